Source: an optimization exercise on an open RTL-to-GDS flow (aim: small area). Production flows keep margins and buffers that such runs may drop. At most, simulation tests tie the RTL to the original design; equivalence was not proved. The runs stand in the order in which they began. Some may have run side by side, so a run need not build on the results above it, and the first need not be the original design. Not every run is shown, and edits may drop behaviour that the tests do not exercise. Only the layout flow was run in run 5; the RTL was not checked for function there. Power and IR drop assume default switching activity.

### flow/config.mk
export PLATFORM = sky130hd
export DESIGN_NAME = zigzag_dcpred
export DESIGN_NICKNAME = zigzag_dcpred
export VERILOG_FILES = /design/flow/design.v
export SDC_FILE = /design/flow/constraint.sdc
export NUM_CORES = 4
export LEC_CHECK = 0
export CAP_MARGIN = 20
export CORE_MARGIN = 2
export CORE_UTILIZATION = 40
export PLACE_DENSITY = 0.6
export SLEW_MARGIN = 20
### flow/constraint.sdc
create_clock -name core_clock -period 7.0 [get_ports {clk}]
set_input_delay 1.4000 -clock core_clock [delete_from_list [all_inputs] [get_ports {clk}]]
set_output_delay 1.4000 -clock core_clock [all_outputs]
set_load 0.01 [all_outputs]
### flow/design.v
package jpeg_pkg;
  typedef enum logic [1:0] {
    COMP_Y  = 2'd0,
    COMP_CB = 2'd1,
    COMP_CR = 2'd2
  } comp_e;
  typedef enum logic {
    S_IDLE = 1'b0,
    S_READ = 1'b1
  } rd_state_e;
  localparam logic [383:0] ZZ = {
    6'd63, 6'd62, 6'd55, 6'd47, 6'd54, 6'd61, 6'd60, 6'd53,
    6'd46, 6'd39, 6'd31, 6'd38, 6'd45, 6'd52, 6'd59, 6'd58,
    6'd51, 6'd44, 6'd37, 6'd30, 6'd23, 6'd15, 6'd22, 6'd29,
    6'd36, 6'd43, 6'd50, 6'd57, 6'd56, 6'd49, 6'd42, 6'd35,
    6'd28, 6'd21, 6'd14, 6'd7,  6'd6,  6'd13, 6'd20, 6'd27,
    6'd34, 6'd41, 6'd48, 6'd40, 6'd33, 6'd26, 6'd19, 6'd12,
    6'd5,  6'd4,  6'd11, 6'd18, 6'd25, 6'd32, 6'd24, 6'd17,
    6'd10, 6'd3,  6'd2,  6'd9,  6'd16, 6'd8,  6'd1,  6'd0
  };
  function automatic logic [5:0] tr(input logic [5:0] n);
    tr = {n[2:0], n[5:3]};
  endfunction
endpackage
module zigzag_lut
(
  input  logic [5:0] k,
  output logic [5:0] addr
);
  always_comb begin
    addr = jpeg_pkg::tr(jpeg_pkg::ZZ[6*k +: 6]);
  end
endmodule
module zigzag_dcpred
#(
  parameter int W = 12
) (
  input  logic         clk,
  input  logic         rst,
  input  logic         q_en,
  input  logic [W-1:0] q,
  input  logic [1:0]   blk_comp,
  input  logic         frame_start,
  output logic         o_en,
  output logic [W:0]   o_data,
  output logic         o_sop,
  output logic         o_eop,
  output logic [1:0]   o_comp
);
  logic [W-1:0] mem_q [128];
  logic [5:0] wcnt_q, wcnt_d;
  logic       wb_q, wb_d, rb_q, rb_d;
  logic [1:0] full_q, full_d;
  logic [1:0] comp0_q, comp0_d, comp1_q, comp1_d;
  jpeg_pkg::rd_state_e  state_q, state_d;
  logic [5:0] k_q, k_d;
  logic       rd_act;
  logic [5:0] rd_addr;
  logic         rd_vld_q, rd_vld_d, rd_sop_q, rd_sop_d, rd_eop_q, rd_eop_d;
  logic [1:0]   rd_comp_q, rd_comp_d;
  logic [W-1:0] rd_dat_q, rd_dat_d;
  logic signed [W-1:0] pred0_q, pred0_d, pred1_q, pred1_d, pred2_q, pred2_d;
  logic signed [W-1:0] pred_sel;
  logic         o_en_q, o_en_d, o_sop_q, o_sop_d, o_eop_q, o_eop_d;
  logic [W:0]   o_data_q, o_data_d;
  logic [1:0]   o_comp_q, o_comp_d;
  logic [W:0]   dc_ext, pred_ext;
  zigzag_lut u_lut (
    .k    (k_q),
    .addr (rd_addr)
  );
  always_comb begin
    wcnt_d  = wcnt_q;
    wb_d    = wb_q;
    rb_d    = rb_q;
    full_d  = full_q;
    comp0_d = comp0_q;
    comp1_d = comp1_q;
    state_d = state_q;
    k_d     = k_q;
    rd_act  = 1'b0;
    if (q_en) begin
      wcnt_d = wcnt_q + 6'd1;
      if (wcnt_q == 6'd0) begin
        if (wb_q) comp1_d = blk_comp;
        else      comp0_d = blk_comp;
      end
      if (wcnt_q == 6'd63) begin
        full_d[wb_q] = 1'b1;
        wb_d         = ~wb_q;
      end
    end
    case (state_q)
      jpeg_pkg::S_IDLE: begin
        if (full_q[rb_q]) begin
          rd_act  = 1'b1;
          k_d     = 6'd1;
          state_d = jpeg_pkg::S_READ;
        end
      end
      jpeg_pkg::S_READ: begin
        rd_act = 1'b1;
        k_d    = k_q + 6'd1;
        if (k_q == 6'd63) begin
          full_d[rb_q] = 1'b0;
          rb_d         = ~rb_q;
          state_d      = full_q[~rb_q] ? jpeg_pkg::S_READ : jpeg_pkg::S_IDLE;
        end
      end
      default: state_d = jpeg_pkg::S_IDLE;
    endcase
    rd_vld_d  = rd_act;
    rd_sop_d  = rd_act && (k_q == 6'd0);
    rd_eop_d  = rd_act && (k_q == 6'd63);
    rd_comp_d = rb_q ? comp1_q : comp0_q;
    rd_dat_d  = mem_q[{rb_q, rd_addr}];
  end
  always_comb begin
    dc_ext   = {rd_dat_q[W-1], rd_dat_q};
    case (rd_comp_q)
      2'd0:    pred_sel = pred0_q;
      2'd1:    pred_sel = pred1_q;
      2'd2:    pred_sel = pred2_q;
      default: pred_sel = '0;
    endcase
    pred_ext = frame_start ? '0 : {pred_sel[W-1], pred_sel};
    pred0_d  = pred0_q;
    pred1_d  = pred1_q;
    pred2_d  = pred2_q;
    if (frame_start) begin
      pred0_d = '0;
      pred1_d = '0;
      pred2_d = '0;
    end
    if (rd_vld_q && rd_sop_q) begin
      case (rd_comp_q)
        2'd0:    pred0_d = rd_dat_q;
        2'd1:    pred1_d = rd_dat_q;
        2'd2:    pred2_d = rd_dat_q;
        default: ;
      endcase
    end
    o_en_d   = rd_vld_q;
    o_sop_d  = rd_vld_q && rd_sop_q;
    o_eop_d  = rd_vld_q && rd_eop_q;
    o_comp_d = rd_vld_q ? rd_comp_q : o_comp_q;
    o_data_d = '0;
    if (rd_vld_q) o_data_d = rd_sop_q ? (dc_ext - pred_ext) : dc_ext;
  end
  always_ff @(posedge clk) begin
    if (q_en) mem_q[{wb_q, wcnt_q}] <= q;
  end
  always_ff @(posedge clk) begin
    if (rst) begin
      wcnt_q    <= '0;
      wb_q      <= 1'b0;
      rb_q      <= 1'b0;
      full_q    <= '0;
      comp0_q   <= '0;
      comp1_q   <= '0;
      state_q   <= jpeg_pkg::S_IDLE;
      k_q       <= '0;
      rd_vld_q  <= 1'b0;
      rd_sop_q  <= 1'b0;
      rd_eop_q  <= 1'b0;
      rd_comp_q <= '0;
      rd_dat_q  <= '0;
      pred0_q   <= '0;
      pred1_q   <= '0;
      pred2_q   <= '0;
      o_en_q    <= 1'b0;
      o_sop_q   <= 1'b0;
      o_eop_q   <= 1'b0;
      o_comp_q  <= '0;
      o_data_q  <= '0;
    end else begin
      wcnt_q    <= wcnt_d;
      wb_q      <= wb_d;
      rb_q      <= rb_d;
      full_q    <= full_d;
      comp0_q   <= comp0_d;
      comp1_q   <= comp1_d;
      state_q   <= state_d;
      k_q       <= k_d;
      rd_vld_q  <= rd_vld_d;
      rd_sop_q  <= rd_sop_d;
      rd_eop_q  <= rd_eop_d;
      rd_comp_q <= rd_comp_d;
      rd_dat_q  <= rd_dat_d;
      pred0_q   <= pred0_d;
      pred1_q   <= pred1_d;
      pred2_q   <= pred2_d;
      o_en_q    <= o_en_d;
      o_sop_q   <= o_sop_d;
      o_eop_q   <= o_eop_d;
      o_comp_q  <= o_comp_d;
      o_data_q  <= o_data_d;
    end
  end
  assign o_en   = o_en_q;
  assign o_sop  = o_sop_q;
  assign o_eop  = o_eop_q;
  assign o_comp = o_comp_q;
  assign o_data = o_data_q;
endmodule
### flow/run.sh
#!/bin/bash
# synth_recipe.tcl (not shown) runs the flow's synth.tcl, then flattens the netlist and writes it again
# the make line also repeats each setting of config.mk as NAME=value (left out here)
make -C /OpenROAD-flow-scripts/flow DESIGN_CONFIG=/design/flow/config.mk WORK_HOME=/design/flow/orfs CLKGATE_MAP_FILE= SYNTH_SCRIPT=/design/flow/synth_recipe.tcl finish
==> results.py, run 1 <==
metrics = {
    "sta": {
        "rsz0062_at_grt": "false",
        "clock.fmax_mhz": 171,
        "period_minus_slack_ns": 5.85,
        "clock_skew_ns": 0.0297,
        "setup-violations-final": 0,
        "slew_headroom": 0.228,
        "worstMarginPinSlew_ns": 1.15,
        "slew_viol_final": 0,
        "hold_viol": 0,
        "fin_crit_sh": 0.835,
        "tns_ns": 0,
    },
    "logic_synthesis": {
        "synth_xor_area_frac": 0.00214,
        "synth_nets": 4825,
        "synth_comb_area_leader": "simple AND/OR/NAND/NOR gates",
        "syn_inst": 4776,
        "synth.avg_cell_area_um2": 13.7,
        "synth_mux_area_frac": 0.0515,
        "synth_edf_count": 1536,
        "synth_compound_area_frac": 0.0744,
        "synth_fa_ha_area_frac": 0.00604,
        "ys_seq_area_frac": 0.733,
        "synth.largest_area_cell": "edfxtp_1",
        "yosys.cell_types.count": 55,
        "netlist_area_um2": 65500,
        "synth_area_leaders": "edfxtp_1, nand2_1, mux2i_1",
        "synth-simple-area-share": 0.112,
        "synth-seq-cells": 1628,
        "yosysTopAreaCellShare": 0.704,
        "async_flop_share": 0,
        "yosysWarnings": 2,
        "synth_ff_type": "edfxtp_1",
    },
    "worst_setup_path": {
        "cp_max_fo": 35,
        "crit_arrival_ns": 6.53,
        "required_ns": 7.69,
        "cp-start-kind": "flop",
        "crit_type": "flop to flop",
        "cp-end-kind": "flop",
    },
    "detailed_routing": {
        "wl_per_cell_um": 25.5,
        "first_pass_iters": 8,
        "postRouteAntennaNets": 0,
        "routed_via_density": 5.71,
        "drc_errors": 0,
        "first_iter_violations": 5084,
        "vias": 41100,
        "totalWireLength_um": 184000,
    },
    "power_and_ir_drop": {
        "pwr-share-seq": 0.545,
        "intPower_uw": 15600,
        "combPwrFrac": 0.016,
        "p_sw_uw": 4040,
        "p_per_area_nw_per_um2": 263,
        "power.share.switching": 0.206,
        "p_leak_uw": 0.0253,
        "pwr-share-clk": 0.439,
        "peakVddDrop_uv": 210,
    },
    "clock_network": {
        "cts_buffers": 166,
        "holdBufCountCts": 0,
        "cts_tree": "built",
        "cts_root_buffer": "clkbuf_16",
        "clk_pin_slew_worst_paths_ns": 0.06,
        "clockBufferDepth": 3,
        "postCtsResizedCells": 0,
        "clk_latency_ns": 0.82,
        "cts_sinks": 1628,
        "post-cts-setup-buffers": 0,
        "ctsHtreeMaxLevel": 4,
    },
    "place": {
        "finalWeightedCongestion": 0.852,
        "dp.cells": 6891,
        "port_buffers": 35,
        "dp_hpwl_um": 107000,
    },
    "cells_and_area": {
        "layout-area-overhead-vs-synth_pct": 14.0,
        "final_nets": 4934,
        "layout.cells.non_filler": 7199,
        "drive_above_1_share": 0.118,
        "fillers": 14300,
        "regArea_um2": 48000,
        "multi_input_area_um2": 16500,
    },
    "grt": {
        "met2_usage": 0.348,
        "overflow": 0,
        "globalRoute.busiestLayer": "met2",
        "grt_max_degree": 100,
        "grt.total_usage": 0.216,
        "grtUsageMet3": 0.0350,
        "grt_pass1_wl_um": 269000,
        "grt_pass1_vias": 39100,
        "met1_usage": 0.304,
        "antenna_found_initial": 3,
    },
    "floorplanning": {
        "core_um2": 163000,
        "die_h_um": 409,
        "pin_count": 36,
        "die_area_um2": 167000,
        "initial_core_util": 0.403,
        "row_count": 148,
        "die_w_um": 409,
    },
    "run_status": {
        "status": "timing/DRC/antenna clean",
    },
    "job": {
        "drv_cap": 0,
    },
    "hold_path": {
        "min_path_type": "flop to flop",
    },
}
-- per-stage QoR --
step	util	setup WS [ns]	area, µm²	total power (µW)	hold slack (ns)
CTS	0.459	1.15	74600	19700	0.444
global placement	0.426	0.169	69200	11200	0.435
global route	0.459	0.980	74600	20100	0.466
floorplan	-	3.30	65500	11000	0.406
detailed placement	0.427	1.18	69300	11200	0.430
finish	0.459	1.15	74600	19600	0.435
-- final cells by class --
class                           instances  share of cell area
Tap cell                             2175              0.0365
Multi-Input combinational cell       2815               0.220
Clock inverter                         85              0.0104
Timing Repair Buffer                  255              0.0290
Clock buffer                          220              0.0601
Antenna cell                            2           0.0000671
Sequential cell                      1628               0.643
Inverter                               19            0.000955
-- metal layers --
layer	part of all wire	vias to the layer above
li1	-	18200
met1	0.42	20900
met2	0.48	1740
met3	0.079	284
met4	0.024	2
met5	0.000038	-
-- critical path, cell delays in order (launching register included) --
cell and delay, ns:
dfxtp_1 0.73, inv_1 0.24, ha_1 0.44, inv_1 0.11
mux4_2 0.23, a2bb2oi_1 0.34, and2_4 0.65, buf_12 0.29
buf_4 0.36, mux4_2 0.56, a2111oi_0 0.42, nor3_1 0.21
nor4_1 0.74, buf_4 0.25, o21ai_1 0.06
-- cells by family (layout without fill, tap and decap cells) --
logic type,after synthesis,count (layout)
AOI/OAI and AO/OA,767,767
xor gates and xnor gates,16,16
adders and majority gates,31,31
buffers and inverters,333,579
DFF,1628,1628
muxes,273,273
other,0,2
and+or+nand+nor,1728,1728
-- cell usage in the layout (no fill, tap or decap), types with 96 or more instances in the layout --
cell          n
nand3_1     308
buf_4       212
mux2i_1     220
nand2_1    1040
nor2_1      139
a21oi_1     246
clkbuf_16   169
o22ai_1      96
edfxtp_1   1536
o21ai_0     127
a211oi_1    105
-- synthesized netlist by cell type (24+ instances only) --
cell type and n:
nor3_1 66, dfxtp_1 92, o21ai_0 127, edfxtp_1 1536, o22ai_1 97, a21oi_1 246, nor2_1 181, a2111oi_0 96
mux2i_1 220, clkbuf_1 209, nand2_1 1043, a311oi_1 50, ha_1 30, nand3_1 308, nand3b_1 27, buf_2 55
nand2b_1 26, mux4_2 51, nor4_1 24, a211oi_1 105, buf_1 36
-- state kept, by name, summed over array words and instances (netlist names), 2 cells and up --
signal	count
mem_q	1536
o_data_q	13
pred0_q	12
pred1_q	12
pred2_q	12
rd_dat_q	12
k_q	6
wcnt_q	6
comp0_q	2
comp1_q	2
full_q	2
o_comp_q	2
rd_comp_q	2
-- power by group through the flow --
stage | combinational (µW) | sequential [µW] | clock (µW)
floorplan | 89.4 | 10900 | 0
global placement | 308 | 10900 | 0
detailed placement | 319 | 10900 | 0
CTS | 320 | 10700 | 8730
global route | 342 | 10700 | 9090
finish | 319 | 10700 | 8610
-- path summary, 6_finish.rpt --
kind,endpoint,startpoint,slack [ns],cells after the start
setup / recovery,rd_dat_q[6],k_q[0],1.15,14
hold / removal,o_eop_q,rd_eop_q,0.43,1
setup reg to reg,rd_dat_q[6],k_q[0],1.15,14
hold reg to reg,o_eop_q,rd_eop_q,0.43,1
==> inputs of run 2 (changes only) <==
==> flow/design.v (replaced) <==
package jpeg_pkg;
  typedef enum logic [1:0] {
    COMP_Y  = 2'd0,
    COMP_CB = 2'd1,
    COMP_CR = 2'd2
  } comp_e;
endpackage
module zigzag_lut
(
  input  logic [5:0] n,
  input  logic [1:0] j3,
  input  logic [2:0] j7,
  input  logic [3:0] j10,
  output logic [5:0] addr
);
  logic [1:0] cls;    
  logic [1:0] cid;
  logic [3:0] pos;
  logic [4:0] s10;
  logic [3:0] s7;
  logic [2:0] s3;
  logic [3:0] r10;
  logic [2:0] r7;
  logic [1:0] r3;
  always_comb begin
    case (n)
      6'd0: begin cls = 2'd3; cid = 2'd0; pos = 4'd0; end
      6'd1: begin cls = 2'd1; cid = 2'd0; pos = 4'd0; end
      6'd2: begin cls = 2'd1; cid = 2'd0; pos = 4'd6; end
      6'd3: begin cls = 2'd1; cid = 2'd0; pos = 4'd5; end
      6'd4: begin cls = 2'd1; cid = 2'd0; pos = 4'd3; end
      6'd5: begin cls = 2'd0; cid = 2'd0; pos = 4'd0; end
      6'd6: begin cls = 2'd0; cid = 2'd0; pos = 4'd4; end
      6'd7: begin cls = 2'd0; cid = 2'd1; pos = 4'd0; end
      6'd8: begin cls = 2'd1; cid = 2'd0; pos = 4'd1; end
      6'd9: begin cls = 2'd1; cid = 2'd0; pos = 4'd4; end
      6'd10: begin cls = 2'd1; cid = 2'd0; pos = 4'd2; end
      6'd11: begin cls = 2'd3; cid = 2'd1; pos = 4'd0; end
      6'd12: begin cls = 2'd2; cid = 2'd0; pos = 4'd0; end
      6'd13: begin cls = 2'd0; cid = 2'd2; pos = 4'd0; end
      6'd14: begin cls = 2'd0; cid = 2'd2; pos = 4'd3; end
      6'd15: begin cls = 2'd0; cid = 2'd3; pos = 4'd0; end
      6'd16: begin cls = 2'd0; cid = 2'd0; pos = 4'd1; end
      6'd17: begin cls = 2'd0; cid = 2'd1; pos = 4'd1; end
      6'd18: begin cls = 2'd2; cid = 2'd0; pos = 4'd1; end
      6'd19: begin cls = 2'd2; cid = 2'd0; pos = 4'd2; end
      6'd20: begin cls = 2'd0; cid = 2'd0; pos = 4'd9; end
      6'd21: begin cls = 2'd0; cid = 2'd0; pos = 4'd3; end
      6'd22: begin cls = 2'd0; cid = 2'd2; pos = 4'd9; end
      6'd23: begin cls = 2'd0; cid = 2'd0; pos = 4'd8; end
      6'd24: begin cls = 2'd0; cid = 2'd0; pos = 4'd5; end
      6'd25: begin cls = 2'd0; cid = 2'd2; pos = 4'd1; end
      6'd26: begin cls = 2'd0; cid = 2'd1; pos = 4'd2; end
      6'd27: begin cls = 2'd0; cid = 2'd0; pos = 4'd6; end
      6'd28: begin cls = 2'd0; cid = 2'd2; pos = 4'd5; end
      6'd29: begin cls = 2'd0; cid = 2'd1; pos = 4'd6; end
      6'd30: begin cls = 2'd0; cid = 2'd3; pos = 4'd5; end
      6'd31: begin cls = 2'd0; cid = 2'd1; pos = 4'd8; end
      6'd32: begin cls = 2'd0; cid = 2'd2; pos = 4'd4; end
      6'd33: begin cls = 2'd0; cid = 2'd0; pos = 4'd2; end
      6'd34: begin cls = 2'd0; cid = 2'd2; pos = 4'd2; end
      6'd35: begin cls = 2'd0; cid = 2'd1; pos = 4'd9; end
      6'd36: begin cls = 2'd0; cid = 2'd3; pos = 4'd9; end
      6'd37: begin cls = 2'd0; cid = 2'd2; pos = 4'd8; end
      6'd38: begin cls = 2'd0; cid = 2'd1; pos = 4'd5; end
      6'd39: begin cls = 2'd0; cid = 2'd3; pos = 4'd8; end
      6'd40: begin cls = 2'd0; cid = 2'd3; pos = 4'd1; end
      6'd41: begin cls = 2'd0; cid = 2'd1; pos = 4'd3; end
      6'd42: begin cls = 2'd0; cid = 2'd3; pos = 4'd6; end
      6'd43: begin cls = 2'd0; cid = 2'd3; pos = 4'd2; end
      6'd44: begin cls = 2'd2; cid = 2'd1; pos = 4'd0; end
      6'd45: begin cls = 2'd2; cid = 2'd1; pos = 4'd2; end
      6'd46: begin cls = 2'd0; cid = 2'd2; pos = 4'd7; end
      6'd47: begin cls = 2'd0; cid = 2'd3; pos = 4'd4; end
      6'd48: begin cls = 2'd0; cid = 2'd0; pos = 4'd7; end
      6'd49: begin cls = 2'd0; cid = 2'd1; pos = 4'd7; end
      6'd50: begin cls = 2'd0; cid = 2'd1; pos = 4'd4; end
      6'd51: begin cls = 2'd2; cid = 2'd1; pos = 4'd1; end
      6'd52: begin cls = 2'd3; cid = 2'd2; pos = 4'd0; end
      6'd53: begin cls = 2'd1; cid = 2'd1; pos = 4'd0; end
      6'd54: begin cls = 2'd1; cid = 2'd1; pos = 4'd2; end
      6'd55: begin cls = 2'd1; cid = 2'd1; pos = 4'd6; end
      6'd56: begin cls = 2'd0; cid = 2'd2; pos = 4'd6; end
      6'd57: begin cls = 2'd0; cid = 2'd3; pos = 4'd7; end
      6'd58: begin cls = 2'd0; cid = 2'd3; pos = 4'd3; end
      6'd59: begin cls = 2'd1; cid = 2'd1; pos = 4'd1; end
      6'd60: begin cls = 2'd1; cid = 2'd1; pos = 4'd3; end
      6'd61: begin cls = 2'd1; cid = 2'd1; pos = 4'd4; end
      6'd62: begin cls = 2'd1; cid = 2'd1; pos = 4'd5; end
      6'd63: begin cls = 2'd3; cid = 2'd3; pos = 4'd0; end
      default: begin cls = 2'd0; cid = 2'd0; pos = 4'd0; end
    endcase
    s10 = {1'b0, pos} + {1'b0, j10};
    r10 = (s10 >= 5'd10) ? 4'(s10 - 5'd10) : s10[3:0];
    s7  = {1'b0, pos[2:0]} + {1'b0, j7};
    r7  = (s7 >= 4'd7) ? 3'(s7 - 4'd7) : s7[2:0];
    s3  = {1'b0, pos[1:0]} + {1'b0, j3};
    r3  = (s3 >= 3'd3) ? 2'(s3 - 3'd3) : s3[1:0];
    case (cls)
      2'd0: addr = {cid, r10};
      2'd1: begin
        case ({cid[0], r7})
          4'd0: addr = 6'd10;
          4'd1: addr = 6'd11;
          4'd2: addr = 6'd12;
          4'd3: addr = 6'd13;
          4'd4: addr = 6'd14;
          4'd5: addr = 6'd15;
          4'd6: addr = 6'd26;
          4'd8: addr = 6'd27;
          4'd9: addr = 6'd28;
          4'd10: addr = 6'd29;
          4'd11: addr = 6'd30;
          4'd12: addr = 6'd31;
          4'd13: addr = 6'd42;
          4'd14: addr = 6'd43;
          default: addr = 6'd0;
        endcase
      end
      2'd2: begin
        case ({cid[0], r3})
          3'd0: addr = 6'd44;
          3'd1: addr = 6'd45;
          3'd2: addr = 6'd46;
          3'd4: addr = 6'd47;
          3'd5: addr = 6'd58;
          3'd6: addr = 6'd59;
          default: addr = 6'd0;
        endcase
      end
      default: begin
        case (cid)
          2'd0: addr = 6'd60;
          2'd1: addr = 6'd61;
          2'd2: addr = 6'd62;
          2'd3: addr = 6'd63;
          default: addr = 6'd0;
        endcase
      end
    endcase
  end
endmodule
module zigzag_dcpred
#(
  parameter int W = 12
) (
  input  logic         clk,
  input  logic         rst,
  input  logic         q_en,
  input  logic [W-1:0] q,
  input  logic [1:0]   blk_comp,
  input  logic         frame_start,
  output logic         o_en,
  output logic [W:0]   o_data,
  output logic         o_sop,
  output logic         o_eop,
  output logic [1:0]   o_comp
);
  logic [W-1:0] mem_q [64];
  logic [5:0] wcnt_q;
  logic [1:0] j3_q;       
  logic [2:0] j7_q;
  logic [3:0] j10_q;
  logic [1:0] wcomp_q, rcomp_q;
  logic       last;
  logic [5:0] waddr;
  logic       rbusy_q;    
  logic [5:0] kr_q;       
  logic [5:0] raddr;
  logic [W-1:0] rd_q;
  logic       v_q;        
  logic       sop_l;      
  logic signed [W-1:0] pred0_q, pred1_q, pred2_q;
  logic signed [W-1:0] pred_sel;
  logic [W:0]   sub_ext;
  logic         o_en_q, o_sop_q, o_eop_q;
  logic [W:0]   o_data_q;
  logic [1:0]   o_comp_q;
  assign last = q_en && (wcnt_q == 6'd63);
  zigzag_lut u_wlut (.n(wcnt_q), .j3(j3_q), .j7(j7_q), .j10(j10_q), .addr(waddr));
  zigzag_lut u_rlut (.n(kr_q),   .j3(j3_q), .j7(j7_q), .j10(j10_q), .addr(raddr));
  always_ff @(posedge clk) begin
    if (q_en) mem_q[waddr] <= q;
  end
  always_ff @(posedge clk) begin
    if (rst) begin
      wcnt_q <= '0;
      j3_q   <= '0;
      j7_q   <= '0;
      j10_q  <= '0;
    end else begin
      if (q_en) wcnt_q <= wcnt_q + 6'd1;
      if (last) begin
        j3_q  <= (j3_q == 2'd2) ? 2'd0 : j3_q + 2'd1;
        j7_q  <= (j7_q == 3'd6) ? 3'd0 : j7_q + 3'd1;
        j10_q <= (j10_q == 4'd9) ? 4'd0 : j10_q + 4'd1;
      end
    end
  end
  always_ff @(posedge clk) begin
    if (q_en && wcnt_q == 6'd0) wcomp_q <= blk_comp;
    if (last) rcomp_q <= wcomp_q;
  end
  always_ff @(posedge clk) begin
    if (rst) begin
      rbusy_q <= 1'b0;
    end else if (last) begin
      rbusy_q <= 1'b1;
    end else if (kr_q == 6'd63) begin
      rbusy_q <= 1'b0;
    end
  end
  always_ff @(posedge clk) begin
    if (last) kr_q <= 6'd0;
    else      kr_q <= kr_q + 6'd1;
    rd_q <= mem_q[raddr];
  end
  assign sop_l = v_q && (kr_q == 6'd1);
  always_comb begin
    case (rcomp_q)
      2'd0:    pred_sel = pred0_q;
      2'd1:    pred_sel = pred1_q;
      default: pred_sel = pred2_q;
    endcase
    sub_ext = (sop_l && !frame_start) ? {pred_sel[W-1], pred_sel} : '0;
  end
  always_ff @(posedge clk) begin
    if (rst) begin
      v_q     <= 1'b0;
      o_en_q  <= 1'b0;
      o_sop_q <= 1'b0;
      o_eop_q <= 1'b0;
      pred0_q <= '0;
      pred1_q <= '0;
      pred2_q <= '0;
    end else begin
      v_q     <= rbusy_q;
      o_en_q  <= v_q;
      o_sop_q <= sop_l;
      o_eop_q <= v_q && (kr_q == 6'd0);
      if (frame_start) begin
        pred0_q <= '0;
        pred1_q <= '0;
        pred2_q <= '0;
      end
      if (sop_l) begin
        case (rcomp_q)
          2'd0:    pred0_q <= rd_q;
          2'd1:    pred1_q <= rd_q;
          default: pred2_q <= rd_q;
        endcase
      end
    end
  end
  always_ff @(posedge clk) begin
    o_data_q <= {rd_q[W-1], rd_q} - sub_ext;
    if (sop_l) o_comp_q <= rcomp_q;
  end
  assign o_en   = o_en_q;
  assign o_sop  = o_sop_q;
  assign o_eop  = o_eop_q;
  assign o_comp = o_comp_q;
  assign o_data = o_data_q;
endmodule
==> results.py, run 2 <==
metrics = {
    "detailed_routing": {
        "totalWireLength_um": 101000,
        "first_pass_iters": 6,
        "drc_errors": 0,
        "routed_via_density": 5.66,
        "wl_per_cell_um": 23.4,
        "wl_met2_um": 47600,
        "first_iter_violations": 2684,
        "wl_met1_um": 42800,
        "wl_met3_um": 7380,
        "top_layer": "met4",
        "postRouteAntennaNets": 0,
        "vias": 24400,
    },
    "power_and_ir_drop": {
        "peakVddDrop_uv": 167,
        "p_leak_uw": 0.0142,
        "p_per_area_nw_per_um2": 256,
    },
    "sta": {
        "hold_viol": 0,
        "clock_skew_ns": 0.0496,
        "period_minus_slack_ns": 6.12,
        "clock.fmax_mhz": 163,
        "slew_headroom": 0.271,
        "rsz0062_at_grt": "false",
        "hold_slack_ns": 0.420,
        "slew_viol_final": 0,
        "worstMarginPinSlew_ns": 1.09,
        "setup-violations-final": 0,
        "fin_crit_sh": 0.874,
        "postLayoutSetupSlackWorst_ns": 0.880,
        "tns_ns": 0,
    },
    "logic_synthesis": {
        "synth.avg_cell_area_um2": 12.7,
        "synth_most_common_cell": "edfxtp_1",
        "synth-seq-cells": 877,
        "yosysWarnings": 2,
        "synth_ff_type": "edfxtp_1",
        "synthTopCellsByCount": "edfxtp_1, nand2_1, nand3_1",
        "syn_inst": 2961,
        "yosysTopAreaCellShare": 0.616,
        "synth_nets": 3053,
        "ys_seq_area_frac": 0.670,
        "netlist_area_um2": 37700,
        "synth_edf_count": 774,
        "synth.largest_area_cell": "edfxtp_1",
        "synth_area_leaders": "edfxtp_1, nand2_1, dfxtp_1",
        "yosys.cell_types.count": 76,
        "async_flop_share": 0,
    },
    "floorplanning": {
        "die_area_um2": 96800,
        "initial_core_util": 0.404,
        "core_um2": 93500,
        "die_w_um": 311,
        "pin_count": 36,
        "row_count": 112,
        "die_h_um": 311,
    },
    "worst_setup_path": {
        "crit_type": "flop to flop",
        "critPathMaxStageDelay_ns": 0.77,
        "cp-end-kind": "flop",
        "crit_chain": "ha_1 > fa_1 > ha_1 > o2bb2ai_2 > mux2i_1 > inv_1 > ha_1 > o21ai_0 > a21oi_1 > a21oi_1 > o31ai_4 > buf_4 > and2_1 > nor2_1 > a31oi_1 > a32oi_1 > nand3_1 > a31o_1",
        "path_common_cell": "ha_1",
        "crit_family": "compound AO/OA/AOI/OAI gates",
        "path_buf_inv": 2,
        "crit_slowest_cell": "nor2_1",
        "cp-start-kind": "flop",
        "cp_max_fo": 20,
        "required_ns": 7.56,
        "crit_arrival_ns": 6.68,
    },
    "cells_and_area": {
        "final_cell_mix": "edfxtp_1, nand2_1, nand3_1",
        "fillers": 8306,
        "utilization": 0.455,
        "antenna_cells": 0,
        "layout-area-overhead-vs-synth_pct": 12.6,
        "final_common_cell": "edfxtp_1",
        "reg_top3": "mem_q x768, o_data_q x13",
        "final_nets": 3080,
        "drive_above_1_share": 0.104,
        "largest_register_ffs": 768,
        "largest-register": "mem_q",
    },
    "grt": {
        "grt_max_degree": 158,
        "grt_pass1_wl_um": 151000,
        "overflow": 0,
        "grt_pass1_vias": 23800,
        "grt.total_usage": 0.205,
        "antenna_found_initial": 0,
    },
    "clock_network": {
        "cts_buffers": 93,
        "postCtsResizedCells": 0,
        "clk_latency_ns": 0.68,
        "clockBufferDepth": 3,
        "clk_pin_slew_worst_paths_ns": 0.06,
        "cts_sinks": 877,
        "holdBufCountCts": 0,
        "ctsHtreeMaxLevel": 3,
        "cts_tree": "built",
        "post-cts-setup-buffers": 0,
        "cts_root_buffer": "clkbuf_16",
    },
    "place": {
        "dp_hpwl_um": 60900,
        "port_buffers": 35,
        "finalWeightedCongestion": 0.862,
        "place_ws_ns": 1.11,
    },
    "job": {
        "drv_cap": 0,
    },
    "hold_path": {
        "min_path_type": "flop to flop",
    },
    "run_status": {
        "status": "timing/DRC/antenna clean",
    },
}
## run 2: cell types whose count changed after synthesis, moves of 46 or more
cell / before / now
edfxtp_1: 1536 / 774
nand2_1: 1043 / 570
o21ai_0: 127 / 65
nand3_1: 308 / 244
a21oi_1: 246 / 132
o22ai_1: 97 / 27
mux2i_1: 220 / 69
a31oi_1: 3 / 49
clkbuf_1: 209 / 94
a2111oi_0: 96 / 1
a211oi_1: 105 / 27
## run 2: cells by family after synthesis
kind of cell    Yosys count  synth area share
simple gates           1171             0.139
compound gates          449            0.0778
buf+inv                 233            0.0273
flops                   877             0.670
mux                     128            0.0527
xor+xnor                 29           0.00713
fa+ha+maj                74            0.0259
## run 2: layout make-up
class / instances / area (µm²) / share of cell area
timing repair buffer: 106 / 896 / 0.0211
clock inverter: 49 / 518 / 0.0122
inverter: 59 / 221 / 0.00521
clock buffer: 122 / 2470 / 0.0581
sequential: 877 / 25300 / 0.595
multi-input combinational: 1851 / 11500 / 0.271
tap: 1254 / 1570 / 0.0369
## run 2: final timing paths
kind	start	endpoint	slack, ns	cells after the start
worst min-delay path	wcomp_q[0]	rcomp_q[0]	0.42	0
worst min register to register	wcomp_q[0]	rcomp_q[0]	0.42	0
worst max register to register	j7_q[0]	rd_q[2]	0.88	18
worst max-delay path	j7_q[0]	rd_q[2]	0.88	18
## run 2: metal layers
metal  vias up  GRT usage
met5         -          0
met4         0     0.0737
met3       162     0.0370
met2       916      0.328
met1     12300      0.282
li1      11000          -
## run 2: through the flow
stage               instance area (µm²)  power [µW]  std cells
floorplan                         37700        5980       2961
global placement                  39400        6140       4141
detailed placement                39500        6150       4146
CTS                               42500       10900       4317
global route                      42500       11200       4318
finish                            42500       10900       4318
## run 2: where the power goes
group          switching (µW)  internal [µW]
clock network            2060           2760
logic                     235           59.2
registers                13.4           5740
total                    2310           8550
==> inputs of run 3 (changes only) <==
==> flow/design.v (replaced) <==
package jpeg_pkg;
  typedef enum logic [1:0] {
    COMP_Y  = 2'd0,
    COMP_CB = 2'd1,
    COMP_CR = 2'd2
  } comp_e;
  localparam logic [440:0] SLOT_CODE = {
    7'd117, 7'd116, 7'd115, 7'd83, 7'd82, 7'd81, 7'd80, 7'd79, 7'd78,
    7'd77, 7'd76, 7'd75, 7'd74, 7'd73, 7'd72, 7'd71, 7'd70, 7'd69,
    7'd68, 7'd67, 7'd66, 7'd65, 7'd64, 7'd51, 7'd50, 7'd49, 7'd48,
    7'd47, 7'd46, 7'd45, 7'd44, 7'd43, 7'd42, 7'd41, 7'd40, 7'd39,
    7'd38, 7'd37, 7'd36, 7'd35, 7'd34, 7'd33, 7'd32, 7'd19, 7'd18,
    7'd17, 7'd16, 7'd15, 7'd14, 7'd13, 7'd12, 7'd11, 7'd10, 7'd9,
    7'd8, 7'd7, 7'd6, 7'd5, 7'd4, 7'd3, 7'd2, 7'd1, 7'd0
  };
endpackage
module zigzag_rom
(
  input  logic [5:0] idx,
  output logic [1:0] x,
  output logic [4:0] y
);
  always_comb begin
    case (idx)
      6'd0: begin x = 2'd2; y = 5'd12; end
      6'd1: begin x = 2'd2; y = 5'd12; end
      6'd2: begin x = 2'd3; y = 5'd19; end
      6'd3: begin x = 2'd3; y = 5'd20; end
      6'd4: begin x = 2'd1; y = 5'd9; end
      6'd5: begin x = 2'd0; y = 5'd6; end
      6'd6: begin x = 2'd2; y = 5'd4; end
      6'd7: begin x = 2'd2; y = 5'd18; end
      6'd8: begin x = 2'd2; y = 5'd9; end
      6'd9: begin x = 2'd0; y = 5'd1; end
      6'd10: begin x = 2'd2; y = 5'd17; end
      6'd11: begin x = 2'd0; y = 5'd17; end
      6'd12: begin x = 2'd1; y = 5'd6; end
      6'd13: begin x = 2'd0; y = 5'd3; end
      6'd14: begin x = 2'd0; y = 5'd19; end
      6'd15: begin x = 2'd2; y = 5'd11; end
      6'd16: begin x = 2'd0; y = 5'd14; end
      6'd17: begin x = 2'd1; y = 5'd14; end
      6'd18: begin x = 2'd0; y = 5'd7; end
      6'd19: begin x = 2'd2; y = 5'd14; end
      6'd20: begin x = 2'd1; y = 5'd15; end
      6'd21: begin x = 2'd1; y = 5'd10; end
      6'd22: begin x = 2'd2; y = 5'd19; end
      6'd23: begin x = 2'd0; y = 5'd2; end
      6'd24: begin x = 2'd2; y = 5'd5; end
      6'd25: begin x = 2'd0; y = 5'd12; end
      6'd26: begin x = 2'd1; y = 5'd11; end
      6'd27: begin x = 2'd2; y = 5'd3; end
      6'd28: begin x = 2'd0; y = 5'd13; end
      6'd29: begin x = 2'd2; y = 5'd8; end
      6'd30: begin x = 2'd1; y = 5'd13; end
      6'd31: begin x = 2'd1; y = 5'd17; end
      6'd32: begin x = 2'd1; y = 5'd0; end
      6'd33: begin x = 2'd1; y = 5'd19; end
      6'd34: begin x = 2'd1; y = 5'd3; end
      6'd35: begin x = 2'd1; y = 5'd1; end
      6'd36: begin x = 2'd2; y = 5'd6; end
      6'd37: begin x = 2'd2; y = 5'd13; end
      6'd38: begin x = 2'd0; y = 5'd5; end
      6'd39: begin x = 2'd1; y = 5'd5; end
      6'd40: begin x = 2'd2; y = 5'd10; end
      6'd41: begin x = 2'd0; y = 5'd0; end
      6'd42: begin x = 2'd2; y = 5'd0; end
      6'd43: begin x = 2'd2; y = 5'd2; end
      6'd44: begin x = 2'd0; y = 5'd18; end
      6'd45: begin x = 2'd3; y = 5'd21; end
      6'd46: begin x = 2'd2; y = 5'd16; end
      6'd47: begin x = 2'd0; y = 5'd9; end
      6'd48: begin x = 2'd1; y = 5'd16; end
      6'd49: begin x = 2'd0; y = 5'd11; end
      6'd50: begin x = 2'd0; y = 5'd16; end
      6'd51: begin x = 2'd1; y = 5'd8; end
      6'd52: begin x = 2'd1; y = 5'd7; end
      6'd53: begin x = 2'd2; y = 5'd15; end
      6'd54: begin x = 2'd2; y = 5'd7; end
      6'd55: begin x = 2'd1; y = 5'd18; end
      6'd56: begin x = 2'd2; y = 5'd1; end
      6'd57: begin x = 2'd1; y = 5'd2; end
      6'd58: begin x = 2'd0; y = 5'd8; end
      6'd59: begin x = 2'd0; y = 5'd10; end
      6'd60: begin x = 2'd0; y = 5'd4; end
      6'd61: begin x = 2'd0; y = 5'd15; end
      6'd62: begin x = 2'd1; y = 5'd12; end
      6'd63: begin x = 2'd1; y = 5'd4; end
      default: begin x = 2'd0; y = 5'd0; end
    endcase
  end
endmodule
module zigzag_rot
(
  input  logic [1:0] x,
  input  logic [4:0] y,
  input  logic [1:0] b3,
  input  logic [4:0] b19,
  output logic [6:0] slot
);
  logic [2:0] sx;
  logic [5:0] sy;
  logic [1:0] rx;
  logic [4:0] ry;
  always_comb begin
    sx = {1'b0, x} + {1'b0, b3};
    case (sx) 3'd3: rx = 2'd0; 3'd4: rx = 2'd1; default: rx = sx[1:0]; endcase
    sy = {1'b0, y} + {1'b0, b19};
    ry = (sy >= 6'd19) ? 5'(sy - 6'd19) : sy[4:0];
    slot = {(x == 2'd3) ? x : rx, (y >= 5'd19) ? y : ry};
  end
endmodule
module zigzag_lut
(
  input  logic [5:0] idx,
  input  logic [1:0] b3,
  input  logic [4:0] b19,
  output logic [6:0] slot
);
  logic [1:0] x;
  logic [4:0] y;
  zigzag_rom  u_rom (.idx(idx), .x(x), .y(y));
  zigzag_rot  u_rot (.x(x), .y(y), .b3(b3), .b19(b19), .slot(slot));
endmodule
module zigzag_rlut
(
  input  logic [5:0] idx,
  input  logic [1:0] b3,
  input  logic [4:0] b19,
  output logic [6:0] slot
);
  logic [1:0] x;
  logic [4:0] y;
  zigzag_rom  u_rom (.idx(idx), .x(x), .y(y));
  zigzag_rot  u_rot (.x(x), .y(y), .b3(b3), .b19(b19), .slot(slot));
endmodule
module zigzag_dcpred
#(
  parameter int W = 12
) (
  input  logic         clk,
  input  logic         rst,
  input  logic         q_en,
  input  logic [W-1:0] q,
  input  logic [1:0]   blk_comp,
  input  logic         frame_start,
  output logic         o_en,
  output logic [W:0]   o_data,
  output logic         o_sop,
  output logic         o_eop,
  output logic [1:0]   o_comp
);
  logic [62:0][W-1:0] mem_q;
  logic [62:0]        we, rsel;
  logic [20:0]        rd_n [W];    
  logic [W-1:0]       rd_d;
  logic [5:0]   cnt_q;      
  logic [W-1:0] q_r;        
  logic         qv_r;
  logic [4:0]   b19_q, b19_d;   
  logic [1:0]   b3_q, b3_d;
  logic [1:0]   wcomp_q, rcomp_q;
  logic         slast;      
  logic         wlast;      
  logic [6:0]   waddr;
  logic         rbusy_q;    
  logic [5:0]   kr_q, kr_d;  
  logic [6:0]   raddr_d, raddr_q;   
  logic [W-1:0] rd_q;
  logic         v_q;        
  logic         sop_l;      
  logic signed [W-1:0] pred0_q, pred1_q, pred2_q;
  logic signed [W-1:0] pred_sel;
  logic [W:0]   sub_ext;
  logic         o_en_q, o_sop_q, o_eop_q;
  logic [W:0]   o_data_q;
  logic [1:0]   o_comp_q;
  assign slast = q_en && (cnt_q == 6'd63);
  assign wlast = qv_r && (cnt_q == 6'd0);
  zigzag_lut  u_wlut (.idx(cnt_q), .b3(b3_q), .b19(b19_q), .slot(waddr));
  zigzag_rlut u_rlut (.idx(kr_d),  .b3(b3_d), .b19(b19_d), .slot(raddr_d));
  always_comb begin
    for (int i = 0; i < 63; i++) begin
      we[i]   = qv_r && (waddr == jpeg_pkg::SLOT_CODE[7*i +: 7]);
      rsel[i] = (raddr_q == jpeg_pkg::SLOT_CODE[7*i +: 7]);
    end
  end
  always_ff @(posedge clk) begin
    q_r <= q;
    for (int i = 0; i < 63; i++) begin
      if (we[i]) mem_q[i] <= q_r;
    end
  end
  for (genvar b = 0; b < W; b++) begin : g_rbit
    for (genvar g = 0; g < 21; g++) begin : g_grp
      zigzag_aoi3 u_aoi (
        .a (mem_q[3*g][b]),   .sa (rsel[3*g]),
        .b (mem_q[3*g+1][b]), .sb (rsel[3*g+1]),
        .c (mem_q[3*g+2][b]), .sc (rsel[3*g+2]),
        .y (rd_n[b][g])
      );
    end
    assign rd_d[b] = ~&rd_n[b];
  end
  always_comb begin
    b19_d = b19_q;
    b3_d  = b3_q;
    if (rst) begin
      b19_d = '0;
      b3_d  = '0;
    end else if (wlast) begin
      b19_d = (b19_q >= 5'd11) ? b19_q - 5'd11 : b19_q + 5'd8;
      b3_d  = (b3_q == 2'd2) ? 2'd0 : b3_q + 2'd1;
    end
    kr_d = slast ? 6'd0 : kr_q + 6'd1;
  end
  always_ff @(posedge clk) begin
    b19_q <= b19_d;
    b3_q  <= b3_d;
    if (rst) begin
      qv_r  <= 1'b0;
      cnt_q <= '0;
    end else begin
      qv_r <= q_en;
      if (q_en) cnt_q <= cnt_q + 6'd1;
    end
  end
  always_ff @(posedge clk) begin
    if (q_en && cnt_q == 6'd0) wcomp_q <= blk_comp;
    if (slast) rcomp_q <= wcomp_q;
  end
  always_ff @(posedge clk) begin
    if (rst) begin
      rbusy_q <= 1'b0;
    end else if (slast) begin
      rbusy_q <= 1'b1;
    end else if (kr_q == 6'd63) begin
      rbusy_q <= 1'b0;
    end
  end
  always_ff @(posedge clk) begin
    kr_q    <= kr_d;
    raddr_q <= raddr_d;
    rd_q    <= rd_d;
  end
  assign sop_l = v_q && (kr_q == 6'd1);
  always_comb begin
    case (rcomp_q)
      2'd0:    pred_sel = pred0_q;
      2'd1:    pred_sel = pred1_q;
      default: pred_sel = pred2_q;
    endcase
    sub_ext = (sop_l && !frame_start) ? {pred_sel[W-1], pred_sel} : '0;
  end
  always_ff @(posedge clk) begin
    if (rst) begin
      v_q     <= 1'b0;
      o_en_q  <= 1'b0;
      o_sop_q <= 1'b0;
      o_eop_q <= 1'b0;
      pred0_q <= '0;
      pred1_q <= '0;
      pred2_q <= '0;
    end else begin
      v_q     <= rbusy_q;
      o_en_q  <= v_q;
      o_sop_q <= sop_l;
      o_eop_q <= v_q && (kr_q == 6'd0);
      if (frame_start) begin
        pred0_q <= '0;
        pred1_q <= '0;
        pred2_q <= '0;
      end
      if (sop_l) begin
        case (rcomp_q)
          2'd0:    pred0_q <= rd_q;
          2'd1:    pred1_q <= rd_q;
          default: pred2_q <= rd_q;
        endcase
      end
    end
  end
  always_ff @(posedge clk) begin
    o_data_q <= {rd_q[W-1], rd_q} - sub_ext;
    if (sop_l) o_comp_q <= rcomp_q;
  end
  assign o_en   = o_en_q;
  assign o_sop  = o_sop_q;
  assign o_eop  = o_eop_q;
  assign o_comp = o_comp_q;
  assign o_data = o_data_q;
endmodule
module zigzag_aoi3
(
  input  logic a,
  input  logic sa,
  input  logic b,
  input  logic sb,
  input  logic c,
  input  logic sc,
  output logic y
);
  assign y = ~((a & sa) | (b & sb) | (c & sc));
endmodule
==> flow/flow/run.sh (new file) <==
#!/bin/bash
# The standard ORFS layout (standard.sh) with three changes that only affect how the
# layout is built: clock tree synthesis adds no dummy loads and drives clusters of up to
# 16 flip-flops with clkbuf_8 leaf buffers, and port buffers use buf_1.
set -euo pipefail
export CTS_ARGS="-sink_clustering_enable -repair_clock_nets -dont_use_dummy_load -buf_list sky130_fd_sc_hd__clkbuf_8 -sink_clustering_size 16 -sink_clustering_max_diameter 60"
export BUFFER_PORTS_ARGS="-buffer_cell sky130_fd_sc_hd__buf_1"
bash standard.sh > flow_standard.log 2>&1
==> flow/standard.sh (new file) <==
#!/bin/bash
# synth_recipe.tcl (not shown) runs the flow's synth.tcl, then flattens the netlist and writes it again
# the make line also repeats each setting of config.mk as NAME=value (left out here)
make -C /OpenROAD-flow-scripts/flow DESIGN_CONFIG=/design/flow/config.mk WORK_HOME=/design/flow/orfs CLKGATE_MAP_FILE= SYNTH_SCRIPT=/design/flow/synth_recipe.tcl "${@:-finish}"
--- a/flow/config.mk
+++ b/flow/config.mk
@@ -6,7 +6,9 @@
 export NUM_CORES = 4
 export LEC_CHECK = 0
 export CAP_MARGIN = 20
+export CELL_PAD_IN_SITES_DETAIL_PLACEMENT = 1
 export CORE_MARGIN = 2
 export CORE_UTILIZATION = 40
 export PLACE_DENSITY = 0.6
 export SLEW_MARGIN = 20
+export SYNTH_HIERARCHICAL = 1
removed: flow/run.sh
==> results.py, run 3 <==
metrics = {
    "run_status": {
        "status": "timing/DRC/antenna clean",
    },
    "detailed_routing": {
        "drc_errors": 0,
        "routed_via_density": 6.21,
        "postRouteAntennaNets": 0,
        "first_pass_iters": 10,
        "totalWireLength_um": 93900,
        "wl_per_cell_um": 27.4,
        "vias": 21300,
        "first_iter_violations": 3083,
    },
    "logic_synthesis": {
        "synth_nets": 2231,
        "synth_compound_area_frac": 0.119,
        "synth_ff_type": "edfxtp_1",
        "synth.largest_area_cell": "edfxtp_1",
        "yosys.cell_types.count": 78,
        "synth_most_common_cell": "edfxtp_1",
        "synth-simple-area-share": 0.0884,
        "async_flop_share": 0,
        "synth_mux_area_frac": 0.0105,
        "yosysWarnings": 10,
        "netlist_area_um2": 33800,
        "synth_comb_area_leader": "compound AO/OA/AOI/OAI gates",
        "ys_seq_area_frac": 0.739,
        "synth_fa_ha_area_frac": 0.0209,
        "synth_xor_area_frac": 0.00803,
        "synth-seq-cells": 867,
        "synth.avg_cell_area_um2": 15.7,
        "synth_area_leaders": "edfxtp_1, a222oi_1, dfxtp_1",
        "synth_edf_count": 762,
        "syn_inst": 2161,
        "synthTopCellsByCount": "edfxtp_1, a222oi_1, nor2_1",
        "yosysTopAreaCellShare": 0.676,
    },
    "worst_setup_path": {
        "required_ns": 7.39,
        "cp-start-kind": "flop",
        "crit_arrival_ns": 6.78,
        "crit_type": "flop to flop",
        "cp_max_fo": 15,
        "reg2reg_slack_ns": 0.62,
        "r2r_start": "cnt_q[1]",
        "r2r_end": "mem_q[388]",
        "r2r_cells": 18,
        "cp-end-kind": "flop",
    },
    "clock_network": {
        "clockBufferDepth": 3,
        "post-cts-setup-buffers": 0,
        "postCtsResizedCells": 0,
        "clk_pin_slew_worst_paths_ns": 0.07,
        "cts_tree": "built",
        "cts_root_buffer": "clkbuf_8",
        "cts_sinks": 867,
        "cts_buffers": 74,
        "ctsHtreeMaxLevel": 3,
        "clk_latency_ns": 0.71,
        "holdBufCountCts": 0,
    },
    "power_and_ir_drop": {
        "p_per_area_nw_per_um2": 244,
        "peakVddDrop_uv": 157,
        "p_leak_uw": 0.0116,
    },
    "cells_and_area": {
        "reg_top3": "mem_q x756, o_data_q x13",
        "stdcell_area_um2": 36800,
        "final_common_cell": "edfxtp_1",
        "largest_register_ffs": 756,
        "multi_input_area_um2": 8400,
        "final_cell_mix": "edfxtp_1, a222oi_1, nor2_1",
        "drive_above_1_share": 0.0963,
        "layout-area-overhead-vs-synth_pct": 8.78,
        "fillers": 8248,
        "utilization": 0.440,
        "final_nets": 2367,
        "largest-register": "mem_q",
        "regArea_um2": 25000,
    },
    "hold_path": {
        "min_path_type": "flop to flop",
        "holdPathEnd": "rcomp_q[0]",
        "whs_path_depth": 0,
        "holdCritStartpoint": "wcomp_q[0]",
    },
    "grt": {
        "grt_pass1_wl_um": 140000,
        "grt.total_usage": 0.215,
        "antenna_found_initial": 2,
        "overflow": 0,
        "grt_pass1_vias": 21600,
        "grt_max_degree": 64,
    },
    "sta": {
        "rsz0062_at_grt": "false",
        "tns_ns": 0,
        "fin_crit_sh": 0.912,
        "worstMarginPinSlew_ns": 1.24,
        "setup-violations-final": 0,
        "period_minus_slack_ns": 6.38,
        "clock.fmax_mhz": 157,
        "slew_viol_final": 0,
        "clock_skew_ns": 0.0996,
        "slew_headroom": 0.165,
        "hold_viol": 0,
    },
    "place": {
        "finalWeightedCongestion": 0.888,
        "port_buffers": 35,
        "dp_hpwl_um": 60900,
        "postPlaceCellArea_um2": 35800,
    },
    "floorplanning": {
        "die_w_um": 295,
        "die_h_um": 295,
        "die_area_um2": 86900,
        "pin_count": 36,
        "core_um2": 83700,
        "initial_core_util": 0.404,
        "row_count": 106,
    },
    "job": {
        "drv_cap": 0,
    },
}
-- run 3: cell types whose count changed in the layout (fill, tap and decap cells not counted), sizes merged, moves of 54 or more --
cell    before  now
nand2      570  146
a222oi       0  252
nand3      244   35
a21oi      132   70
mux4        56    2
-- run 3: routing by layer --
metal  share of wire  track usage
met1            0.41        0.294
met2            0.48        0.354
met3           0.075       0.0317
met4           0.031       0.0686
met5         0.00017            0
-- run 3: stage by stage --
step	instances	power, µW	setup WS [ns]	hold slack [ns]
6_report	3430	8970	0.615	0.432
5_1_grt	3430	9250	0.174	0.450
4_1_cts	3429	9030	0.692	0.436
3_5_place_dp	3355	6560	0.720	0.417
3_3_place_gp	3355	6530	1.06	0.402
2_1_floorplan	2161	6240	1.48	0.400
-- run 3: power breakdown --
group / switching, µW / internal (µW)
Clock: 1570 / 946
Sequential: 46.3 / 5710
Combinational: 520 / 182
-- run 3: modules after synthesis (local to each module, per instance), a selection --
module / times used / cells inside
zigzag_dcpred: 1 / 1531
zigzag_rom: 2 / 114
zigzag_rot: 2 / 75
zigzag_aoi3: 252 / 1
-- run 3: worst max-delay path by stage --
stage	from	end	slack [ns]	cells past startpoint
after global routing	cnt_q[1]	mem_q[460]	0.17	19
final	cnt_q[1]	mem_q[388]	0.62	18
after detailed placement	cnt_q[1]	mem_q[385]	0.72	18
after global placement	q_en	raddr_q[4]	1.06	20
after CTS	cnt_q[1]	mem_q[388]	0.69	18
after floorplan	cnt_q[0]	mem_q[624]	1.48	18
-- run 3: layout make-up --
type                    count  area share
diodes                      1   0.0000680
multi-input cells        1187       0.228
inverters                  44     0.00449
well taps                1134      0.0386
flip-flops and latches    867       0.679
repair buffers            123      0.0216
clock buffers              74      0.0277
-- run 3: cells by family (layout without fill, tap and decap cells) --
group	count (synthesis)	in the layout
buf+inv	107	241
compound gates	473	473
flops	867	867
mux	32	32
other cells	0	1
xor+xnor	31	31
fa+ha+maj	54	54
simple gates	597	597
-- run 3: critical path, cell delays in order, from the launching register on --
cell and delay [ns]:
dfxtp_1 0.65, inv_1 0.25, ha_1 0.32, xnor2_1 0.15, a221oi_1 0.25, nor3_1 0.09, a31oi_1 0.29, ha_1 0.25
inv_1 0.07, fa_1 0.49, inv_1 0.07, ha_1 0.25, a2111oi_2 0.53, o21ai_4 0.16, o211ai_1 0.85, nand2_1 0.38
or3_1 0.51, nor3_2 0.24, buf_4 0.28
==> inputs of run 4 (changes only) <==
--- a/flow/config.mk
+++ b/flow/config.mk
@@ -9,6 +9,7 @@
 export CELL_PAD_IN_SITES_DETAIL_PLACEMENT = 1
 export CORE_MARGIN = 2
 export CORE_UTILIZATION = 40
+export GPL_TIMING_DRIVEN = 0
 export PLACE_DENSITY = 0.6
 export SLEW_MARGIN = 20
 export SYNTH_HIERARCHICAL = 1
==> results.py, run 4 <==
metrics = {
    "clock_network": {
        "cts_sinks": 867,
        "clk_pin_slew_worst_paths_ns": 0.08,
        "cts_tree": "built",
        "cts_root_buffer": "clkbuf_8",
        "ctsHtreeMaxLevel": 3,
        "clockBufferDepth": 3,
        "clk_latency_ns": 0.73,
        "cts_buffers": 76,
    },
    "run_status": {
        "status": "timing/DRC/antenna clean",
    },
    "floorplanning": {
        "die_h_um": 295,
        "core_um2": 83700,
        "die_area_um2": 86900,
        "row_count": 106,
        "pin_count": 36,
        "die_w_um": 295,
        "initial_core_util": 0.404,
    },
    "worst_setup_path": {
        "crit_path_start": "cnt_q[0]",
        "path_common_cell": "inv_1",
        "cp-start-kind": "flop",
        "crit_arrival_ns": 6.91,
        "crit_slowest_cell": "dfxtp_1",
        "crit_type": "flop to flop",
        "cp_max_fo": 16,
        "required_ns": 7.34,
        "critPathMaxStageDelay_ns": 0.78,
        "crit_chain": "inv_1 > ha_1 > nor2b_1 > o21ai_0 > a21oi_1 > a221o_1 > inv_1 > fa_1 > inv_1 > ha_1 > a2111oi_2 > o21ai_4 > o211ai_1 > clkbuf_2 > nand2b_1 > or3_1 > nor2_2",
        "path_buf_inv": 4,
        "cp-end-kind": "flop",
        "r2r_start": "cnt_q[0]",
        "crit_family": "simple AND/OR/NAND/NOR gates",
    },
    "cells_and_area": {
        "layout-area-overhead-vs-synth_pct": 9.37,
        "largest-register": "mem_q",
        "drive_above_1_share": 0.105,
        "final_common_cell": "edfxtp_1",
        "final_cell_mix": "edfxtp_1, a222oi_1, nand2_1",
        "reg_top3": "mem_q x756, o_data_q x13",
        "final_nets": 2361,
        "largest_register_ffs": 756,
        "multi_input_area_um2": 8630,
        "regArea_um2": 25000,
        "fillers": 8198,
    },
    "place": {
        "dp_hpwl_um": 61100,
        "place_ws_ns": -0.285,
        "finalWeightedCongestion": 0.864,
        "port_buffers": 32,
    },
    "logic_synthesis": {
        "synth.avg_cell_area_um2": 15.7,
        "synth_nets": 2231,
        "synth_xor_area_frac": 0.00803,
        "synthTopCellsByCount": "edfxtp_1, a222oi_1, nor2_1",
        "synth_ff_type": "edfxtp_1",
        "synth-seq-cells": 867,
        "synth_compound_area_frac": 0.119,
        "synth_fa_ha_area_frac": 0.0209,
        "synth_comb_area_leader": "compound AO/OA/AOI/OAI gates",
        "synth-simple-area-share": 0.0884,
        "synth_area_leaders": "edfxtp_1, a222oi_1, dfxtp_1",
        "synth_mux_area_frac": 0.0105,
        "ys_seq_area_frac": 0.739,
        "synth_edf_count": 762,
        "syn_inst": 2161,
        "yosysTopAreaCellShare": 0.676,
        "synth_most_common_cell": "edfxtp_1",
        "synth.largest_area_cell": "edfxtp_1",
        "netlist_area_um2": 33800,
        "async_flop_share": 0,
        "yosysWarnings": 10,
        "yosys.cell_types.count": 78,
    },
    "sta": {
        "hold_slack_ns": 0.385,
        "clock.fmax_mhz": 152,
        "slew_viol_final": 0,
        "clock_skew_ns": 0.104,
        "period_minus_slack_ns": 6.57,
        "fin_crit_sh": 0.939,
        "setup-violations-final": 0,
        "hold_viol": 0,
        "rsz0062_at_grt": "false",
        "postLayoutSetupSlackWorst_ns": 0.429,
        "slew_headroom": 0.171,
        "worstMarginPinSlew_ns": 1.23,
    },
    "power_and_ir_drop": {
        "p_per_area_nw_per_um2": 243,
        "p_leak_uw": 0.0115,
        "peakVddDrop_uv": 182,
    },
    "detailed_routing": {
        "totalWireLength_um": 90800,
        "postRouteAntennaNets": 0,
        "routed_via_density": 6.13,
        "vias": 21000,
        "first_pass_iters": 14,
        "drc_errors": 0,
        "first_iter_violations": 2816,
        "wl_per_cell_um": 26.5,
    },
    "grt": {
        "grt_max_degree": 64,
        "grt_pass1_vias": 21600,
        "overflow": 0,
        "antenna_found_initial": 2,
        "grt.total_usage": 0.209,
        "grt_pass1_wl_um": 136000,
    },
    "hold_path": {
        "min_path_type": "flop to flop",
        "holdCritStartpoint": "wcomp_q[0]",
    },
    "job": {
        "drv_cap": 0,
    },
}
run 4: cell counts after synthesis:
Identical to the previous run, type by type.
run 4: layout make-up:
cell class | count | share of cell area
sequential | 867 | 0.676
multi-input combinational | 1187 | 0.233
tap | 1134 | 0.0384
clock buffer | 76 | 0.0283
timing repair buffer | 52 | 0.0107
buffer | 63 | 0.00876
inverter | 44 | 0.00446
antenna | 2 | 0.000135
run 4: worst paths after layout:
kind	to	slack [ns]	cells after the start
hold / removal	rcomp_q[0]	0.38	0
setup reg to reg	mem_q[377]	0.43	17
hold reg to reg	rcomp_q[0]	0.38	0
setup / recovery	mem_q[377]	0.43	17
run 4: what timing repair did:
item	in CTS	in global routing
cloned	0	0
setup endpoints to repair	142	397
setup buffers	0	2
hold buffers	0	0
gates resized for setup	13	22
pin swaps	0	1
run 4: cells by family (layout without fill, tap and decap cells):
family          Yosys count  after routing
flops                   867            867
simple gates            597            597
compound gates          473            473
buf+inv                 107            235
fa+ha+maj                54             54
mux                      32             32
xor+xnor                 31             31
other cells               0              2
run 4: metal layers:
| metal | vias up | share of wire | GRT usage | routed length, µm |
|---|---|---|---|---|
| met4 | 2 | 0.037 | 0.0795 | 3400 |
| met3 | 183 | 0.068 | 0.0302 | 6220 |
| li1 | 9160 | - | - | - |
| met1 | 10800 | 0.40 | 0.277 | 36500 |
| met2 | 873 | 0.49 | 0.348 | 44500 |
| met5 | - | 0.0014 | 0.0108 | 128 |
run 4: power by group:
part	leakage, µW	total, µW	switching (µW)	internal, µW
clock	0.000546	2520	1550	970
sequential	0.00772	5800	95.0	5710
combinational	0.00320	677	492	185
total	0.0115	9000	2140	6860
run 4: per-stage QoR:
step | utilization | instance area, µm² | cells | setup TNS [ns] | total power [µW]
floorplan | - | 33800 | 2161 | 0 | 6240
global placement | 0.423 | 35400 | 3327 | -27.77 | 6510
detailed placement | 0.427 | 35700 | 3344 | -22.29 | 6560
CTS | 0.440 | 36800 | 3420 | -0.879 | 9040
global route | 0.442 | 37000 | 3424 | 0 | 9290
finish | 0.442 | 37000 | 3425 | 0 | 9000
run 4: per-module statistics from Yosys, one instance, submodules excluded, a selection:
module | cells inside | flip-flops and latches | cell area, µm²
zigzag_dcpred | 1531 | 867 | 28600
zigzag_aoi3 | 1 | 0 | 10.0
zigzag_rot | 75 | 0 | 579
zigzag_rom | 114 | 0 | 781
==> inputs of run 5 (changes only) <==
--- a/flow/design.v
+++ b/flow/design.v
@@ -154,7 +154,7 @@
   logic [62:0]        we, rsel;
   logic [20:0]        rd_n [W];    
   logic [W-1:0]       rd_d;
-  logic [5:0]   cnt_q;      
+  logic [5:0]   cnt_q, cnt_d;   
   logic [W-1:0] q_r;        
   logic         qv_r;
   logic [4:0]   b19_q, b19_d;   
@@ -162,7 +162,7 @@
   logic [1:0]   wcomp_q, rcomp_q;
   logic         slast;      
   logic         wlast;      
-  logic [6:0]   waddr;
+  logic [6:0]   waddr_d, waddr_q;   
   logic         rbusy_q;    
   logic [5:0]   kr_q, kr_d;  
   logic [6:0]   raddr_d, raddr_q;   
@@ -177,11 +177,11 @@
   logic [1:0]   o_comp_q;
   assign slast = q_en && (cnt_q == 6'd63);
   assign wlast = qv_r && (cnt_q == 6'd0);
-  zigzag_lut  u_wlut (.idx(cnt_q), .b3(b3_q), .b19(b19_q), .slot(waddr));
+  zigzag_lut  u_wlut (.idx(cnt_d), .b3(b3_d), .b19(b19_d), .slot(waddr_d));
   zigzag_rlut u_rlut (.idx(kr_d),  .b3(b3_d), .b19(b19_d), .slot(raddr_d));
   always_comb begin
     for (int i = 0; i < 63; i++) begin
-      we[i]   = qv_r && (waddr == jpeg_pkg::SLOT_CODE[7*i +: 7]);
+      we[i]   = qv_r && (waddr_q == jpeg_pkg::SLOT_CODE[7*i +: 7]);
       rsel[i] = (raddr_q == jpeg_pkg::SLOT_CODE[7*i +: 7]);
     end
   end
@@ -212,18 +212,15 @@
       b19_d = (b19_q >= 5'd11) ? b19_q - 5'd11 : b19_q + 5'd8;
       b3_d  = (b3_q == 2'd2) ? 2'd0 : b3_q + 2'd1;
     end
-    kr_d = slast ? 6'd0 : kr_q + 6'd1;
+    kr_d  = slast ? 6'd0 : kr_q + 6'd1;
+    cnt_d = rst ? 6'd0 : q_en ? cnt_q + 6'd1 : cnt_q;
   end
   always_ff @(posedge clk) begin
-    b19_q <= b19_d;
-    b3_q  <= b3_d;
-    if (rst) begin
-      qv_r  <= 1'b0;
-      cnt_q <= '0;
-    end else begin
-      qv_r <= q_en;
-      if (q_en) cnt_q <= cnt_q + 6'd1;
-    end
+    b19_q   <= b19_d;
+    b3_q    <= b3_d;
+    cnt_q   <= cnt_d;
+    waddr_q <= waddr_d;
+    qv_r    <= q_en && !rst;
   end
   always_ff @(posedge clk) begin
     if (q_en && cnt_q == 6'd0) wcomp_q <= blk_comp;
==> flow/config.mk (replaced) <==
export PLATFORM = sky130hd
export DESIGN_NAME = zigzag_dcpred
export DESIGN_NICKNAME = zigzag_dcpred
export VERILOG_FILES = /design/flow/design.v
export SDC_FILE = /design/flow/constraint.sdc
export NUM_CORES = 4
export LEC_CHECK = 0
export CAP_MARGIN = 0
export CELL_PAD_IN_SITES_DETAIL_PLACEMENT = 1
export CORE_MARGIN = 2
export CORE_UTILIZATION = 40
export PLACE_DENSITY = 0.6
export SLEW_MARGIN = 0
export SYNTH_HIERARCHICAL = 1
==> results.py, run 5 <==
metrics = {
    "run_status": {
        "status": "timing/DRC/antenna clean",
    },
    "place": {
        "place_ws_ns": 0.818,
        "finalWeightedCongestion": 0.842,
        "port_buffers": 35,
        "dp_hpwl_um": 59800,
    },
    "worst_setup_path": {
        "path_common_cell": "inv_1",
        "crit_family": "compound AO/OA/AOI/OAI gates",
        "crit_arrival_ns": 6.13,
        "cp_max_fo": 13,
        "cp-end-kind": "flop",
        "crit_chain": "buf_1 > nand4_1 > nor2_1 > nor2_1 > buf_4 > inv_1 > ha_1 > inv_1 > o32a_1 > a31oi_1 > ha_1 > inv_1 > fa_1 > xnor2_1 > nor2_2 > a22oi_1 > o22ai_1 > mux2_2 > a2bb2oi_2",
        "critPathMaxStageDelay_ns": 0.63,
        "cp-start-kind": "primary input",
        "path_buf_inv": 5,
        "crit_type": "primary input to flop",
        "required_ns": 7.59,
        "crit_slowest_cell": "nor2_1",
    },
    "sta": {
        "hold_slack_ns": 0.390,
        "fin_crit_sh": 0.792,
        "worstMarginPinSlew_ns": 1.34,
        "hold_viol": 0,
        "clock.fmax_mhz": 180,
        "slew_headroom": 0.100,
        "period_minus_slack_ns": 5.54,
        "rsz0062_at_grt": "false",
        "postLayoutSetupSlackWorst_ns": 1.46,
        "clock_skew_ns": 0.102,
        "setup-violations-final": 0,
        "tns_ns": 0,
        "slew_viol_final": 0,
    },
    "detailed_routing": {
        "wl_per_cell_um": 27.1,
        "totalWireLength_um": 92400,
        "vias": 21000,
        "first_iter_violations": 3003,
        "routed_via_density": 6.14,
        "postRouteAntennaNets": 0,
        "first_pass_iters": 13,
        "drc_errors": 0,
    },
    "grt": {
        "met2_usage": 0.351,
        "grtUsageMet3": 0.0328,
        "grt_pass1_vias": 21600,
        "globalRoute.busiestLayer": "met2",
        "grt.total_usage": 0.211,
        "antenna_found_initial": 2,
        "met1_usage": 0.285,
        "grt_pass1_wl_um": 138000,
        "overflow": 0,
        "grt_max_degree": 64,
    },
    "logic_synthesis": {
        "synth-seq-cells": 874,
        "syn_inst": 2175,
        "synth.avg_cell_area_um2": 15.6,
        "synth_area_leaders": "edfxtp_1, a222oi_1, dfxtp_1",
        "synth_edf_count": 762,
        "synth.largest_area_cell": "edfxtp_1",
        "synthTopCellsByCount": "edfxtp_1, a222oi_1, nor2_1",
        "netlist_area_um2": 34000,
        "synth_ff_type": "edfxtp_1",
        "async_flop_share": 0,
        "yosysWarnings": 10,
        "synth_nets": 2245,
        "synth_most_common_cell": "edfxtp_1",
        "ys_seq_area_frac": 0.739,
        "yosysTopAreaCellShare": 0.673,
        "yosys.cell_types.count": 77,
    },
    "floorplanning": {
        "initial_core_util": 0.405,
        "die_area_um2": 87300,
        "row_count": 106,
        "die_h_um": 296,
        "die_w_um": 296,
        "core_um2": 84000,
        "pin_count": 36,
    },
    "power_and_ir_drop": {
        "p_per_area_nw_per_um2": 244,
        "totalPowerFinal_uw": 8960,
        "p_leak_uw": 0.0114,
        "peakVddDrop_uv": 120,
    },
    "cells_and_area": {
        "layout-area-overhead-vs-synth_pct": 7.91,
        "final_common_cell": "edfxtp_1",
        "largest_register_ffs": 756,
        "largest-register": "mem_q",
        "reg_top3": "mem_q x756, o_data_q x13",
        "drive_above_1_share": 0.0822,
        "final_cell_mix": "edfxtp_1, a222oi_1, nor2_1",
        "final_nets": 2348,
        "fillers": 8275,
    },
    "clock_network": {
        "cts_buffers": 70,
        "cts_sinks": 874,
        "holdBufCountCts": 0,
        "cts_root_buffer": "clkbuf_8",
        "post-cts-setup-buffers": 0,
        "ctsHtreeMaxLevel": 3,
        "clk_latency_ns": 0.69,
        "postCtsResizedCells": 0,
        "cts_tree": "built",
        "clockBufferDepth": 3,
        "clk_pin_slew_worst_paths_ns": 0.10,
    },
    "job": {
        "drv_cap": 0,
    },
    "hold_path": {
        "min_path_type": "flop to flop",
    },
}
[run 5: changes by cell type in the layout (fill, tap and decap cells not counted), moves of 10 or more]
cell,previous run,this run
buf_2,18,0
buf_4,15,61
clkbuf_1,32,0
nor2_1,134,179
nor2_2,44,4
nor2_4,10,0
[run 5: per-layer routing]
metal	share of wire	routed length, µm	vias up
met5	0.00014	13	-
met4	0.028	2560	2
met3	0.078	7210	133
met2	0.49	45100	916
met1	0.41	37500	10800
li1	-	-	9126
[run 5: logic make-up (layout without fill, tap and decap cells)]
kind of cell / Yosys count / after routing / synth area share
flops: 874 / 874 / 0.739
fa+ha+maj: 54 / 54 / 0.0208
buf+inv: 110 / 211 / 0.0146
other cells: 0 / 1 / 0
simple gates: 600 / 600 / 0.0882
compound gates: 474 / 474 / 0.119
mux: 32 / 32 / 0.0105
xor+xnor: 31 / 31 / 0.00799
[run 5: final cells by class]
class / count / area (µm²) / area share
diodes: 1 / 2.50 / 0.0000682
clock buffers: 70 / 963 / 0.0263
inverters: 45 / 169 / 0.00460
multi-input cells: 1191 / 8400 / 0.229
flip-flops and latches: 874 / 25100 / 0.685
well taps: 1134 / 1420 / 0.0387
repair buffers: 96 / 591 / 0.0161
[run 5: final timing paths]
path | start | depth (start not counted) | to | slack (ns)
min reg2reg | wcomp_q[1] | 0 | rcomp_q[1] | 0.39
max | q_en | 19 | raddr_q[4] | 1.46
min | wcomp_q[1] | 0 | rcomp_q[1] | 0.39
max reg2reg | cnt_q[0] | 19 | raddr_q[4] | 1.99
[run 5: power by group]
part | total [µW] | internal [µW] | leakage (µW) | switching, µW
combinational | 661 | 176 | 0.00316 | 485
clock | 2440 | 899 | 0.000503 | 1540
sequential | 5860 | 5760 | 0.00777 | 98.7
[run 5: per-stage QoR]
step,cells,util,cell area [µm²]
floorplan,2175,-,34000
global placement,3340,0.425,35700
detailed placement,3340,0.425,35700
CTS,3410,0.437,36700
global route,3411,0.437,36700
finish,3411,0.437,36700
[run 5: per-module statistics from Yosys, one instance, submodules excluded, a selection]
module	cells inside	cell area [µm²]	copies in the design
zigzag_aoi3	1	10.0	252
zigzag_dcpred	1545	28700	1
zigzag_rom	114	781	2
zigzag_rot	75	579	2
==> inputs of run 6 (changes only) <==
--- a/flow/design.v
+++ b/flow/design.v
@@ -14,12 +14,19 @@
     7'd8, 7'd7, 7'd6, 7'd5, 7'd4, 7'd3, 7'd2, 7'd1, 7'd0
   };
 endpackage
-module zigzag_rom
+module zigzag_lut
 (
   input  logic [5:0] idx,
-  output logic [1:0] x,
-  output logic [4:0] y
+  input  logic [1:0] b3,
+  input  logic [4:0] b19,
+  output logic [6:0] slot
 );
+  logic [1:0] x;
+  logic [4:0] y;
+  logic [2:0] sx;
+  logic [5:0] sy;
+  logic [1:0] rx;
+  logic [4:0] ry;
   always_comb begin
     case (idx)
       6'd0: begin x = 2'd2; y = 5'd12; end
@@ -88,51 +95,12 @@
       6'd63: begin x = 2'd1; y = 5'd4; end
       default: begin x = 2'd0; y = 5'd0; end
     endcase
-  end
-endmodule
-module zigzag_rot
-(
-  input  logic [1:0] x,
-  input  logic [4:0] y,
-  input  logic [1:0] b3,
-  input  logic [4:0] b19,
-  output logic [6:0] slot
-);
-  logic [2:0] sx;
-  logic [5:0] sy;
-  logic [1:0] rx;
-  logic [4:0] ry;
-  always_comb begin
     sx = {1'b0, x} + {1'b0, b3};
     case (sx) 3'd3: rx = 2'd0; 3'd4: rx = 2'd1; default: rx = sx[1:0]; endcase
     sy = {1'b0, y} + {1'b0, b19};
     ry = (sy >= 6'd19) ? 5'(sy - 6'd19) : sy[4:0];
     slot = {(x == 2'd3) ? x : rx, (y >= 5'd19) ? y : ry};
   end
-endmodule
-module zigzag_lut
-(
-  input  logic [5:0] idx,
-  input  logic [1:0] b3,
-  input  logic [4:0] b19,
-  output logic [6:0] slot
-);
-  logic [1:0] x;
-  logic [4:0] y;
-  zigzag_rom  u_rom (.idx(idx), .x(x), .y(y));
-  zigzag_rot  u_rot (.x(x), .y(y), .b3(b3), .b19(b19), .slot(slot));
-endmodule
-module zigzag_rlut
-(
-  input  logic [5:0] idx,
-  input  logic [1:0] b3,
-  input  logic [4:0] b19,
-  output logic [6:0] slot
-);
-  logic [1:0] x;
-  logic [4:0] y;
-  zigzag_rom  u_rom (.idx(idx), .x(x), .y(y));
-  zigzag_rot  u_rot (.x(x), .y(y), .b3(b3), .b19(b19), .slot(slot));
 endmodule
 module zigzag_dcpred
 #(
@@ -162,7 +130,7 @@
   logic [1:0]   wcomp_q, rcomp_q;
   logic         slast;      
   logic         wlast;      
-  logic [6:0]   waddr_d, waddr_q;   
+  logic [6:0]   waddr;
   logic         rbusy_q;    
   logic [5:0]   kr_q, kr_d;  
   logic [6:0]   raddr_d, raddr_q;   
@@ -177,11 +145,11 @@
   logic [1:0]   o_comp_q;
   assign slast = q_en && (cnt_q == 6'd63);
   assign wlast = qv_r && (cnt_q == 6'd0);
-  zigzag_lut  u_wlut (.idx(cnt_d), .b3(b3_d), .b19(b19_d), .slot(waddr_d));
-  zigzag_rlut u_rlut (.idx(kr_d),  .b3(b3_d), .b19(b19_d), .slot(raddr_d));
+  zigzag_lut  u_wlut (.idx(cnt_q), .b3(b3_q), .b19(b19_q), .slot(waddr));
+  zigzag_lut  u_rlut (.idx(kr_d),  .b3(b3_d), .b19(b19_d), .slot(raddr_d));
   always_comb begin
     for (int i = 0; i < 63; i++) begin
-      we[i]   = qv_r && (waddr_q == jpeg_pkg::SLOT_CODE[7*i +: 7]);
+      we[i]   = qv_r && (waddr == jpeg_pkg::SLOT_CODE[7*i +: 7]);
       rsel[i] = (raddr_q == jpeg_pkg::SLOT_CODE[7*i +: 7]);
     end
   end
@@ -219,7 +187,6 @@
     b19_q   <= b19_d;
     b3_q    <= b3_d;
     cnt_q   <= cnt_d;
-    waddr_q <= waddr_d;
     qv_r    <= q_en && !rst;
   end
   always_ff @(posedge clk) begin
--- a/flow/config.mk
+++ b/flow/config.mk
@@ -5,10 +5,10 @@
 export SDC_FILE = /design/flow/constraint.sdc
 export NUM_CORES = 4
 export LEC_CHECK = 0
-export CAP_MARGIN = 0
+export CAP_MARGIN = 10
 export CELL_PAD_IN_SITES_DETAIL_PLACEMENT = 1
 export CORE_MARGIN = 2
 export CORE_UTILIZATION = 40
 export PLACE_DENSITY = 0.6
-export SLEW_MARGIN = 0
+export SLEW_MARGIN = 10
 export SYNTH_HIERARCHICAL = 1
==> results.py, run 6 <==
metrics = {
    "worst_setup_path": {
        "r2r_cells": 16,
        "crit_family": "simple AND/OR/NAND/NOR gates",
        "crit_type": "flop to flop",
        "r2r_end": "mem_q[204]",
        "path_common_cell": "nor2_1",
        "cp-start-kind": "flop",
        "path_buf_inv": 1,
        "cp_max_fo": 14,
        "crit_arrival_ns": 6.63,
        "required_ns": 7.32,
        "crit_slowest_cell": "nor2_1",
        "reg2reg_slack_ns": 0.68,
        "r2r_start": "cnt_q[0]",
        "critPathMaxStageDelay_ns": 0.88,
        "crit_chain": "inv_1 > ha_1 > nor2b_1 > or4b_4 > and2_4 > o211a_1 > fa_1 > a21o_1 > a211oi_1 > nor2_1 > a21oi_1 > mux2_2 > mux2_2 > nor2_1 > nand3_1 > nor2_1",
        "cp-end-kind": "flop",
    },
    "floorplanning": {
        "row_count": 106,
        "die_w_um": 294,
        "initial_core_util": 0.402,
        "die_h_um": 294,
        "die_area_um2": 86300,
        "core_um2": 83400,
        "pin_count": 36,
    },
    "power_and_ir_drop": {
        "power.share.switching": 0.235,
        "p_leak_uw": 0.0116,
        "combPwrFrac": 0.073,
        "peakVddDrop_uv": 226,
        "pwr-share-seq": 0.651,
        "p_sw_uw": 2070,
        "intPower_uw": 6760,
        "pwr-share-clk": 0.276,
        "p_per_area_nw_per_um2": 242,
    },
    "cells_and_area": {
        "reg_top3": "mem_q x756, o_data_q x13",
        "final_nets": 2335,
        "drive_above_1_share": 0.0964,
        "final_common_cell": "edfxtp_1",
        "final_cell_mix": "edfxtp_1, a222oi_1, nor2_1",
        "largest-register": "mem_q",
        "layout-area-overhead-vs-synth_pct": 8.67,
        "largest_register_ffs": 756,
        "layout.cells.non_filler": 3343,
    },
    "logic_synthesis": {
        "synthTopCellsByCount": "edfxtp_1, a222oi_1, nor2_1",
        "synth_area_leaders": "edfxtp_1, a222oi_1, dfxtp_1",
        "syn_inst": 2118,
        "yosysTopAreaCellShare": 0.682,
        "synth_edf_count": 762,
        "synth_nets": 2190,
        "synth_most_common_cell": "edfxtp_1",
        "yosysWarnings": 9,
        "yosys.cell_types.count": 70,
        "synth-seq-cells": 867,
        "synth_ff_type": "edfxtp_1",
        "synth.largest_area_cell": "edfxtp_1",
        "netlist_area_um2": 33600,
        "async_flop_share": 0,
        "ys_seq_area_frac": 0.744,
        "synth.avg_cell_area_um2": 15.8,
    },
    "detailed_routing": {
        "wl_per_cell_um": 27.4,
        "postRouteAntennaNets": 0,
        "vias": 20700,
        "totalWireLength_um": 91800,
        "drc_errors": 0,
        "first_iter_violations": 2778,
        "first_pass_iters": 14,
        "routed_via_density": 6.18,
    },
    "sta": {
        "fin_crit_sh": 0.902,
        "clock.fmax_mhz": 158,
        "period_minus_slack_ns": 6.32,
        "worstMarginPinSlew_ns": 1.15,
        "tns_ns": 0,
        "clock_skew_ns": 0.0980,
        "setup-violations-final": 0,
        "hold_viol": 0,
        "rsz0062_at_grt": "false",
        "slew_viol_final": 0,
        "slew_headroom": 0.233,
    },
    "job": {
        "drv_cap": 0,
    },
    "clock_network": {
        "clk_latency_ns": 0.70,
        "cts_sinks": 867,
        "clk_pin_slew_worst_paths_ns": 0.09,
        "postCtsResizedCells": 0,
        "cts_root_buffer": "clkbuf_8",
        "cts_buffers": 70,
        "cts_tree": "built",
        "ctsHtreeMaxLevel": 3,
        "post-cts-setup-buffers": 0,
        "clockBufferDepth": 3,
        "holdBufCountCts": 0,
    },
    "hold_path": {
        "holdCritStartpoint": "wcomp_q[0]",
        "min_path_type": "flop to flop",
        "whs_path_depth": 0,
        "holdPathEnd": "rcomp_q[0]",
    },
    "place": {
        "finalWeightedCongestion": 0.866,
        "dp.cells": 3271,
        "dp_hpwl_um": 59500,
        "port_buffers": 35,
    },
    "grt": {
        "grt.total_usage": 0.211,
        "grt_pass1_vias": 21000,
        "grt_max_degree": 64,
        "overflow": 0,
        "antenna_found_initial": 1,
        "grt_pass1_wl_um": 137000,
    },
    "run_status": {
        "status": "timing/DRC/antenna clean",
    },
}
==> run 6: Yosys stat by module (local to each module, per instance) <==
| module | flip-flops and latches | copies in the design | cells inside |
|---|---|---|---|
| zigzag_lut | 0 | 2 | 167 |
| zigzag_dcpred | 867 | 1 | 1532 |
| zigzag_aoi3 | 0 | 252 | 1 |
==> run 6: cell type report <==
class / count / area [µm²]
tap: 1080 / 1350
inverter: 22 / 82.6
fill: 8224 / 46900
timing repair buffer: 126 / 816
clock buffer: 70 / 963
sequential: 867 / 25000
antenna: 2 / 5.00
multi-input combinational: 1176 / 8260
==> run 6: routing by layer <==
layer  routed length, µm  global-route usage  vias up
li1                    -                   -     9016
met1               38600               0.286    10800
met2               44000               0.347      731
met3                5820              0.0326      150
met4                3320              0.0760        0
met5                   0                   0        -
==> run 6: metrics by stage <==
step,utilization,setup slack (ns),instance area [µm²],total power (µW),hold WS [ns]
2_1_floorplan,-,1.13,33600,6190,0.400
3_3_place_gp,0.426,0.490,35500,6480,0.405
3_5_place_dp,0.426,0.437,35500,6500,0.413
4_1_cts,0.437,0.688,36500,8880,0.383
5_1_grt,0.437,0.231,36500,9070,0.407
6_report,0.437,0.684,36500,8830,0.381
==> run 6: worst max-delay path by stage <==
stage | startpoint | slack, ns | cells after the start | endpoint
2_1_floorplan | q_en | 1.13 | 17 | raddr_q[1]
3_3_place_gp | q_en | 0.49 | 18 | raddr_q[1]
3_5_place_dp | q_en | 0.44 | 18 | raddr_q[1]
4_1_cts | cnt_q[0] | 0.69 | 16 | mem_q[204]
5_1_grt | cnt_q[0] | 0.23 | 16 | mem_q[204]
6_report | cnt_q[0] | 0.68 | 16 | mem_q[204]
==> run 6: kinds of logic (layout without fill, tap and decap cells) <==
kind of cell | after synthesis | in the layout | share of synthesized area
compound gates | 455 | 455 | 0.114
flops | 867 | 867 | 0.744
simple gates | 604 | 604 | 0.0900
xor+xnor | 29 | 29 | 0.00757
mux | 34 | 34 | 0.0128
other cells | 0 | 2 | 0
buf+inv | 75 | 218 | 0.00995
fa+ha+maj | 54 | 54 | 0.0212
==> run 6: worst register-to-register path, cell delays in order (launching register included) <==
cell,delay [ns]
dfxtp_1,0.64
inv_1,0.21
ha_1,0.41
nor2b_1,0.17
or4b_4,0.55
and2_4,0.17
o211a_1,0.27
fa_1,0.45
a21o_1,0.20
a211oi_1,0.32
nor2_1,0.12
a21oi_1,0.32
mux2_2,0.38
mux2_2,0.44
nor2_1,0.20
nand3_1,0.23
nor2_1,0.88
==> run 6: power groups by stage <==
| stage | clock network, µW | logic, µW | registers (µW) |
|---|---|---|---|
| 2_1_floorplan | 0 | 289 | 5900 |
| 3_3_place_gp | 0 | 621 | 5860 |
| 3_5_place_dp | 0 | 638 | 5860 |
| 4_1_cts | 2500 | 640 | 5750 |
| 5_1_grt | 2630 | 683 | 5760 |
| 6_report | 2430 | 646 | 5750 |
==> inputs of run 7 (changes only) <==
==> flow/flow/run.sh (replaced) <==
#!/bin/bash
# The standard ORFS layout (standard.sh) with three changes that only affect how the
# layout is built: clock tree synthesis adds no dummy loads and drives clusters of up to
# 18 flip-flops with clkbuf_8 leaf buffers, and port buffers use buf_1.
set -euo pipefail
export CTS_ARGS="-sink_clustering_enable -repair_clock_nets -dont_use_dummy_load -buf_list sky130_fd_sc_hd__clkbuf_8 -sink_clustering_size 18 -sink_clustering_max_diameter 60"
export BUFFER_PORTS_ARGS="-buffer_cell sky130_fd_sc_hd__buf_1"
bash standard.sh > flow_standard.log 2>&1
--- a/flow/config.mk
+++ b/flow/config.mk
@@ -8,7 +8,7 @@
 export CAP_MARGIN = 10
 export CELL_PAD_IN_SITES_DETAIL_PLACEMENT = 1
 export CORE_MARGIN = 2
-export CORE_UTILIZATION = 40
-export PLACE_DENSITY = 0.6
+export CORE_UTILIZATION = 55
+export PLACE_DENSITY = 0.7
 export SLEW_MARGIN = 10
 export SYNTH_HIERARCHICAL = 1
==> results.py, run 7 <==
metrics = {
    "run_status": {
        "status": "timing/DRC/antenna clean",
    },
    "sta": {
        "period_minus_slack_ns": 6.42,
        "fin_crit_sh": 0.917,
        "slew_viol_final": 0,
        "clock_skew_ns": 0.0952,
        "postLayoutSetupSlackWorst_ns": 0.583,
        "hold_viol": 0,
        "rsz0062_at_grt": "false",
        "worstMarginPinSlew_ns": 1.21,
        "hold_slack_ns": 0.439,
        "clock.fmax_mhz": 156,
        "slew_headroom": 0.192,
        "tns_ns": 0,
        "setup-violations-final": 0,
    },
    "detailed_routing": {
        "totalWireLength_um": 95400,
        "routed_via_density": 7.08,
        "wl_met2_um": 45200,
        "top_layer": "met4",
        "first_pass_iters": 13,
        "drc_errors": 0,
        "wl_per_cell_um": 31.6,
        "wl_met3_um": 9450,
        "first_iter_violations": 3579,
        "postRouteAntennaNets": 0,
        "wl_met1_um": 37400,
        "vias": 21400,
    },
    "logic_synthesis": {
        "synth_area_leaders": "edfxtp_1, a222oi_1, dfxtp_1",
        "synth_nets": 2190,
        "synth.largest_area_cell": "edfxtp_1",
        "synth-seq-cells": 867,
        "synthTopCellsByCount": "edfxtp_1, a222oi_1, nor2_1",
        "netlist_area_um2": 33600,
        "syn_inst": 2118,
        "async_flop_share": 0,
        "synth_ff_type": "edfxtp_1",
        "ys_seq_area_frac": 0.744,
        "yosysWarnings": 9,
        "yosys.cell_types.count": 70,
        "synth_edf_count": 762,
        "yosysTopAreaCellShare": 0.682,
        "synth_most_common_cell": "edfxtp_1",
        "synth.avg_cell_area_um2": 15.8,
    },
    "worst_setup_path": {
        "cp-start-kind": "flop",
        "crit_arrival_ns": 6.76,
        "r2r_cells": 16,
        "required_ns": 7.34,
        "cp-end-kind": "flop",
        "crit_type": "flop to flop",
        "cp_max_fo": 14,
    },
    "floorplanning": {
        "initial_core_util": 0.556,
        "die_h_um": 251,
        "die_area_um2": 63000,
        "core_um2": 60400,
        "row_count": 90,
        "pin_count": 36,
        "die_w_um": 251,
    },
    "cells_and_area": {
        "final_common_cell": "edfxtp_1",
        "layout-area-overhead-vs-synth_pct": 6.88,
        "multi_input_area_um2": 8260,
        "stdcell_area_um2": 35900,
        "regArea_um2": 25000,
        "layout.cells.non_filler": 3023,
        "final_cell_mix": "edfxtp_1, a222oi_1, nor2_1",
        "largest_register_ffs": 756,
        "antenna_cells": 0,
        "final_nets": 2315,
        "fillers": 5493,
        "largest-register": "mem_q",
        "reg_top3": "mem_q x756, o_data_q x13",
        "drive_above_1_share": 0.0884,
    },
    "job": {
        "drv_cap": 0,
    },
    "clock_network": {
        "cts_buffers": 58,
        "ctsHtreeMaxLevel": 2,
        "postCtsResizedCells": 0,
        "post-cts-setup-buffers": 0,
        "holdBufCountCts": 0,
        "clk_pin_slew_worst_paths_ns": 0.09,
        "cts_root_buffer": "clkbuf_8",
        "cts_sinks": 867,
        "cts_tree": "built",
        "clockBufferDepth": 3,
        "clk_latency_ns": 0.72,
    },
    "place": {
        "postPlaceCellArea_um2": 35100,
        "dp.cells": 2965,
        "finalWeightedCongestion": 0.869,
        "place_ws_ns": 0.383,
        "dp_hpwl_um": 62800,
        "port_buffers": 35,
    },
    "grt": {
        "grt_pass1_vias": 21500,
        "antenna_found_initial": 0,
        "grt_max_degree": 64,
        "overflow": 0,
        "grt.total_usage": 0.300,
        "grt_pass1_wl_um": 141000,
    },
    "power_and_ir_drop": {
        "p_leak_uw": 0.0115,
        "p_per_area_nw_per_um2": 240,
        "peakVddDrop_uv": 207,
    },
    "hold_path": {
        "whs_path_depth": 0,
        "min_path_type": "flop to flop",
    },
}
run 7: modules after synthesis, one instance, submodules excluded:
module / copies in the design / cell area [µm²]
zigzag_aoi3: 252 / 10.0
zigzag_dcpred: 1 / 28600
zigzag_lut: 2 / 1230
run 7: power by group:
group	leakage [µW]	switching [µW]	total, µW	internal (µW)
clock	0.000417	1470	2210	740
sequential	0.00771	54.5	5750	5700
combinational	0.00332	492	649	157
total	0.0115	2010	8610	6600
run 7: stage by stage:
step / power [µW] / utilization
finish: 8610 / 0.594
CTS: 8620 / 0.594
detailed placement: 6500 / 0.581
global route: 8810 / 0.594
floorplan: 6190 / -
global placement: 6450 / 0.581
run 7: area by class of cell:
cell class | instances | share of cell area
Sequential cell | 867 | 0.697
Multi-Input combinational cell | 1176 | 0.230
Tap cell | 782 | 0.0273
Clock buffer | 58 | 0.0222
Timing Repair Buffer | 118 | 0.0211
Inverter | 22 | 0.00230
run 7: final timing paths:
check	from	end	slack, ns
worst max-delay path	cnt_q[0]	mem_q[303]	0.58
worst min-delay path	wcomp_q[1]	rcomp_q[1]	0.44
worst max register to register	cnt_q[0]	mem_q[303]	0.58
worst min register to register	wcomp_q[1]	rcomp_q[1]	0.44
run 7: cell families (layout without fill, tap and decap cells):
family          count (synthesis)  after routing  share of synthesized area
simple gates                  604            604                     0.0900
xor+xnor                       29             29                    0.00757
compound gates                455            455                      0.114
mux                            34             34                     0.0128
fa+ha+maj                      54             54                     0.0212
flops                         867            867                      0.744
buf+inv                        75            198                    0.00995
run 7: worst max-delay path, stage by stage, from the launching register on:
cell,delay [ns]
dfxtp_1,0.63
inv_1,0.22
ha_1,0.42
nor2b_1,0.19
or4b_4,0.57
and2_4,0.18
o211a_1,0.26
fa_1,0.45
a21o_1,0.21
a211oi_1,0.32
nor2_1,0.12
a21oi_1,0.35
or3_1,0.17
a32o_1,0.56
nor2b_1,0.36
nand3_1,0.19
nor2_1,0.84
run 7: metal layers:
layer / vias up / GRT usage
li1: 8973 / -
met1: 10900 / 0.422
met5: - / 0
met2: 1308 / 0.484
met4: 0 / 0.102
met3: 193 / 0.0462
==> inputs of run 8 (changes only) <==
==> flow/flow/run.sh (replaced) <==
#!/bin/bash
# The standard ORFS layout (standard.sh) with three changes that only affect how the
# layout is built: clock tree synthesis adds no dummy loads and drives clusters of up to
# 16 flip-flops with clkbuf_8 leaf buffers, and port buffers use buf_1.
set -euo pipefail
export CTS_ARGS="-sink_clustering_enable -repair_clock_nets -dont_use_dummy_load -buf_list sky130_fd_sc_hd__clkbuf_8 -sink_clustering_size 16 -sink_clustering_max_diameter 60"
export BUFFER_PORTS_ARGS="-buffer_cell sky130_fd_sc_hd__buf_1"
bash standard.sh > flow_standard.log 2>&1
==> results.py, run 8 <==
metrics = {
    "grt": {
        "grt.total_usage": 0.302,
        "grt_pass1_wl_um": 141000,
        "grt_pass1_vias": 21600,
        "met1_usage": 0.424,
        "antenna_found_initial": 1,
        "grtUsageMet3": 0.0501,
        "overflow": 0,
        "met2_usage": 0.486,
        "grt_max_degree": 64,
        "globalRoute.busiestLayer": "met2",
    },
    "cells_and_area": {
        "layout-area-overhead-vs-synth_pct": 7.25,
        "final_common_cell": "edfxtp_1",
        "multi_input_area_um2": 8260,
        "largest_register_ffs": 756,
        "regArea_um2": 25000,
        "reg_top3": "mem_q x756, o_data_q x13",
        "largest-register": "mem_q",
        "final_cell_mix": "edfxtp_1, a222oi_1, nor2_1",
        "layout.cells.non_filler": 3033,
        "drive_above_1_share": 0.0920,
        "final_nets": 2324,
        "fillers": 5508,
    },
    "floorplanning": {
        "die_h_um": 251,
        "pin_count": 36,
        "core_um2": 60400,
        "die_w_um": 251,
        "row_count": 90,
        "initial_core_util": 0.556,
        "die_area_um2": 63000,
    },
    "detailed_routing": {
        "totalWireLength_um": 96000,
        "postRouteAntennaNets": 0,
        "first_pass_iters": 13,
        "first_iter_violations": 3617,
        "drc_errors": 0,
        "vias": 21500,
        "wl_per_cell_um": 31.7,
        "routed_via_density": 7.09,
    },
    "logic_synthesis": {
        "ys_seq_area_frac": 0.744,
        "netlist_area_um2": 33600,
        "synth_edf_count": 762,
        "synth_most_common_cell": "edfxtp_1",
        "synth.avg_cell_area_um2": 15.8,
        "yosys.cell_types.count": 70,
        "synth.largest_area_cell": "edfxtp_1",
        "synth_ff_type": "edfxtp_1",
        "synth-seq-cells": 867,
        "synth_nets": 2190,
        "async_flop_share": 0,
        "synth_area_leaders": "edfxtp_1, a222oi_1, dfxtp_1",
        "synthTopCellsByCount": "edfxtp_1, a222oi_1, nor2_1",
        "syn_inst": 2118,
        "yosysTopAreaCellShare": 0.682,
        "yosysWarnings": 9,
    },
    "worst_setup_path": {
        "r2r_cells": 16,
        "r2r_start": "cnt_q[0]",
        "path_buf_inv": 1,
        "crit_family": "simple AND/OR/NAND/NOR gates",
        "cp-start-kind": "flop",
        "crit_type": "flop to flop",
        "required_ns": 7.31,
        "crit_path_start": "cnt_q[0]",
        "reg2reg_slack_ns": 0.56,
        "r2r_end": "mem_q[304]",
        "crit_slowest_cell": "nor2_1",
        "critical_path_depth": 16,
        "critPathMaxStageDelay_ns": 0.87,
        "crit_chain": "inv_1 > ha_1 > nor2b_1 > or4b_4 > and2_4 > o211a_1 > fa_1 > a21o_1 > a211oi_1 > nor2_1 > a21oi_1 > or3_1 > a32o_1 > nor2b_1 > nand3_1 > nor2_1",
        "endpoint": "mem_q[304]",
        "cp-end-kind": "flop",
        "cp_max_fo": 14,
        "crit_arrival_ns": 6.75,
    },
    "power_and_ir_drop": {
        "p_per_area_nw_per_um2": 244,
        "p_leak_uw": 0.0115,
        "combPwrFrac": 0.074,
        "pwr-share-seq": 0.655,
        "intPower_uw": 6720,
        "p_sw_uw": 2060,
        "totalPowerFinal_uw": 8780,
        "pwr-share-clk": 0.271,
        "power.share.switching": 0.235,
        "peakVddDrop_uv": 206,
    },
    "sta": {
        "clock.fmax_mhz": 155,
        "clock_skew_ns": 0.0611,
        "rsz0062_at_grt": "false",
        "period_minus_slack_ns": 6.44,
        "slew_viol_final": 0,
        "tns_ns": 0,
        "fin_crit_sh": 0.920,
        "postLayoutSetupSlackWorst_ns": 0.562,
        "setup-violations-final": 0,
        "worstMarginPinSlew_ns": 1.21,
        "slew_headroom": 0.193,
        "hold_viol": 0,
    },
    "clock_network": {
        "cts_sinks": 867,
        "clockBufferDepth": 3,
        "holdBufCountCts": 0,
        "ctsHtreeMaxLevel": 3,
        "postCtsResizedCells": 0,
        "post-cts-setup-buffers": 0,
        "clk_latency_ns": 0.69,
        "cts_tree": "built",
        "cts_buffers": 67,
        "clk_pin_slew_worst_paths_ns": 0.10,
        "cts_root_buffer": "clkbuf_8",
    },
    "place": {
        "dp.cells": 2965,
        "dp_hpwl_um": 62800,
        "place_ws_ns": 0.383,
        "port_buffers": 35,
        "finalWeightedCongestion": 0.869,
    },
    "run_status": {
        "status": "timing/DRC/antenna clean",
    },
    "job": {
        "drv_cap": 0,
    },
    "hold_path": {
        "holdCritStartpoint": "wcomp_q[1]",
        "min_path_type": "flop to flop",
    },
}
run 8: cell counts after synthesis:
Identical to the previous run, type by type.
run 8: power by group through the flow:
stage	clock network (µW)	registers [µW]	logic, µW
global placement	0	5860	585
finish	2370	5750	649
floorplan	0	5900	289
CTS	2400	5750	629
global route	2540	5760	676
detailed placement	0	5870	626
run 8: logic make-up (layout without fill, tap and decap cells):
| kind of cell | count (synthesis) | after routing | synth area share |
|---|---|---|---|
| other | 0 | 1 | 0 |
| AO/OA/AOI/OAI | 455 | 455 | 0.114 |
| multiplexers | 34 | 34 | 0.0128 |
| XOR/XNOR | 29 | 29 | 0.00757 |
| flip-flops | 867 | 867 | 0.744 |
| AND/OR/NAND/NOR | 604 | 604 | 0.0900 |
| buffers and inverters | 75 | 207 | 0.00995 |
| adder cells (fa/ha/maj) | 54 | 54 | 0.0212 |
run 8: how the worst min path moves through the flow:
stage | to | cells past startpoint | slack (ns)
6_report | rcomp_q[1] | 0 | 0.44
2_1_floorplan | rcomp_q[0] | 0 | 0.40
3_3_place_gp | mem_q[656] | 0 | 0.43
4_1_cts | rcomp_q[1] | 0 | 0.44
3_5_place_dp | rcomp_q[1] | 0 | 0.42
5_1_grt | rcomp_q[1] | 0 | 0.45
run 8: metrics by stage:
step	hold slack [ns]	utilization	area, µm²
floorplan	0.400	-	33600
global placement	0.432	0.581	35100
detailed placement	0.417	0.581	35100
CTS	0.437	0.596	36000
global route	0.448	0.597	36000
finish	0.437	0.597	36000
run 8: per-layer routing:
metal  up-vias  share of wire
met5         -              0
met4         0          0.035
met3       182           0.10
met2      1367           0.48
met1     11000           0.39
li1       9004              -
run 8: per-module statistics from Yosys, one instance, submodules excluded:
| module | area (µm²) | times used | flip-flops and latches |
|---|---|---|---|
| zigzag_dcpred | 28600 | 1 | 867 |
| zigzag_lut | 1230 | 2 | 0 |
| zigzag_aoi3 | 10.0 | 252 | 0 |
run 8: final cells by class:
class | count | share of cell area
Antenna cell | 1 | 0.0000695
Clock buffer | 67 | 0.0256
Inverter | 22 | 0.00229
Multi-Input combinational cell | 1176 | 0.230
Sequential cell | 867 | 0.694
Tap cell | 782 | 0.0272
Timing Repair Buffer | 118 | 0.0210
run 8: worst reg2reg max path: stages (launching register included):
cell      delay, ns
dfxtp_1        0.64
inv_1          0.22
ha_1           0.42
nor2b_1        0.19
or4b_4         0.57
and2_4         0.18
o211a_1        0.26
fa_1           0.45
a21o_1         0.21
a211oi_1       0.31
nor2_1         0.12
a21oi_1        0.36
or3_1          0.18
a32o_1         0.53
nor2b_1        0.36
nand3_1        0.20
nor2_1         0.87

-- separate check: timing with driven ports --
The flow's constraints put no driver on any port. The routed layouts listed below were extracted and timed again, unchanged, in two steps.
Step 1: set_driving_cell puts a clkbuf_16 on clk and a buf_2 on each other input, an assumption about the parent block.
Step 2 also shifts input and output timing later by t, the mid clock arrival at the registers, as if the neighbouring blocks saw the same clock.
Slacks: ideal ports / drivers / drivers and shift; pairs: ideal ports / drivers.
run | t, ns | setup WS [ns] | latest minus earliest clock arrival (ns)
run 1 | 0.877 | 1.153 / 1.153 / 1.153 | 0.031 / 0.031
run 2 | 0.728 | 0.880 / 0.880 / 0.880 | 0.050 / 0.051
run 3 | 0.731 | 0.615 / 0.615 / 0.615 | 0.110 / 0.111
run 4 | 0.743 | 0.429 / 0.429 / 0.300 | 0.113 / 0.113
run 5 | 0.694 | 1.456 / 1.485 / 0.791 | 0.112 / 0.112
run 6 | 0.726 | 0.684 / 0.684 / 0.405 | 0.136 / 0.136
run 7 | 0.737 | 0.583 / 0.583 / 0.371 | 0.101 / 0.101
run 8 | 0.720 | 0.562 / 0.562 / 0.364 | 0.071 / 0.071
After both steps setup and hold are still met in every run listed. For run 5, which loses most, drivers alone change the setup slack by +0.029 ns; drivers and shift together by -0.665 ns.
